This is an optimization exercise on Yosys and OpenROAD, whose aim is small area, not a production implementation.
The RTL was checked by simulation tests, not by an equivalence proof against the original design.
Runs are listed by start time; runs that overlapped did not see each other's results, and the first one shown may already differ from the original design.
Some runs may be left out. An edit can pass the tests and still lose a function that they never use.

File: design.v
package recip_pkg;
	localparam int WL         = 24;                     
	localparam int WLO        = 24;                     
	localparam int ADDR_BITS  = 8;                      
	localparam int LUT_BITS   = 12;                     
	localparam int DWL        = 26;                     
	localparam int PROD_W     = LUT_BITS + DWL;         
	localparam int ROUND_BITS = PROD_W - WLO - 1;       
	typedef struct packed {
		logic                valid;                     
		logic [WL-1:0]       x;                         
		logic [LUT_BITS-1:0] seed;                      
	} seed_stage_t;
	typedef struct packed {
		logic                valid;                     
		logic [LUT_BITS-1:0] seed;                      
		logic [DWL-1:0]      corr;                      
	} corr_stage_t;
	typedef struct packed {
		logic                valid;                     
		logic [PROD_W-1:0]   prod;                      
	} refine_stage_t;
	function automatic logic [LUT_BITS-1:0] seed_of(input integer i);
		logic [63:0] num;                               
		logic [63:0] den;                               
		logic [63:0] q;                                 
		logic [63:0] q_max;                             
		num   = 64'd1 << (LUT_BITS + ADDR_BITS);
		den   = (64'd1 << (ADDR_BITS + 1)) + 2 * i + 1;
		q     = (num + den / 2) / den;                  
		q_max = (64'd1 << LUT_BITS) - 1;
		if (q > q_max) begin
			q = q_max;                                  
		end
		seed_of = q;
	endfunction
endpackage
`timescale 1ns/1ns
module recip_seed_lut (
	input  logic                          CLK,        
	input  logic                          nRST,       
	input  logic                          ce,         
	input  logic                          in_valid,   
	input  logic [recip_pkg::WL-1:0]      din,        
	output recip_pkg::seed_stage_t        seed_out    
);
	localparam int DEPTH = 2 ** recip_pkg::ADDR_BITS;         
	logic [recip_pkg::LUT_BITS-1:0]  seed_rom [DEPTH];        
	logic [recip_pkg::ADDR_BITS-1:0] addr;                    
	logic                            valid_q;                 
	logic [recip_pkg::WL-1:0]        x_q;                     
	logic [recip_pkg::LUT_BITS-1:0]  seed_q;                  
	for (genvar g = 0; g < DEPTH; g++) begin : g_rom
		assign seed_rom[g] = recip_pkg::seed_of(g);           
	end
	assign addr = din[recip_pkg::WL-2 -: recip_pkg::ADDR_BITS];
	always_ff @(posedge CLK) begin
		if (!nRST) begin
			valid_q <= 1'b0;                                  
		end else if (ce) begin
			valid_q <= in_valid;                              
		end
	end
	always_ff @(posedge CLK) begin
		if (ce) begin
			x_q    <= din;                                    
			seed_q <= seed_rom[addr];                         
		end
	end
	assign seed_out = {valid_q, x_q, seed_q};
endmodule
`timescale 1ns/1ns
module recip_nr_correct (
	input  logic                   CLK,        
	input  logic                   nRST,       
	input  logic                   ce,         
	input  recip_pkg::seed_stage_t seed_in,    
	output recip_pkg::corr_stage_t corr_out    
);
	localparam int PW = recip_pkg::WL + recip_pkg::LUT_BITS;   
	logic [PW-1:0]                  prod;                      
	logic [recip_pkg::DWL-1:0]      prod_t;                    
	logic                           valid_q;                   
	logic [recip_pkg::LUT_BITS-1:0] seed_q;                    
	logic [recip_pkg::DWL-1:0]      corr_q;                    
	assign prod = seed_in.x * seed_in.seed;                    
	assign prod_t = prod[PW-2 -: recip_pkg::DWL];
	always_ff @(posedge CLK) begin
		if (!nRST) begin
			valid_q <= 1'b0;
		end else if (ce) begin
			valid_q <= seed_in.valid;                          
		end
	end
	always_ff @(posedge CLK) begin
		if (ce) begin
			seed_q <= seed_in.seed;                            
			corr_q <= ~prod_t;                                 
		end
	end
	assign corr_out = {valid_q, seed_q, corr_q};
endmodule
`timescale 1ns/1ns
module recip_nr_refine (
	input  logic                     CLK,        
	input  logic                     nRST,       
	input  logic                     ce,         
	input  recip_pkg::corr_stage_t   corr_in,    
	output recip_pkg::refine_stage_t prod_out    
);
	logic [recip_pkg::PROD_W-1:0] prod;          
	logic                         valid_q;       
	logic [recip_pkg::PROD_W-1:0] prod_q;        
	assign prod = corr_in.seed * corr_in.corr;   
	always_ff @(posedge CLK) begin
		if (!nRST) begin
			valid_q <= 1'b0;
		end else if (ce) begin
			valid_q <= corr_in.valid;            
		end
	end
	always_ff @(posedge CLK) begin
		if (ce) begin
			prod_q <= prod;                      
		end
	end
	assign prod_out = {valid_q, prod_q};
endmodule
`timescale 1ns/1ns
module recip_round (
	input  logic                     CLK,         
	input  logic                     nRST,        
	input  logic                     ce,          
	input  recip_pkg::refine_stage_t prod_in,     
	output logic [recip_pkg::WLO-1:0] dout,       
	output logic                     out_valid    
);
	localparam int HI = recip_pkg::WLO + recip_pkg::ROUND_BITS;   
	localparam logic [recip_pkg::PROD_W:0] HALF_LSB = 1 << (recip_pkg::ROUND_BITS - 1);
	logic [recip_pkg::PROD_W:0]  sum;         
	logic                        sat;         
	logic [recip_pkg::WLO-1:0]   rounded;     
	assign sum     = {1'b0, prod_in.prod} + HALF_LSB;
	assign sat     = |sum[recip_pkg::PROD_W:HI];               
	assign rounded = sat ? '1 : sum[HI-1:recip_pkg::ROUND_BITS];
	always_ff @(posedge CLK) begin
		if (!nRST) begin
			out_valid <= 1'b0;
			dout      <= '0;                       
		end else if (ce) begin
			out_valid <= prod_in.valid;
			if (prod_in.valid) begin
				dout <= rounded;                   
			end
		end
	end
endmodule
`timescale 1ns/1ns
module recip_nr_top (
	input  logic                      CLK,         
	input  logic                      nRST,        
	input  logic                      ce,          
	input  logic                      in_valid,    
	input  logic [recip_pkg::WL-1:0]  din,         
	output logic [recip_pkg::WLO-1:0] dout,        
	output logic                      out_valid    
);
	recip_pkg::seed_stage_t   s1;                  
	recip_pkg::corr_stage_t   s2;                  
	recip_pkg::refine_stage_t s3;                  
	recip_seed_lut i_seed_lut (
		.CLK      (CLK),
		.nRST     (nRST),
		.ce       (ce),
		.in_valid (in_valid),
		.din      (din),
		.seed_out (s1)
	);
	recip_nr_correct i_nr_correct (
		.CLK      (CLK),
		.nRST     (nRST),
		.ce       (ce),
		.seed_in  (s1),
		.corr_out (s2)
	);
	recip_nr_refine i_nr_refine (
		.CLK      (CLK),
		.nRST     (nRST),
		.ce       (ce),
		.corr_in  (s2),
		.prod_out (s3)
	);
	recip_round i_round (
		.CLK       (CLK),
		.nRST      (nRST),
		.ce        (ce),
		.prod_in   (s3),
		.dout      (dout),
		.out_valid (out_valid)
	);
endmodule
File: run.sh
#!/bin/bash
# synth_recipe.tcl (not shown) runs the flow's synth.tcl, then flattens the netlist and writes it again
# the make line also repeats each setting of config.mk as NAME=value (left out here)
make -C /OpenROAD-flow-scripts/flow DESIGN_CONFIG=/design/flow/config.mk WORK_HOME=/design/flow/orfs CLKGATE_MAP_FILE= SYNTH_SCRIPT=/design/flow/synth_recipe.tcl finish
File: config.mk
export PLATFORM = sky130hd
export DESIGN_NAME = recip_nr_top
export DESIGN_NICKNAME = recip_nr_top
export VERILOG_FILES = /design/flow/design.v
export SDC_FILE = /design/flow/constraint.sdc
export NUM_CORES = 4
export LEC_CHECK = 0
export CAP_MARGIN = 20
export CORE_MARGIN = 2
export CORE_UTILIZATION = 40
export SLEW_MARGIN = 20
File: constraint.sdc
create_clock -name core_clock -period 6.0 [get_ports {CLK}]
set_input_delay 1.2000 -clock core_clock [delete_from_list [all_inputs] [get_ports {CLK}]]
set_output_delay 1.2000 -clock core_clock [all_outputs]
set_load 0.01 [all_outputs]
==> results of run 1 <==
area by class of cell:
type	instances	area share, %
tap	773	3.63
inverter	518	7.30
clock inverter	14	0.479
clock buffer	18	1.69
multi-input combinational	1978	67.4
sequential	124	12.9
timing repair buffer	199	6.52
final timing paths:
| check | startpoint | cells after the start | endpoint |
|---|---|---|---|
| setup / recovery | i_seed_lut.seed_q[8]$_DFFE_PP_ | 20 | i_nr_correct.corr_q[25]$_DFFE_PP_ |
| hold / removal | i_nr_refine.valid_q$_SDFFE_PN0P_ | 2 | i_nr_refine.valid_q$_SDFFE_PN0P_ |
| setup reg to reg | i_seed_lut.seed_q[8]$_DFFE_PP_ | 20 | i_nr_correct.corr_q[25]$_DFFE_PP_ |
| hold reg to reg | i_nr_refine.valid_q$_SDFFE_PN0P_ | 2 | i_nr_refine.valid_q$_SDFFE_PN0P_ |
cell usage in the layout, fill, tap and decap left out, drive strengths merged, types with 11 or more instances in the layout:
master / count
a211oi: 11
a21o: 15
a21oi: 116
a22oi: 12
a31oi: 20
a32oi: 12
and2: 134
and3: 14
buf: 151
clkbuf: 20
clkdlybuf4s50: 46
dfxtp: 28
edfxtp: 96
fa: 413
ha: 180
inv: 526
nand2: 479
nand2b: 14
nand3: 39
nand4: 15
nor2: 111
nor2b: 22
nor3: 31
o211ai: 11
o21ai: 115
o22ai: 22
or2: 11
xnor2: 39
xor2: 32
cells in the mapped netlist (15+ instances only):
master    instances
a21oi_1         116
nand2_1         476
fa_1            413
buf_2            36
ha_1            180
o22ai_1          22
xnor2_1          39
o21ai_0         112
nor2b_1          21
a21o_1           15
xor2_1           32
clkbuf_1        110
a31oi_1          20
edfxtp_1         96
nor2_1          109
nand4_1          15
and2_1          134
nor3_1           29
dfxtp_1          28
inv_1           518
nand3_1          38
per-layer routing:
layer  vias to the layer above  share of wire, %  wire length [µm]
li1                       8901                 -                 -
met1                      9858                41             28400
met2                       839                48             33300
met3                       165               7.0              4820
met4                         0               3.9              2700
met5                         -                 0                 0
worst max-delay path, stage by stage (launching register included):
cell      delay, ns
edfxtp_1       0.57
buf_4          0.20
nand2_1        0.06
fa_1           0.48
inv_1          0.05
fa_1           0.45
fa_1           0.42
fa_1           0.52
inv_1          0.05
fa_1           0.48
inv_1          0.04
ha_1           0.33
a21o_1         0.21
a221oi_2       0.31
a21oi_1        0.11
a211o_1        0.31
a211o_4        0.37
a21oi_2        0.15
a31oi_1        0.13
a21oi_1        0.19
xnor2_1        0.08
registers in the layout (all words and copies together), names as in the netlist:
register / count
i_nr_refine.prod_q: 26
i_seed_lut.seed_q: 10
i_round.out_valid: 1
i_nr_correct.corr_q: 26
i_nr_refine.valid_q: 1
i_seed_lut.x_q: 24
i_nr_correct.valid_q: 1
i_seed_lut.valid_q: 1
i_nr_correct.seed_q: 10
i_round.dout: 24
metrics by stage:
stage                     util [%]  setup WS [ns]  setup TNS, ns  cells
after global routing          45.0       -0.00774        -0.0175   3624
after CTS                     44.5         0.0321              0   3595
after global placement        43.5         0.0622              0   3559
final                         45.0          0.232              0   3624
after detailed placement      43.5         0.0225              0   3559
after floorplan                  -          0.350              0   2786
cells by family after synthesis:
logic type | count (synthesis) | synth area share [%]
xor+xnor | 71 | 2.59
mux | 4 | 0.167
compound gates | 404 | 10.4
buf+inv | 684 | 11.1
simple gates | 906 | 17.5
fa+ha+maj | 593 | 43.9
flops | 124 | 14.4
repair_timing:
action,4_1_cts,5_1_grt
resized for setup,0,13
gates cloned,0,1
pin swaps,0,6
endpoints found under the setup margin,1,13
setup buffers,4,28
hold buffers,0,0
==> qor.log, run 1 <==
INFO  cts            worst_skew_pair.late_latency=0.48ns
INFO  synthesis      synth-edff-count=96
INFO  timing         timing_hold_violations_final=0
INFO  drt            drt_first_pass_iters=19
INFO  timing         slew-limit-headroom=20.7%
INFO  grt            grt_util_overall=22.6%
INFO  synthesis      synthArstFlopShare=0%
INFO  place          dpl-instance-area=25,700µm²
INFO  critical_path  critPathKind=register to register
INFO  drt            antenna_left=0
INFO  cts            htree_levels=4
INFO  hold_path      hp-class=register to register
INFO  floorplanning  dieWidth=249µm
INFO  grt            global_route_wire_length_before_repair=111,000µm
INFO  drt            drcViolationCount=0
INFO  grt            met1_usage=29.1%
INFO  synthesis      synth_warnings=5
INFO  run_status     run_status=no timing/DRC/antenna violations
INFO  grt            grt_start_max_net_pins=72
INFO  layout         num_antenna_cells=0
INFO  drt            wl=69,300µm
INFO  critical_path  timing.critical_path.fanout_max=10
INFO  place          gpl.final_weighted_congestion=1.03
INFO  layout         multi_input_comb_area=18,000µm²
INFO  floorplanning  dieArea=61,900µm²
INFO  synthesis      syn-num-nets=3,407
INFO  synthesis      synth_cell_types=75
INFO  timing         layout_min_cycle_time=5.77ns
INFO  layout         design.final.nets=3,459
INFO  flow_run       maxCapViolCount=0
INFO  synthesis      synth.largest_area_cell=fa_1
INFO  layout         fillerInstances=5,639
INFO  place          detailed_place_hpwl=54,200µm
INFO  critical_path  crit_path_end_kind=register
INFO  synthesis      avgSynthCellArea=8.61µm²
INFO  timing         timing.clock.skew=0.0192ns
INFO  floorplanning  core=59,100µm²
INFO  cts            clock-sinks=124
INFO  synthesis      yosys.area.top_type_share=34.5%
INFO  timing         hold_slack=0.510ns
INFO  critical_path  worst-endpoint-required=6.24ns
INFO  drt            post_drt_wl_per_cell=19.1µm
INFO  critical_path  setup.worst_path.start_class=register
INFO  cts            tritoncts.num_buffers=17
INFO  critical_path  worst_ep_arrival_time=6.00ns
INFO  layout         final-seq-area=3440µm²
INFO  grt            use_met2=37.6%
INFO  layout         layout-drive-gt1-share=7.68%
INFO  floorplanning  std_cell_rows=89
INFO  timing         clock.fmax=173MHz
INFO  place          portBuffers=52
INFO  grt            grt_antenna_before_repair=0
INFO  timing         slew_viol_final=0
INFO  grt            gr-max-usage-layer=met2
INFO  timing         setup_viol=0
INFO  timing         worst_pin_slew=1.19ns
INFO  drt            via_count=19,763
INFO  cts            clockRootBuffer=clkbuf_16
INFO  cts            worst_setup_hold_path_clk_slew=0.07ns
INFO  layout         finalInstanceArea=26,600µm²
INFO  synthesis      synth-seq-area-share=14.4%
INFO  synthesis      synth_seq_cells=124
INFO  floorplanning  initial_core_util=40.5%
INFO  cts            tritoncts=built
INFO  synthesis      synthesis.instances=2,786
INFO  floorplanning  die_height=249µm
INFO  synthesis      ranking_of_synthesized_cells_by_area=fa_1, edfxtp_1, ha_1
INFO  timing         min_period_over_period=96.1%
INFO  synthesis      synth-main-ff-cell=edfxtp_1
INFO  drt            drt-vias-per-instance=5.45
INFO  grt            globalRouteMet3Util=3.81%
INFO  grt            grt_overflow=0
INFO  layout         syn2layout_area_growth=11.1%
INFO  drt            detail_route.iter0.violations=1,648
INFO  grt            first_global_vias=20,709
INFO  floorplanning  top_level_ports=53
INFO  critical_path  rrSetupSlack=0.23ns
INFO  synthesis      post_synth_instance_area=24,000µm²
INFO  cts            clockBufferDepth=2
Power of run 1 is left out: the tool's default activity adds up to more than one toggle a clock period on the data nets, which glitch-free logic cannot reach.
## Run 2: large edit since run 1, in outline
design.v: 201 -> 3327 lines; modules unchanged: 0
  recip_seed_lut: edited, 33 -> 11 lines
  recip_nr_correct: edited, 30 -> 1554 lines, not shown
  recip_nr_refine: edited, 25 -> 1653 lines, shown in part
  recip_round: edited, 28 -> 23 lines
  recip_nr_top: edited, 43 -> 58 lines
  code outside the modules changed too, not shown
==> module recip_seed_lut as of run 2 <==
module recip_seed_lut (
	input  logic [recip_pkg::ADDR_BITS-1:0] addr,   
	output logic [recip_pkg::SW-1:0]        sn      
);
	localparam int DEPTH = 2 ** recip_pkg::ADDR_BITS;
	logic [recip_pkg::LUT_BITS-1:0] seed_rom [DEPTH];
	for (genvar g = 0; g < DEPTH; g++) begin : g_rom
		assign seed_rom[g] = recip_pkg::seed_of(g);
	end
	assign sn = ~seed_rom[addr][recip_pkg::SW-1:0];
endmodule
==> module recip_nr_refine, changes in run 2, first 96 of 1676 lines <==
@@ -1,25 +1,1653 @@
 module recip_nr_refine (
-	input  logic                     CLK,        
-	input  logic                     nRST,       
-	input  logic                     ce,         
-	input  recip_pkg::corr_stage_t   corr_in,    
-	output recip_pkg::refine_stage_t prod_out    
+	input  logic [17:0] e,
+	input  logic [9:0]  sn,
+	output logic [22:0] r
 );
-	logic [recip_pkg::PROD_W-1:0] prod;          
-	logic                         valid_q;       
-	logic [recip_pkg::PROD_W-1:0] prod_q;        
-	assign prod = corr_in.seed * corr_in.corr;   
-	always_ff @(posedge CLK) begin
-		if (!nRST) begin
-			valid_q <= 1'b0;
-		end else if (ce) begin
-			valid_q <= corr_in.valid;            
-		end
-	end
-	always_ff @(posedge CLK) begin
-		if (ce) begin
-			prod_q <= prod;                      
-		end
-	end
-	assign prod_out = {valid_q, prod_q};
+	logic x0;
+	logic pp1;
+	logic pp2;
+	logic pp3;
+	logic pp4;
+	logic pp5;
+	logic pp6;
+	logic pp7;
+	logic pp8;
+	logic pp9;
+	logic pp10;
+	logic x11;
+	logic pp12;
+	logic pp13;
+	logic pp14;
+	logic pp15;
+	logic pp16;
+	logic pp17;
+	logic pp18;
+	logic pp19;
+	logic pp20;
+	logic pp21;
+	logic x22;
+	logic pp23;
+	logic pp24;
+	logic pp25;
+	logic pp26;
+	logic pp27;
+	logic pp28;
+	logic pp29;
+	logic pp30;
+	logic pp31;
+	logic pp32;
+	logic x33;
+	logic pp34;
+	logic pp35;
+	logic pp36;
+	logic pp37;
+	logic pp38;
+	logic pp39;
+	logic pp40;
+	logic pp41;
+	logic pp42;
+	logic pp43;
+	logic x44;
+	logic pp45;
+	logic pp46;
+	logic pp47;
+	logic pp48;
+	logic pp49;
+	logic pp50;
+	logic pp51;
+	logic pp52;
+	logic pp53;
+	logic pp54;
+	logic x55;
+	logic pp56;
+	logic pp57;
+	logic pp58;
+	logic pp59;
+	logic pp60;
+	logic pp61;
+	logic pp62;
+	logic pp63;
+	logic pp64;
+	logic pp65;
+	logic x66;
+	logic pp67;
==> module recip_round as of run 2 <==
module recip_round (
	input  logic                      CLK,
	input  logic                      nRST,
	input  logic                      ce,
	input  logic                      valid_in,
	input  logic [recip_pkg::RW-1:0]  r_in,
	output logic [recip_pkg::WLO-1:0] dout,
	output logic                      out_valid
);
	logic [recip_pkg::RW-1:0] dout_q;
	always_ff @(posedge CLK) begin
		if (!nRST) begin
			out_valid <= 1'b0;
			dout_q    <= '0;
		end else if (ce) begin
			out_valid <= valid_in;
			if (valid_in) begin
				dout_q <= r_in;
			end
		end
	end
	assign dout = {1'b0, dout_q};
endmodule
==> module recip_nr_top as of run 2 <==
module recip_nr_top (
	input  logic                      CLK,         
	input  logic                      nRST,        
	input  logic                      ce,          
	input  logic                      in_valid,    
	input  logic [recip_pkg::WL-1:0]  din,         
	output logic [recip_pkg::WLO-1:0] dout,        
	output logic                      out_valid    
);
	logic [2:0]                v;                  
	logic [recip_pkg::SW-1:0]  sn0;                
	logic [recip_pkg::WL-2:0]  xn1;                
	logic [recip_pkg::SW-1:0]  sn1;                
	logic [recip_pkg::EW-1:0]  e1;                 
	logic [recip_pkg::SW-1:0]  sn2;                
	logic [recip_pkg::EW-1:0]  e2;                 
	logic [recip_pkg::RW-1:0]  r2;                 
	logic [recip_pkg::RW-1:0]  r3;                 
	always_ff @(posedge CLK) begin
		if (!nRST) begin
			v <= '0;
		end else if (ce) begin
			v <= {v[1:0], in_valid};
		end
	end
	always_ff @(posedge CLK) begin
		if (ce) begin
			xn1 <= ~din[recip_pkg::WL-2:0];
			sn1 <= sn0;
			sn2 <= sn1;
			e2  <= e1;
			r3  <= r2;
		end
	end
	recip_seed_lut i_seed_lut (
		.addr (din[recip_pkg::WL-2 -: recip_pkg::ADDR_BITS]),
		.sn   (sn0)
	);
	recip_nr_correct i_nr_correct (
		.xn (xn1),
		.sn (sn1),
		.e  (e1)
	);
	recip_nr_refine i_nr_refine (
		.e  (e2),
		.sn (sn2),
		.r  (r2)
	);
	recip_round i_round (
		.CLK       (CLK),
		.nRST      (nRST),
		.ce        (ce),
		.valid_in  (v[2]),
		.r_in      (r3),
		.dout      (dout),
		.out_valid (out_valid)
	);
endmodule
==> run 2 against run 1 <==
  * Worst setup slack improved by 0.093 ns
  * Critical endpoint is now r3[18]$_DFFE_PP_
  * Die area decreased by 21%
  * First-iteration DRC count decreased by 24%
  * Largest cell class unchanged
==> qor.log, run 2 <==
INFO  run_status     run_status=no timing/DRC/antenna violations
INFO  cts            tritoncts.num_buffers=9
INFO  synthesis      synth-main-ff-cell=edfxtp_1
INFO  synthesis      syn-num-nets=2,540
INFO  floorplanning  core=46,500µm²
INFO  synthesis      synthesis.instances=2,084
INFO  grt            global_route_wire_length_before_repair=93,100µm
INFO  cts            clock-sinks=111
INFO  synthesis      ranking_of_synthesized_cells_by_area=fa_1, edfxtp_1, ha_1
INFO  drt            post_drt_wl_per_cell=21.5µm
INFO  cts            clockBufferDepth=2
INFO  critical_path  timing.critical_path.fanout_max=6
INFO  synthesis      avgSynthCellArea=9.00µm²
INFO  grt            first_global_vias=16,320
INFO  cts            worst_setup_hold_path_clk_slew=0.08ns
INFO  layout         top_regs=i_round.dout_q x23, r3 x23, xn1 x23
INFO  floorplanning  dieWidth=221µm
INFO  floorplanning  dieArea=48,600µm²
INFO  layout         syn2layout_area_growth=10.0%
INFO  floorplanning  top_level_ports=53
INFO  drt            drcViolationCount=0
INFO  drt            wl=59,000µm
INFO  timing         slew-limit-headroom=29.9%
INFO  synthesis      synth.largest_area_cell=fa_1
INFO  cts            tritoncts=built
INFO  critical_path  crit_path_end_kind=register
INFO  synthesis      yosys.area.top_type_share=34.8%
INFO  synthesis      synth.cells.most_frequent=fa_1, inv_1, nand2_1
INFO  place          gpl.final_weighted_congestion=1.01
INFO  cts            htree_levels=3
INFO  critical_path  worst-endpoint-required=6.13ns
INFO  synthesis      synth_seq_cells=111
INFO  timing         finalSetupTns=0ns
INFO  layout         fillerInstances=4,596
INFO  timing         grt_setup_unrepaired=false
INFO  timing         min_period_over_period=94.6%
INFO  cts            cts_hold_repair.buffers=0
INFO  drt            drt_first_pass_iters=6
INFO  synthesis      post_synth_instance_area=18,800µm²
INFO  floorplanning  std_cell_rows=79
INFO  layout         most-common-layout-cells=fa_1, inv_1, nand2_1
INFO  cts            worst_skew_pair.late_latency=0.40ns
INFO  synthesis      synthArstFlopShare=0%
INFO  timing         worst_pin_slew=1.04ns
INFO  synthesis      synth_warnings=4
INFO  hold_path      hp-class=register to register
INFO  synthesis      synth-edff-count=84
INFO  timing         slew_viol_final=0
INFO  floorplanning  initial_core_util=40.4%
INFO  drt            antenna_left=0
INFO  cts            clockRootBuffer=clkbuf_16
INFO  grt            grt_antenna_before_repair=1
INFO  critical_path  setup.worst_path.start_class=register
INFO  grt            grt_util_overall=25.2%
INFO  cts            cts_resized=0
INFO  drt            drt-vias-per-instance=5.66
INFO  layout         layout-drive-gt1-share=14.2%
INFO  layout         num_antenna_cells=0
INFO  timing         timing.clock.skew=0.0191ns
INFO  grt            grt_overflow=0
INFO  drt            detail_route.iter0.violations=1,255
INFO  grt            grt_start_max_net_pins=52
INFO  synthesis      synth_cell_types=85
INFO  layout         layout_commonest_cell=fa_1
INFO  critical_path  worst_ep_arrival_time=5.81ns
INFO  place          detailed_place_hpwl=45,600µm
INFO  drt            via_count=15,566
INFO  timing         setup_viol=0
INFO  timing         timing_hold_violations_final=0
INFO  timing         clock.fmax=176MHz
INFO  layout         design.final.nets=2,592
INFO  floorplanning  die_height=221µm
INFO  synthesis      synth-seq-area-share=16.3%
INFO  timing         layout_min_cycle_time=5.67ns
INFO  flow_run       maxCapViolCount=0
INFO  critical_path  critPathKind=register to register
INFO  synthesis      synth.most_common_cell=fa_1
INFO  place          portBuffers=50
## run 2: cell types whose count changed in the layout (fill, tap and decap cells not counted), sizes merged, moves of 14 or more
| cell | change |
|---|---|
| inv | -253 |
| nand2 | -246 |
| or2 | +144 |
| and2 | -131 |
| nor2 | +115 |
| fa | -87 |
| ha | -78 |
| buf | -42 |
| o21ai | -39 |
| a21oi | -25 |
| a21boi | +23 |
| nand3 | -15 |
| xor2 | -14 |
## run 2: cells by family after synthesis
| family | count (synthesis) | share of synthesized area [%] |
|---|---|---|
| AND/OR/NAND/NOR | 745 | 18.8 |
| adder cells (fa/ha/maj) | 429 | 41.6 |
| buffers and inverters | 391 | 8.06 |
| AO/OA/AOI/OAI | 350 | 12.4 |
| flip-flops | 111 | 16.3 |
| XOR/XNOR | 54 | 2.52 |
| multiplexers | 3 | 0.160 |
| other | 1 | 0.0200 |
## run 2: layer usage
metal / track usage, % / wire length [µm] / part of all wire, %
met1: 33.3 / 25000 / 42
met2: 41.6 / 27700 / 47
met3: 3.44 / 3790 / 6.4
met4: 10.6 / 2490 / 4.2
met5: 0 / 0 / 0
## run 2: worst max-delay path, cell delays in order, from the launching register on
cell	delay, ns
edfxtp_1	0.50
buf_4	0.19
or2_2	0.28
fa_1	0.48
inv_1	0.05
fa_1	0.48
inv_1	0.05
fa_1	0.39
inv_1	0.09
fa_1	0.40
inv_1	0.07
fa_1	0.40
inv_1	0.06
ha_1	0.23
and3_1	0.21
a21oi_1	0.15
a21oi_1	0.11
a221oi_2	0.31
buf_4	0.19
o221a_2	0.27
o21ai_1	0.13
o41ai_2	0.27
xnor2_1	0.13
## run 2: timing repair
action	CTS	global route
hold endpoints to repair	0	0
setup endpoints to repair	0	6
setup buffers	0	4
## run 2: area by class of cell
type / instances / area (µm²) / area share (%)
clock buffer: 10 / 239 / 1.16
clock inverter: 6 / 51.3 / 0.249
inverter: 278 / 1040 / 5.06
multi-input combinational: 1582 / 14200 / 68.9
sequential: 111 / 3060 / 14.8
tap: 607 / 759 / 3.68
timing repair buffer: 154 / 1270 / 6.16
## run 2: worst paths after layout
check | start | to | slack, ns | cells past startpoint
max | sn2[5]$_DFFE_PP_ | r3[18]$_DFFE_PP_ | 0.33 | 22
min | i_round.dout_q[22]$_SDFFE_PN0P_ | i_round.dout_q[22]$_SDFFE_PN0P_ | 0.47 | 2
max reg2reg | sn2[5]$_DFFE_PP_ | r3[18]$_DFFE_PP_ | 0.33 | 22
min reg2reg | i_round.dout_q[22]$_SDFFE_PN0P_ | i_round.dout_q[22]$_SDFFE_PN0P_ | 0.47 | 2
## run 2: per-stage QoR
| stage | utilization (%) | hold WS, ns | instances | cell area (µm²) | setup WS [ns] |
|---|---|---|---|---|---|
| 6_report | 44.4 | 0.471 | 2748 | 20600 | 0.325 |
| 4_1_cts | 44.4 | 0.477 | 2744 | 20600 | 0.238 |
| 2_1_floorplan | - | 0.421 | 2084 | 18800 | 0.532 |
| 5_1_grt | 44.4 | 0.493 | 2748 | 20600 | 0.00916 |
| 3_5_place_dp | 43.7 | 0.466 | 2728 | 20300 | 0.249 |
| 3_3_place_gp | 43.7 | 0.454 | 2728 | 20300 | 0.308 |
Power of run 2 is left out for the same reason.
==> run 3: changes to the inputs <==
--- a/design.v
+++ b/design.v
@@ -27,10 +27,1076 @@
 	output logic [recip_pkg::SW-1:0]        sn      
 );
-	localparam int DEPTH = 2 ** recip_pkg::ADDR_BITS;
-	logic [recip_pkg::LUT_BITS-1:0] seed_rom [DEPTH];
-	for (genvar g = 0; g < DEPTH; g++) begin : g_rom
-		assign seed_rom[g] = recip_pkg::seed_of(g);
-	end
-	assign sn = ~seed_rom[addr][recip_pkg::SW-1:0];
+	logic t19;
+	logic t20;
+	logic t21;
+	logic t22;
+	logic t23;
+	logic t24;
+	logic t25;
+	logic t26;
+	logic t27;
+	logic t28;
+	logic t29;
+	logic t30;
+	logic t31;
+	logic t32;
+	logic t33;
+	logic t34;
+	logic t35;
+	logic t36;
+	logic t37;
+	logic t38;
+	logic t39;
+	logic t40;
+	logic t41;
+	logic t42;
+	logic t43;
+	logic t44;
+	logic t45;
+	logic t46;
+	logic t47;
+	logic t48;
+	logic t49;
+	logic t50;
+	logic t51;
+	logic t52;
+	logic t53;
+	logic t54;
+	logic t55;
+	logic t56;
+	logic t57;
+	logic t59;
+	logic t60;
+	logic t61;
+	logic t62;
+	logic t63;
+	logic t64;
+	logic t65;
+	logic t66;
+	logic t67;
+	logic t68;
+	logic t69;
+	logic t70;
+	logic t71;
+	logic t72;
+	logic t73;
+	logic t74;
+	logic t75;
+	logic t76;
+	logic t77;
+	logic t78;
+	logic t79;
+	logic t80;
+	logic t81;
+	logic t82;
+	logic t83;
+	logic t84;
+	logic t85;
+	logic t86;
+	logic t87;
+	logic t88;
+	logic t89;
+	logic t90;
+	logic t91;
+	logic t92;
+	logic t93;
+	logic t94;
+	logic t95;
+	logic t96;
+	logic t97;
+	logic t98;
+	logic t99;
+	logic t100;
+	logic t101;
+	logic t102;
+	logic t103;
+	logic t104;
+	logic t105;
+	logic t106;
+	logic t107;
+	logic t108;
+	logic t109;
+	logic t110;
+	logic t111;
+	logic t112;
+	logic t113;
+	logic t114;
+	logic t115;
+	logic t116;
+	logic t117;
+	logic t118;
+	logic t119;
+	logic t120;
+	logic t121;
+	logic t122;
+	logic t123;
+	logic t124;
+	logic t125;
+	logic t126;
+	logic t127;
+	logic t128;
+	logic t129;
+	logic t130;
+	logic t131;
+	logic t132;
+	logic t133;
+	logic t134;
+	logic t135;
+	logic t136;
+	logic t137;
+	logic t138;
+	logic t139;
+	logic t140;
+	logic t141;
+	logic t142;
+	logic t143;
+	logic t144;
+	logic t145;
+	logic t146;
+	logic t147;
+	logic t148;
+	logic t149;
+	logic t150;
+	logic t151;
+	logic t152;
+	logic t153;
+	logic t154;
+	logic t155;
+	logic t156;
+	logic t157;
+	logic t158;
+	logic t159;
+	logic t160;
+	logic t161;
+	logic t162;
+	logic t163;
+	logic t165;
+	logic t166;
+	logic t168;
+	logic t169;
+	logic t170;
+	logic t171;
+	logic t172;
+	logic t173;
+	logic t174;
+	logic t175;
+	logic t177;
+	logic t178;
+	logic t179;
+	logic t180;
+	logic t181;
+	logic t182;
+	logic t183;
+	logic t184;
+	logic t185;
+	logic t186;
+	logic t187;
+	logic t188;
+	logic t189;
+	logic t190;
+	logic t191;
+	logic t192;
+	logic t193;
+	logic t194;
+	logic t195;
+	logic t196;
+	logic t198;
+	logic t199;
+	logic t200;
+	logic t201;
+	logic t202;
+	logic t203;
+	logic t204;
+	logic t205;
+	logic t206;
+	logic t207;
+	logic t208;
+	logic t209;
+	logic t210;
+	logic t211;
+	logic t212;
+	logic t213;
+	logic t214;
+	logic t215;
+	logic t216;
+	logic t217;
+	logic t218;
+	logic t219;
+	logic t220;
+	logic t221;
+	logic t222;
+	logic t223;
+	logic t224;
+	logic t225;
+	logic t226;
+	logic t227;
+	logic t228;
+	logic t229;
+	logic t230;
+	logic t231;
+	logic t232;
+	logic t233;
+	logic t234;
+	logic t235;
+	logic t236;
+	logic t237;
+	logic t238;
+	logic t239;
+	logic t240;
+	logic t241;
+	logic t242;
+	logic t243;
+	logic t244;
+	logic t245;
+	logic t246;
+	logic t247;
+	logic t248;
+	logic t249;
+	logic t250;
+	logic t251;
+	logic t252;
+	logic t253;
+	logic t254;
+	logic t255;
+	logic t256;
+	logic t257;
+	logic t258;
+	logic t259;
+	logic t260;
+	logic t261;
+	logic t262;
+	logic t263;
+	logic t265;
+	logic t266;
+	logic t267;
+	logic t268;
+	logic t269;
+	logic t270;
+	logic t271;
+	logic t272;
+	logic t273;
+	logic t274;
+	logic t275;
+	logic t276;
+	logic t277;
+	logic t278;
+	logic t279;
+	logic t280;
+	logic t281;
+	logic t282;
+	logic t283;
+	logic t284;
+	logic t285;
+	logic t286;
+	logic t287;
+	logic t288;
+	logic t289;
+	logic t290;
+	logic t291;
+	logic t292;
+	logic t293;
+	logic t294;
+	logic t295;
+	logic t296;
+	logic t297;
+	logic t298;
+	logic t299;
+	logic t300;
+	logic t301;
+	logic t302;
+	logic t303;
+	logic t304;
+	logic t305;
+	logic t306;
+	logic t307;
+	logic t308;
+	logic t309;
+	logic t310;
+	logic t311;
+	logic t312;
+	logic t313;
+	logic t314;
+	logic t315;
+	logic t316;
+	logic t317;
+	logic t318;
+	logic t319;
+	logic t320;
+	logic t321;
+	logic t322;
+	logic t323;
+	logic t324;
+	logic t325;
+	logic t326;
+	logic t327;
+	logic t328;
+	logic t329;
+	logic t330;
+	logic t331;
+	logic t332;
+	logic t333;
+	logic t334;
+	logic t335;
+	logic t336;
+	logic t337;
+	logic t338;
+	logic t339;
+	logic t340;
+	logic t341;
+	logic t342;
+	logic t343;
+	logic t344;
+	logic t345;
+	logic t346;
+	logic t347;
+	logic t348;
+	logic t349;
+	logic t350;
+	logic t351;
+	logic t352;
+	logic t353;
+	logic t355;
+	logic t356;
+	logic t357;
+	logic t358;
+	logic t359;
+	logic t360;
+	logic t361;
+	logic t362;
+	logic t363;
+	logic t364;
+	logic t365;
+	logic t366;
+	logic t367;
+	logic t368;
+	logic t369;
+	logic t370;
+	logic t371;
+	logic t372;
+	logic t373;
+	logic t374;
+	logic t375;
+	logic t376;
+	logic t377;
+	logic t378;
+	logic t379;
+	logic t380;
+	logic t381;
+	logic t382;
+	logic t383;
+	logic t384;
+	logic t385;
+	logic t386;
+	logic t387;
+	logic t388;
+	logic t389;
+	logic t390;
+	logic t391;
+	logic t392;
+	logic t393;
+	logic t394;
+	logic t395;
+	logic t396;
+	logic t397;
+	logic t398;
+	logic t399;
+	logic t400;
+	logic t401;
+	logic t402;
+	logic t403;
+	logic t404;
+	logic t405;
+	logic t406;
+	logic t407;
+	logic t408;
+	logic t409;
+	logic t410;
+	logic t411;
+	logic t412;
+	logic t413;
+	logic t414;
+	logic t415;
+	logic t416;
+	logic t417;
+	logic t418;
+	logic t419;
+	logic t420;
+	logic t421;
+	logic t422;
+	logic t423;
+	logic t424;
+	logic t426;
+	logic t427;
+	logic t428;
+	logic t429;
+	logic t430;
+	logic t431;
+	logic t432;
+	logic t433;
+	logic t434;
+	logic t435;
+	logic t436;
+	logic t437;
+	logic t438;
+	logic t439;
+	logic t440;
+	logic t441;
+	logic t442;
+	logic t443;
+	logic t444;
+	logic t445;
+	logic t446;
+	logic t447;
+	logic t448;
+	logic t449;
+	logic t450;
+	logic t451;
+	logic t452;
+	logic t453;
+	logic t454;
+	logic t455;
+	logic t456;
+	logic t457;
+	logic t458;
+	logic t459;
+	logic t460;
+	logic t461;
+	logic t462;
+	logic t463;
+	logic t464;
+	logic t465;
+	logic t466;
+	logic t467;
+	logic t468;
+	logic t469;
+	logic t470;
+	logic t471;
+	logic t472;
+	logic t473;
+	logic t474;
+	logic t475;
+	logic t476;
+	logic t477;
+	logic t478;
+	logic t479;
+	logic t481;
+	logic t482;
+	logic t483;
+	logic t484;
+	logic t485;
+	logic t486;
+	logic t487;
+	logic t488;
+	logic t489;
+	logic t490;
+	logic t491;
+	logic t492;
+	logic t493;
+	logic t494;
+	logic t495;
+	logic t496;
+	logic t497;
+	logic t498;
+	logic t499;
+	logic t500;
+	logic t501;
+	logic t502;
+	logic t503;
+	logic t504;
+	logic t505;
+	logic t506;
+	logic t507;
+	logic t508;
+	logic t509;
+	logic t510;
+	logic t511;
+	logic t512;
+	logic t513;
+	logic t514;
+	logic t515;
+	logic t516;
+	logic t517;
+	logic t518;
+	logic t519;
+	logic t520;
+	logic t521;
+	logic t522;
+	logic t523;
+	logic t524;
+	logic t525;
+	logic t526;
+	logic t527;
+	logic t528;
+	logic t529;
+	logic t530;
+	logic t531;
+	logic t532;
+	logic t533;
+	logic t534;
+	logic t535;
+	logic t536;
+	logic t537;
+	logic t538;
+	logic t539;
+	logic t540;
+	logic t541;
+	logic t542;
+	logic t543;
+	logic t544;
+	logic t545;
+	logic t546;
+	logic t547;
+	logic t548;
+	logic t549;
+	logic t550;
+	logic t551;
+	logic t552;
+	logic t553;
+	logic t554;
+	logic t555;
+	logic t556;
+	logic t557;
+	logic t558;
+	assign t19 = addr[6] & ~addr[5];
+	assign t20 = ~addr[3] & ~addr[2];
+	assign t21 = addr[6] & t20;
+	assign t22 = ~addr[6] & addr[2];
+	assign t23 = ~addr[5] & ~addr[3];
+	assign t24 = ~addr[1] & ~addr[0];
+	assign t25 = t23 & t24;
+	assign t26 = ~t22 & t25;
+	assign t27 = ~t21 & ~t26;
+	assign t28 = addr[4] & ~t27;
+	assign t29 = ~addr[6] & addr[3];
+	assign t30 = ~t24 & ~t29;
+	assign t31 = addr[4] & ~t30;
+	assign t32 = ~addr[5] & ~addr[4];
+	assign t33 = addr[6] & ~addr[1];
+	assign t34 = t32 & t33;
+	assign t35 = ~t31 & ~t34;
+	assign t36 = ~addr[6] & addr[5];
+	assign t37 = ~addr[4] & t36;
+	assign t38 = addr[0] & t37;
+	assign t39 = ~addr[6] & addr[4];
+	assign t40 = ~t24 & ~t39;
+	assign t41 = ~addr[5] & ~t40;
+	assign t42 = ~t38 & ~t41;
+	assign t43 = t35 & t42;
+	assign t44 = addr[3] & addr[2];
+	assign t45 = addr[2] & ~addr[1];
+	assign t46 = ~addr[6] & t45;
+	assign t47 = ~t44 & ~t46;
+	assign t48 = t43 & ~t47;
+	assign t49 = ~addr[4] & ~addr[3];
+	assign t50 = addr[5] & ~addr[2];
+	assign t51 = t49 & t50;
+	assign t52 = ~t48 & ~t51;
+	assign t53 = ~t28 & t52;
+	assign t54 = ~addr[3] & ~t53;
+	assign t55 = addr[4] & ~t54;
+	assign t56 = t19 & ~t55;
+	assign t57 = addr[6] & ~t56;
+	assign sn[9] = addr[7] | t57;
+	assign t59 = ~addr[6] & ~addr[5];
+	assign t60 = ~t36 & t53;
+	assign t61 = ~addr[3] & ~t60;
+	assign t62 = addr[1] & addr[0];
+	assign t63 = addr[4] & ~addr[2];
+	assign t64 = ~t62 & t63;
+	assign t65 = t36 & t64;
+	assign t66 = ~t19 & ~t65;
+	assign t67 = ~t61 & t66;
+	assign t68 = addr[4] & t67;
+	assign t69 = t37 & ~t52;
+	assign t70 = ~t67 & t69;
+	assign t71 = ~t68 & ~t70;
+	assign t72 = ~addr[6] & t71;
+	assign t73 = ~addr[7] & ~t72;
+	assign t74 = ~t59 & ~t73;
+	assign t75 = addr[7] & addr[4];
+	assign t76 = ~t36 & ~t75;
+	assign t77 = addr[3] & ~addr[0];
+	assign t78 = ~t20 & ~t44;
+	assign t79 = ~t77 & ~t78;
+	assign t80 = t37 & ~t79;
+	assign t81 = ~addr[3] & ~addr[0];
+	assign t82 = addr[4] & ~addr[1];
+	assign t83 = ~t81 & t82;
+	assign t84 = ~addr[4] & ~addr[1];
+	assign t85 = addr[4] & addr[1];
+	assign t86 = ~t84 & ~t85;
+	assign t87 = t59 & t86;
+	assign t88 = ~t83 & t87;
+	assign t89 = ~addr[3] & addr[1];
+	assign t90 = ~addr[6] & addr[0];
+	assign t91 = t89 & t90;
+	assign t92 = addr[6] & addr[1];
+	assign t93 = addr[3] & addr[0];
+	assign t94 = t92 & t93;
+	assign t95 = ~t91 & ~t94;
+	assign t96 = ~t88 & t95;
+	assign t97 = ~addr[1] & t93;
+	assign t98 = ~t92 & ~t97;
+	assign t99 = addr[4] & ~t98;
+	assign t100 = addr[4] & addr[3];
+	assign t101 = addr[5] & ~t100;
+	assign t102 = t81 & t84;
+	assign t103 = ~t101 & ~t102;
+	assign t104 = addr[3] & ~addr[1];
+	assign t105 = ~t89 & ~t104;
+	assign t106 = ~addr[6] & t105;
+	assign t107 = ~t103 & ~t106;
+	assign t108 = ~t99 & ~t107;
+	assign t109 = t96 & t108;
+	assign t110 = addr[0] & ~t20;
+	assign t111 = ~t81 & ~t110;
+	assign t112 = addr[4] & ~t111;
+	assign t113 = ~addr[4] & ~t93;
+	assign t114 = ~t81 & t113;
+	assign t115 = ~t112 & ~t114;
+	assign t116 = addr[6] & ~addr[0];
+	assign t117 = addr[2] & t116;
+	assign t118 = t115 & t117;
+	assign t119 = t109 & t118;
+	assign t120 = addr[2] & addr[1];
+	assign t121 = addr[6] & addr[4];
+	assign t122 = t23 & ~t121;
+	assign t123 = ~t120 & t122;
+	assign t124 = ~addr[4] & t105;
+	assign t125 = t21 & t124;
+	assign t126 = ~t123 & ~t125;
+	assign t127 = ~t119 & t126;
+	assign t128 = ~t80 & t127;
+	assign t129 = addr[7] & ~t128;
+	assign t130 = ~addr[3] & addr[2];
+	assign t131 = addr[4] & addr[0];
+	assign t132 = ~addr[1] & ~t131;
+	assign t133 = addr[5] & ~t132;
+	assign t134 = ~addr[5] & ~addr[0];
+	assign t135 = t84 & t134;
+	assign t136 = t21 & ~t135;
+	assign t137 = ~t133 & t136;
+	assign t138 = ~t130 & ~t137;
+	assign t139 = t32 & ~t138;
+	assign t140 = t29 & t64;
+	assign t141 = ~t139 & ~t140;
+	assign t142 = t53 & t141;
+	assign t143 = ~addr[7] & ~t142;
+	assign t144 = ~addr[5] & addr[3];
+	assign t145 = addr[7] & addr[5];
+	assign t146 = t120 & ~t145;
+	assign t147 = ~addr[3] & ~t146;
+	assign t148 = ~t144 & ~t147;
+	assign t149 = ~addr[2] & ~addr[1];
+	assign t150 = ~addr[6] & ~t149;
+	assign t151 = ~t148 & t150;
+	assign t152 = ~addr[1] & t51;
+	assign t153 = ~t137 & ~t152;
+	assign t154 = ~t120 & ~t149;
+	assign t155 = ~addr[6] & ~addr[4];
+	assign t156 = t154 & t155;
+	assign t157 = t39 & t89;
+	assign t158 = ~t75 & ~t157;
+	assign t159 = ~t156 & t158;
+	assign t160 = ~t65 & ~t159;
+	assign t161 = t153 & t160;
+	assign t162 = ~t151 & t161;
+	assign t163 = ~t143 & ~t162;
+	assign sn[5] = t129 | ~t163;
+	assign t165 = ~t76 & ~sn[5];
+	assign t166 = ~t56 & ~t165;
+	assign sn[8] = t74 | ~t166;
+	assign t168 = addr[7] & ~addr[5];
+	assign t169 = t166 & t168;
+	assign t170 = ~t56 & t71;
+	assign t171 = ~addr[7] & ~t170;
+	assign t172 = ~addr[5] & ~t127;
+	assign t173 = addr[7] & addr[6];
+	assign t174 = ~t172 & t173;
+	assign t175 = ~t171 & ~t174;
+	assign sn[7] = t169 | ~t175;
+	assign t177 = addr[3] & addr[1];
+	assign t178 = ~addr[6] & ~t177;
+	assign t179 = ~sn[5] & ~t178;
+	assign t180 = addr[6] & ~t49;
+	assign t181 = ~addr[4] & ~t180;
+	assign t182 = ~t179 & t181;
+	assign t183 = t171 & ~t182;
+	assign t184 = ~t171 & t182;
+	assign t185 = addr[5] & ~t184;
+	assign t186 = ~t183 & t185;
+	assign t187 = ~t120 & t155;
+	assign t188 = ~t23 & ~t149;
+	assign t189 = addr[7] & ~t188;
+	assign t190 = ~t187 & t189;
+	assign t191 = ~t75 & ~t121;
+	assign t192 = t144 & t191;
+	assign t193 = ~t64 & t192;
+	assign t194 = ~t190 & ~t193;
+	assign t195 = ~t28 & t194;
+	assign t196 = ~t174 & ~t195;
+	assign sn[6] = t186 | t196;
+	assign t198 = addr[2] & ~addr[0];
+	assign t199 = ~t100 & t198;
+	assign t200 = ~addr[5] & addr[0];
+	assign t201 = addr[1] & t200;
+	assign t202 = ~t199 & ~t201;
+	assign t203 = t29 & ~t202;
+	assign t204 = addr[7] & ~t203;
+	assign t205 = addr[7] & ~addr[2];
+	assign t206 = ~t43 & t205;
+	assign t207 = ~t204 & ~t206;
+	assign t208 = t43 & t44;
+	assign t209 = ~addr[3] & ~t24;
+	assign t210 = t22 & t209;
+	assign t211 = ~t94 & ~t210;
+	assign t212 = addr[4] & ~t211;
+	assign t213 = ~addr[4] & ~addr[0];
+	assign t214 = addr[6] & ~t213;
+	assign t215 = ~addr[1] & ~t214;
+	assign t216 = addr[4] & t62;
+	assign t217 = addr[3] & t50;
+	assign t218 = ~t216 & t217;
+	assign t219 = ~t215 & t218;
+	assign t220 = t153 & ~t219;
+	assign t221 = ~t212 & t220;
+	assign t222 = ~t208 & t221;
+	assign t223 = ~t207 & t222;
+	assign t224 = ~addr[5] & t45;
+	assign t225 = ~addr[4] & t224;
+	assign t226 = ~addr[3] & t225;
+	assign t227 = t223 & ~t226;
+	assign t228 = ~addr[2] & t109;
+	assign t229 = ~addr[1] & ~t90;
+	assign t230 = ~t81 & t229;
+	assign t231 = ~t89 & ~t230;
+	assign t232 = t32 & ~t231;
+	assign t233 = ~addr[3] & ~addr[1];
+	assign t234 = ~addr[5] & t233;
+	assign t235 = ~t177 & ~t234;
+	assign t236 = t39 & ~t235;
+	assign t237 = ~addr[0] & t36;
+	assign t238 = t105 & t237;
+	assign t239 = addr[2] & ~t238;
+	assign t240 = ~t236 & t239;
+	assign t241 = t41 & t121;
+	assign t242 = addr[5] & ~t89;
+	assign t243 = t86 & t90;
+	assign t244 = ~t242 & t243;
+	assign t245 = ~t241 & ~t244;
+	assign t246 = t240 & t245;
+	assign t247 = ~t232 & t246;
+	assign t248 = ~t228 & ~t247;
+	assign t249 = ~addr[7] & ~t140;
+	assign t250 = ~t248 & t249;
+	assign t251 = ~t227 & ~t250;
+	assign t252 = ~t144 & t213;
+	assign t253 = ~addr[6] & ~t225;
+	assign t254 = ~t252 & t253;
+	assign t255 = ~addr[4] & ~addr[2];
+	assign t256 = addr[4] & addr[2];
+	assign t257 = ~t255 & ~t256;
+	assign t258 = t104 & t257;
+	assign t259 = t254 & t258;
+	assign t260 = ~addr[2] & t89;
+	assign t261 = t155 & t260;
+	assign t262 = ~t259 & ~t261;
+	assign t263 = ~t119 & t262;
+	assign sn[4] = t251 | ~t263;
+	assign t265 = ~addr[7] & ~addr[0];
+	assign t266 = ~addr[2] & addr[1];
+	assign t267 = ~t258 & ~t266;
+	assign t268 = ~t212 & ~t267;
+	assign t269 = sn[7] & ~t268;
+	assign t270 = t39 & t269;
+	assign t271 = ~t39 & ~t269;
+	assign t272 = t23 & ~t271;
+	assign t273 = ~t270 & t272;
+	assign t274 = ~t154 & ~t248;
+	assign t275 = t154 & t248;
+	assign t276 = t144 & ~t275;
+	assign t277 = ~t274 & t276;
+	assign t278 = ~t22 & ~t82;
+	assign t279 = addr[3] & ~t39;
+	assign t280 = ~t278 & t279;
+	assign t281 = ~t277 & ~t280;
+	assign t282 = ~t273 & t281;
+	assign t283 = t265 & ~t282;
+	assign t284 = ~t186 & ~t212;
+	assign t285 = t92 & ~t205;
+	assign t286 = ~t284 & t285;
+	assign t287 = t209 & t255;
+	assign t288 = addr[7] & t19;
+	assign t289 = ~t287 & t288;
+	assign t290 = ~t269 & t289;
+	assign t291 = ~addr[7] & ~addr[4];
+	assign t292 = ~t82 & ~t291;
+	assign t293 = t22 & ~t292;
+	assign t294 = t77 & ~t293;
+	assign t295 = t223 & t294;
+	assign t296 = addr[4] & ~addr[0];
+	assign t297 = t92 & ~t296;
+	assign t298 = ~t78 & t82;
+	assign t299 = ~t255 & ~t298;
+	assign t300 = t90 & ~t299;
+	assign t301 = ~t297 & ~t300;
+	assign t302 = ~addr[7] & ~t301;
+	assign t303 = t81 & t293;
+	assign t304 = addr[2] & addr[0];
+	assign t305 = t39 & ~t177;
+	assign t306 = t304 & ~t305;
+	assign t307 = ~t124 & t306;
+	assign t308 = ~t137 & ~t307;
+	assign t309 = addr[7] & ~t308;
+	assign t310 = ~t303 & ~t309;
+	assign t311 = ~t302 & t310;
+	assign t312 = ~t295 & t311;
+	assign t313 = addr[5] & ~t312;
+	assign t314 = ~t20 & ~t291;
+	assign t315 = t180 & ~t314;
+	assign t316 = ~addr[2] & t29;
+	assign t317 = ~t315 & ~t316;
+	assign t318 = ~addr[1] & ~t317;
+	assign t319 = addr[3] & ~t85;
+	assign t320 = ~addr[7] & ~t33;
+	assign t321 = ~t63 & t320;
+	assign t322 = ~t319 & t321;
+	assign t323 = ~t318 & ~t322;
+	assign t324 = t200 & ~t323;
+	assign t325 = ~addr[2] & addr[0];
+	assign t326 = t177 & t325;
+	assign t327 = ~t233 & ~t326;
+	assign t328 = t124 & t327;
+	assign t329 = addr[4] & ~addr[3];
+	assign t330 = ~t198 & t329;
+	assign t331 = ~addr[4] & addr[3];
+	assign t332 = ~addr[0] & t331;
+	assign t333 = ~addr[1] & ~t332;
+	assign t334 = ~t330 & t333;
+	assign t335 = ~t328 & ~t334;
+	assign t336 = ~addr[5] & ~t335;
+	assign t337 = ~addr[2] & ~t32;
+	assign t338 = ~t105 & t337;
+	assign t339 = t177 & t198;
+	assign t340 = ~t338 & ~t339;
+	assign t341 = ~t336 & t340;
+	assign t342 = addr[7] & ~t341;
+	assign t343 = ~t198 & ~t325;
+	assign t344 = addr[4] & t343;
+	assign t345 = t78 & t344;
+	assign t346 = t148 & t345;
+	assign t347 = t341 & t346;
+	assign t348 = ~t342 & ~t347;
+	assign t349 = ~addr[6] & ~t348;
+	assign t350 = ~t324 & ~t349;
+	assign t351 = ~t313 & t350;
+	assign t352 = ~t290 & t351;
+	assign t353 = ~t286 & t352;
+	assign sn[3] = t283 | ~t353;
+	assign t355 = t62 & ~t78;
+	assign t356 = t90 & ~t331;
+	assign t357 = ~t355 & ~t356;
+	assign t358 = ~t256 & ~t357;
+	assign t359 = t85 & t198;
+	assign t360 = ~t82 & ~t213;
+	assign t361 = t316 & ~t360;
+	assign t362 = ~t359 & ~t361;
+	assign t363 = ~t358 & t362;
+	assign t364 = ~addr[5] & ~t363;
+	assign t365 = ~addr[4] & ~t45;
+	assign t366 = ~t304 & t365;
+	assign t367 = addr[2] & ~t89;
+	assign t368 = ~t334 & t367;
+	assign t369 = t131 & t267;
+	assign t370 = ~t368 & t369;
+	assign t371 = ~t366 & ~t370;
+	assign t372 = t36 & ~t371;
+	assign t373 = ~t24 & ~t216;
+	assign t374 = ~addr[3] & ~t373;
+	assign t375 = ~t97 & ~t374;
+	assign t376 = ~t81 & t375;
+	assign t377 = addr[2] & t24;
+	assign t378 = t19 & ~t377;
+	assign t379 = ~t376 & t378;
+	assign t380 = ~addr[4] & addr[1];
+	assign t381 = ~t110 & t380;
+	assign t382 = addr[6] & addr[5];
+	assign t383 = ~t83 & t382;
+	assign t384 = ~t97 & t383;
+	assign t385 = ~t381 & t384;
+	assign t386 = ~t379 & ~t385;
+	assign t387 = ~t372 & t386;
+	assign t388 = ~addr[2] & ~addr[0];
+	assign t389 = addr[1] & t388;
+	assign t390 = ~t387 & ~t389;
+	assign t391 = ~t364 & ~t390;
+	assign t392 = addr[7] & ~t391;
+	assign t393 = addr[4] & t104;
+	assign t394 = ~addr[4] & ~t104;
+	assign t395 = ~t149 & ~t394;
+	assign t396 = ~t393 & t395;
+	assign t397 = ~addr[0] & t396;
+	assign t398 = addr[7] & ~t397;
+	assign t399 = ~t84 & t375;
+	assign t400 = addr[5] & ~t399;
+	assign t401 = ~t24 & ~t32;
+	assign t402 = ~t234 & t401;
+	assign t403 = ~addr[3] & t32;
+	assign t404 = addr[2] & ~t403;
+	assign t405 = ~t402 & t404;
+	assign t406 = addr[5] & ~t344;
+	assign t407 = ~t134 & t177;
+	assign t408 = ~t406 & t407;
+	assign t409 = ~t405 & ~t408;
+	assign t410 = ~t400 & t409;
+	assign t411 = ~addr[6] & ~t410;
+	assign t412 = addr[1] & ~t50;
+	assign t413 = t343 & t412;
+	assign t414 = ~t93 & t224;
+	assign t415 = ~t32 & ~t213;
+	assign t416 = ~t414 & ~t415;
+	assign t417 = ~t413 & t416;
+	assign t418 = addr[6] & ~t112;
+	assign t419 = ~t417 & t418;
+	assign t420 = ~t411 & ~t419;
+	assign t421 = ~t398 & ~t420;
+	assign t422 = t85 & t265;
+	assign t423 = t78 & t422;
+	assign t424 = ~t421 & ~t423;
+	assign sn[2] = t392 | ~t424;
+	assign t426 = ~addr[5] & ~t149;
+	assign t427 = t115 & ~t426;
+	assign t428 = addr[1] & ~t100;
+	assign t429 = t325 & ~t428;
+	assign t430 = ~t199 & ~t429;
+	assign t431 = ~addr[5] & ~t430;
+	assign t432 = t120 & ~t131;
+	assign t433 = ~t339 & t432;
+	assign t434 = t173 & ~t433;
+	assign t435 = ~t431 & t434;
+	assign t436 = ~t427 & t435;
+	assign t437 = ~t277 & t436;
+	assign t438 = t32 & t79;
+	assign t439 = t142 & t438;
+	assign t440 = ~t345 & t382;
+	assign t441 = addr[4] & ~t24;
+	assign t442 = ~t130 & t441;
+	assign t443 = ~t24 & ~t62;
+	assign t444 = t113 & ~t443;
+	assign t445 = t378 & ~t444;
+	assign t446 = ~t442 & t445;
+	assign t447 = ~t254 & ~t446;
+	assign t448 = ~t440 & t447;
+	assign t449 = ~t20 & t344;
+	assign t450 = t327 & ~t449;
+	assign t451 = t59 & ~t450;
+	assign t452 = addr[5] & ~t85;
+	assign t453 = t63 & t93;
+	assign t454 = t452 & t453;
+	assign t455 = ~t90 & ~t120;
+	assign t456 = addr[5] & t329;
+	assign t457 = ~t304 & t456;
+	assign t458 = ~t455 & t457;
+	assign t459 = ~t454 & ~t458;
+	assign t460 = ~t451 & t459;
+	assign t461 = ~t448 & t460;
+	assign t462 = ~addr[7] & ~t461;
+	assign t463 = ~t368 & ~t444;
+	assign t464 = addr[5] & ~t463;
+	assign t465 = t100 & ~t443;
+	assign t466 = addr[7] & ~t326;
+	assign t467 = ~t465 & t466;
+	assign t468 = ~addr[5] & ~t45;
+	assign t469 = t209 & t468;
+	assign t470 = t260 & t296;
+	assign t471 = ~t469 & ~t470;
+	assign t472 = t467 & t471;
+	assign t473 = t253 & t472;
+	assign t474 = ~t464 & t473;
+	assign t475 = t36 & t44;
+	assign t476 = ~t373 & t475;
+	assign t477 = ~t474 & ~t476;
+	assign t478 = ~t462 & t477;
+	assign t479 = ~t439 & t478;
+	assign sn[1] = t437 | ~t479;
+	assign t481 = ~addr[5] & addr[1];
+	assign t482 = ~t213 & t481;
+	assign t483 = ~t257 & t482;
+	assign t484 = t92 & t255;
+	assign t485 = addr[3] & ~t484;
+	assign t486 = ~t483 & t485;
+	assign t487 = ~t241 & t486;
+	assign t488 = ~t213 & ~t216;
+	assign t489 = t50 & ~t488;
+	assign t490 = ~addr[4] & ~t198;
+	assign t491 = t59 & t443;
+	assign t492 = ~t490 & t491;
+	assign t493 = addr[6] & addr[2];
+	assign t494 = ~t134 & t493;
+	assign t495 = ~t200 & t255;
+	assign t496 = ~t494 & ~t495;
+	assign t497 = ~addr[1] & ~t496;
+	assign t498 = ~t492 & ~t497;
+	assign t499 = ~t489 & t498;
+	assign t500 = t487 & t499;
+	assign t501 = addr[2] & t201;
+	assign t502 = addr[5] & t82;
+	assign t503 = ~t198 & t502;
+	assign t504 = ~t32 & ~t503;
+	assign t505 = ~t501 & t504;
+	assign t506 = t254 & ~t505;
+	assign t507 = ~addr[6] & ~addr[2];
+	assign t508 = ~t82 & ~t507;
+	assign t509 = t134 & ~t508;
+	assign t510 = ~addr[3] & ~t509;
+	assign t511 = ~t80 & t510;
+	assign t512 = t133 & t493;
+	assign t513 = t19 & ~t488;
+	assign t514 = ~t512 & ~t513;
+	assign t515 = t511 & t514;
+	assign t516 = ~t506 & t515;
+	assign t517 = ~t500 & ~t516;
+	assign t518 = ~addr[7] & ~t517;
+	assign t519 = t36 & t85;
+	assign t520 = ~t90 & ~t116;
+	assign t521 = t452 & ~t520;
+	assign t522 = t39 & t134;
+	assign t523 = ~t521 & ~t522;
+	assign t524 = ~t44 & ~t63;
+	assign t525 = ~t523 & t524;
+	assign t526 = ~t519 & ~t525;
+	assign t527 = ~addr[3] & t304;
+	assign t528 = t523 & t527;
+	assign t529 = ~t388 & ~t528;
+	assign t530 = ~t526 & t529;
+	assign t531 = ~addr[5] & ~addr[1];
+	assign t532 = ~t296 & ~t531;
+	assign t533 = ~t396 & ~t532;
+	assign t534 = ~t81 & ~t453;
+	assign t535 = addr[6] & ~t534;
+	assign t536 = t523 & ~t535;
+	assign t537 = t533 & t536;
+	assign t538 = ~addr[2] & ~t213;
+	assign t539 = addr[5] & ~t538;
+	assign t540 = t200 & ~t256;
+	assign t541 = ~addr[3] & ~t540;
+	assign t542 = ~t539 & t541;
+	assign t543 = addr[5] & ~t331;
+	assign t544 = addr[2] & ~t200;
+	assign t545 = ~t543 & t544;
+	assign t546 = addr[1] & ~t545;
+	assign t547 = ~t542 & t546;
+	assign t548 = ~addr[4] & t304;
+	assign t549 = ~addr[1] & ~t548;
+	assign t550 = ~t457 & t549;
+	assign t551 = addr[6] & ~t550;
+	assign t552 = ~t547 & t551;
+	assign t553 = t204 & ~t552;
+	assign t554 = ~t537 & t553;
+	assign t555 = ~t530 & t554;
+	assign t556 = ~t518 & ~t555;
+	assign t557 = t36 & t100;
+	assign t558 = ~t341 & t557;
+	assign sn[0] = t556 | t558;
 endmodule
 `timescale 1ns/1ns
==> flow/run.sh (new file) <==
#!/bin/bash
# Layout flow: the standard ORFS flow, with one change to synthesis:
# Yosys's synth runs with -noabc, so the full/half adders written in the RTL
# reach extract_fa as written (the pre-mapping ABC pass re-encodes their
# polarity, which leaves inverters around most adder cells). The final ABC
# mapping, flip-flop mapping, flattening and renaming are the standard flow's own.
set -euo pipefail
cp flow/synth.tcl synth_custom.tcl
bash standard.sh SYNTH_SCRIPT="$PWD/synth_custom.tcl" finish > flow_standard.log 2>&1
==> flow/synth.tcl (new file) <==
proc synth {args} { yosys synth -nofsm -noshare -noabc {*}$args }
source $::env(SCRIPTS_DIR)/synth.tcl
# left out here: clear keep_hierarchy, flatten, clean up, hide names made inside functions, write 1_2_yosys.v
==> standard.sh (new file) <==
#!/bin/bash
# synth_recipe.tcl (not shown) runs the flow's synth.tcl, then flattens the netlist and writes it again
# the make line also repeats each setting of config.mk as NAME=value (left out here)
make -C /OpenROAD-flow-scripts/flow DESIGN_CONFIG=/design/flow/config.mk WORK_HOME=/design/flow/orfs CLKGATE_MAP_FILE= SYNTH_SCRIPT=/design/flow/synth_recipe.tcl "${@:-finish}"
removed: run.sh
==> run 3 against run 2 <==
  * Sequential share of layout area grew 1.6 points
  * Via count down 18%
  * Die area shrank 8.7%
  * Synthesized cell count shrank 15%
  * Clock-buffer cell count fell by 1
  * Critical path depth down 5
  * Clock skew decreased by 0.0020 ns
  * Maximum frequency down 0.88%
  * Largest cell class unchanged
==> qor.log, run 3 <==
INFO  layout         most-common-layout-cells=nor2_1, fa_1, ha_1
INFO  timing         slew-limit-headroom=45.4%
INFO  critical_path  critPathKind=register to register
INFO  grt            grt_overflow=0
INFO  synthesis      syn-num-nets=2,250
INFO  cts            clockBufferDepth=2
INFO  grt            grt_antenna_before_repair=0
INFO  floorplanning  dieArea=44,400µm²
INFO  layout         design.final.nets=2,266
INFO  drt            via_count=12,793
INFO  layout         top_regs=i_round.dout_q x23, r3 x23, xn1 x23
INFO  layout         finalInstanceArea=18,700µm²
INFO  critical_path  worst-endpoint-required=6.14ns
INFO  synthesis      synth.largest_area_cell=fa_1
INFO  critical_path  crit_path_end_kind=register
INFO  cts            clock-sinks=111
INFO  run_status     run_status=no timing/DRC/antenna violations
INFO  timing         setup_ws=0.275ns
INFO  grt            global_route_wire_length_before_repair=73,500µm
INFO  place          place_worst_setup_slack=0.145ns
INFO  timing         min_period_over_period=95.4%
INFO  drt            drt-vias-per-instance=5.50
INFO  critical_path  timing.critical_path.fanout_max=6
INFO  floorplanning  die_height=211µm
INFO  layout         final-seq-area=3060µm²
INFO  cts            htree_levels=3
INFO  synthesis      post_synth_instance_area=17,100µm²
INFO  synthesis      synth.most_common_cell=nor2_1
INFO  timing         timing_hold_violations_final=0
INFO  hold_path      hp-class=register to register
INFO  timing         clock.fmax=175MHz
INFO  synthesis      synth-edff-count=84
INFO  synthesis      synth_warnings=2
INFO  cts            clockRootBuffer=clkbuf_16
INFO  layout         layout-drive-gt1-share=8.11%
INFO  synthesis      synth-main-ff-cell=edfxtp_1
INFO  layout         num_antenna_cells=0
INFO  drt            antenna_left=0
INFO  layout         fillerInstances=4,016
INFO  grt            grt_start_max_net_pins=52
INFO  cts            worst_setup_hold_path_clk_slew=0.08ns
INFO  synthesis      synth_seq_cells=111
INFO  timing         grt_setup_unrepaired=false
INFO  layout         syn2layout_area_growth=9.10%
INFO  synthesis      yosys.area.top_type_share=38.2%
INFO  synthesis      avgSynthCellArea=9.68µm²
INFO  synthesis      synth.cells.most_frequent=nor2_1, fa_1, ha_1
INFO  floorplanning  dieWidth=211µm
INFO  timing         finalSetupTns=0ns
INFO  synthesis      synth-seq-area-share=17.9%
INFO  layout         layout_commonest_cell=nor2_1
INFO  synthesis      synth_cell_types=69
INFO  timing         setup_viol=0
INFO  synthesis      synthArstFlopShare=0%
INFO  cts            worst_skew_pair.late_latency=0.39ns
INFO  drt            wl=44,600µm
INFO  cts            tritoncts=built
INFO  timing         worst_pin_slew=0.817ns
INFO  floorplanning  core=42,000µm²
INFO  floorplanning  initial_core_util=40.7%
INFO  place          dpl-instance-area=18,300µm²
INFO  floorplanning  top_level_ports=53
INFO  floorplanning  std_cell_rows=75
INFO  critical_path  worst_ep_arrival_time=5.86ns
INFO  drt            detail_route.iter0.violations=1,076
INFO  drt            drcViolationCount=0
INFO  timing         layout_min_cycle_time=5.73ns
INFO  cts            tritoncts.num_buffers=9
INFO  synthesis      ranking_of_synthesized_cells_by_area=fa_1, edfxtp_1, ha_1
INFO  timing         slew_viol_final=0
INFO  flow_run       maxCapViolCount=0
INFO  grt            grt_util_overall=21.1%
INFO  critical_path  setup.worst_path.start_class=register
INFO  grt            first_global_vias=13,756
INFO  place          gpl.final_weighted_congestion=0.954
INFO  layout         multi_input_comb_area=13,100µm²
INFO  drt            drt_first_pass_iters=5
INFO  timing         timing.clock.skew=0.0171ns
INFO  synthesis      synthesis.instances=1,767
INFO  place          detailed_place_hpwl=35,400µm
INFO  drt            post_drt_wl_per_cell=19.2µm
INFO  place          portBuffers=50
[run 3: cell types whose count changed after synthesis, moves of 23 or more]
cell	before	now
nor2_1	224	392
inv_1	269	119
nand2_1	233	115
or2_2	154	41
a21oi_1	90	60
ha_1	102	129
o21ai_0	72	48
clkbuf_1	71	94
[run 3: worst paths after layout]
path                             startpoint                        endpoint  slack, ns  depth (start not counted)
max                         e2[4]$_DFFE_PP_                r3[22]$_DFFE_PP_       0.27                         17
max reg2reg                 e2[4]$_DFFE_PP_                r3[22]$_DFFE_PP_       0.27                         17
min reg2reg  i_round.dout_q[8]$_SDFFE_PN0P_  i_round.dout_q[8]$_SDFFE_PN0P_       0.47                          2
min          i_round.dout_q[8]$_SDFFE_PN0P_  i_round.dout_q[8]$_SDFFE_PN0P_       0.47                          2
[run 3: per-layer routing]
metal  share of wire, %  vias to the layer above  GRT usage, %
met2                 49                      465          35.3
met1                 42                     6458          27.8
met3                6.0                       89          3.29
met5                  0                        -             0
met4                3.0                        0          7.77
li1                   -                     5781             -
[run 3: logic make-up (layout without fill, tap and decap cells)]
| group | count (synthesis) | count (layout) | synth area share (%) |
|---|---|---|---|
| buf+inv | 240 | 261 | 5.47 |
| compound gates | 260 | 260 | 10.1 |
| flops | 111 | 111 | 17.9 |
| fa+ha+maj | 455 | 455 | 47.6 |
| mux | 6 | 6 | 0.351 |
| other cells | 1 | 1 | 0.0219 |
| simple gates | 644 | 644 | 16.0 |
| xor+xnor | 50 | 50 | 2.56 |
[run 3: area by class of cell]
type | instances | share of cell area, %
sequential | 111 | 16.4
clock buffer | 9 | 1.21
tap | 539 | 3.61
inverter | 124 | 2.49
timing repair buffer | 121 | 5.53
multi-input combinational | 1416 | 70.3
clock inverter | 7 | 0.456
[run 3: what timing repair did]
action                     CTS  global route
gates resized for setup      0             2
setup endpoints to repair    0             2
hold buffers                 0             0
setup buffers                0             3
[run 3: stage by stage]
stage          hold slack (ns)  util [%]  cells
2_1_floorplan            0.449         -   1767
3_3_place_gp             0.459      43.6   2308
3_5_place_dp             0.462      43.6   2308
4_1_cts                  0.474      44.3   2324
5_1_grt                  0.488      44.4   2327
6_report                 0.468      44.4   2327
[run 3: worst max-delay path, stage by stage (launching register included)]
cell      delay [ns]
edfxtp_1        0.53
or2_2           0.35
fa_1            0.51
inv_1           0.06
fa_1            0.49
fa_1            0.48
fa_1            0.51
fa_1            0.49
ha_1            0.37
a21o_1          0.19
a21o_1          0.19
a21o_1          0.23
o21ai_2         0.24
nand2_1         0.12
a21oi_2         0.21
o21ai_1         0.14
o41ai_2         0.28
xor2_1          0.10
Power of run 3 is left out for the same reason.
==> run 4: changes to the inputs <==
==> run.sh (new file) <==
#!/bin/bash
# synth_recipe.tcl (not shown) runs the flow's synth.tcl, then flattens the netlist and writes it again
# the make line also repeats each setting of config.mk as NAME=value (left out here)
make -C /OpenROAD-flow-scripts/flow DESIGN_CONFIG=/design/flow/config.mk WORK_HOME=/design/flow/orfs CLKGATE_MAP_FILE= SYNTH_SCRIPT=/design/flow/synth_recipe.tcl finish
removed: flow/run.sh
removed: flow/synth.tcl
removed: standard.sh
==> run 4 against run 3 <==
  * Still clean
  * Register-to-register slack worse by 0.07 ns
  * Global-route usage is 0.20 points higher
  * Flip-flop and latch count unchanged
  * Hold slack barely moved
  * Critical path depth up 1
  * Maximum frequency fell by 1.1%
  * Core utilization rose by 0.81 points
==> qor.log, run 4 <==
INFO  synthesis      synth.cells.most_frequent=fa_1, inv_1, nor2_1
INFO  timing         timing.clock.skew=0.0200ns
INFO  place          detailed_place_hpwl=38,700µm
INFO  layout         layout_commonest_cell=fa_1
INFO  drt            detail_route.iter0.violations=988
INFO  critical_path  worst_ep_arrival_time=5.93ns
INFO  timing         layout_min_cycle_time=5.79ns
INFO  drt            wl=48,200µm
INFO  synthesis      avgSynthCellArea=9.52µm²
INFO  hold_path      hold-path-cell-count=2
INFO  layout         layout-drive-gt1-share=15.9%
INFO  synthesis      ranking_of_synthesized_cells_by_area=fa_1, edfxtp_1, ha_1
INFO  layout         finalInstanceArea=20,100µm²
INFO  synthesis      synth.most_common_cell=fa_1
INFO  critical_path  rrSetupSlack=0.21ns
INFO  floorplanning  top_level_ports=53
INFO  layout         design.final.nets=2,467
INFO  layout         syn2layout_area_growth=11.2%
INFO  critical_path  timing.critical_path.fanout_max=6
INFO  grt            grt_util_overall=21.3%
INFO  place          gpl.final_weighted_congestion=0.909
INFO  layout         multi_input_comb_area=13,600µm²
INFO  hold_path      min_delay_worst_endpoint=i_round.dout_q[9]$_SDFFE_PN0P_
INFO  synthesis      synth-main-ff-cell=edfxtp_1
INFO  place          place_worst_setup_slack=-0.0514ns
INFO  drt            antenna_left=0
INFO  run_status     run_status=no timing/DRC/antenna violations
INFO  synthesis      yosys.area.top_type_share=36.2%
INFO  floorplanning  die_height=216µm
INFO  floorplanning  std_cell_rows=77
INFO  timing         slew-limit-headroom=34.0%
INFO  timing         setup_ws=0.209ns
INFO  drt            post_drt_wl_per_cell=18.6µm
INFO  grt            global_route_wire_length_before_repair=78,100µm
INFO  timing         setup_viol=0
INFO  critical_path  critPathKind=register to register
INFO  critical_path  crit_path_end_kind=register
INFO  drt            via_count=13,560
INFO  critical_path  worst-endpoint-required=6.14ns
INFO  timing         grt_setup_unrepaired=true
INFO  layout         most-common-layout-cells=fa_1, inv_1, nor2_1
INFO  floorplanning  dieWidth=216µm
INFO  grt            grt_overflow=0
INFO  critical_path  r2r_start=e2[5]$_DFFE_PP_
INFO  grt            grt_antenna_before_repair=0
INFO  cts            worst_skew_pair.late_latency=0.39ns
INFO  synthesis      synthArstFlopShare=0%
INFO  timing         slew_viol_final=0
INFO  synthesis      synth_cell_types=84
INFO  critical_path  worst_reg2reg_path_endpoint=r3[22]$_DFFE_PP_
INFO  drt            drt_first_pass_iters=6
INFO  drt            drt-vias-per-instance=5.25
INFO  cts            cts_hold_repair.buffers=0
INFO  synthesis      syn-num-nets=2,378
INFO  cts            tritoncts.num_buffers=9
INFO  layout         top_regs=i_round.dout_q x23, r3 x23, xn1 x23
INFO  floorplanning  dieArea=46,800µm²
INFO  synthesis      synthesis.instances=1,896
INFO  hold_path      hp-class=register to register
INFO  layout         final-seq-area=3060µm²
INFO  timing         clock.fmax=173MHz
INFO  floorplanning  initial_core_util=40.6%
INFO  place          portBuffers=50
INFO  cts            clock-sinks=111
INFO  critical_path  setup.worst_path.start_class=register
INFO  synthesis      post_synth_instance_area=18,000µm²
INFO  cts            tritoncts=built
INFO  cts            clockRootBuffer=clkbuf_16
INFO  place          dp_cells=2,556
INFO  cts            htree_levels=3
INFO  layout         num_antenna_cells=0
INFO  layout         final-instance-count-excl-fill=2,582
INFO  hold_path      timing.hold.worst.start=i_round.dout_q[9]$_SDFFE_PN0P_
INFO  timing         worst_pin_slew=0.990ns
INFO  synthesis      synth_seq_cells=111
INFO  timing         min_period_over_period=96.5%
INFO  grt            first_global_vias=14,390
INFO  place          dpl-instance-area=19,600µm²
INFO  critical_path  reg2regPathDepth=18
INFO  synthesis      synth_warnings=2
INFO  synthesis      synth-seq-area-share=17.0%
INFO  cts            worst_setup_hold_path_clk_slew=0.08ns
INFO  drt            drcViolationCount=0
INFO  layout         finalCoreUtilization=45.2%
INFO  layout         fillerInstances=4,253
INFO  floorplanning  core=44,400µm²
INFO  cts            clockBufferDepth=2
INFO  timing         timing_hold_violations_final=0
INFO  synthesis      synth-edff-count=84
INFO  synthesis      synth.largest_area_cell=fa_1
INFO  grt            grt_start_max_net_pins=75
INFO  flow_run       maxCapViolCount=0
## run 4: cell count changes in the layout (fill, tap and decap cells not counted), moves of 6 or more
cell | before | now
a21oi_1 | 60 | 54
a31oi_1 | 18 | 11
buf_4 | 72 | 110
inv_1 | 119 | 271
nand2_1 | 115 | 178
nand3_1 | 19 | 12
nor2_1 | 392 | 209
nor2b_1 | 17 | 10
o21ai_0 | 48 | 56
or2_2 | 41 | 147
or2_4 | 0 | 10
## run 4: what timing repair did
action                                  4_1_cts  5_1_grt
pin swaps                                     0       15
setup buffers                                 1        9
gates resized for setup                       3       25
gates cloned                                  0        0
endpoints found under the setup margin        2        2
## run 4: routing by layer
metal | GRT usage [%] | part of all wire [%] | vias to the layer above
met5 | 0 | 0 | -
met4 | 5.34 | 2.2 | 0
met3 | 3.30 | 6.0 | 61
met1 | 29.3 | 44 | 6857
met2 | 35.3 | 47 | 427
li1 | - | - | 6215
## run 4: how the worst max path moves through the flow
stage / depth (start not counted) / slack, ns / endpoint / start
CTS: 18 / 0.005 / r3[22]$_DFFE_PP_ / e2[6]$_DFFE_PP_
global route: 20 / -0.07 / r3[22]$_DFFE_PP_ / sn2[7]$_DFFE_PP_
finish: 18 / 0.21 / r3[22]$_DFFE_PP_ / e2[5]$_DFFE_PP_
detailed placement: 19 / -0.05 / r3[22]$_DFFE_PP_ / sn2[7]$_DFFE_PP_
floorplan: 20 / 0.20 / r3[22]$_DFFE_PP_ / sn2[5]$_DFFE_PP_
global placement: 19 / -0.08 / r3[22]$_DFFE_PP_ / sn2[7]$_DFFE_PP_
## run 4: layout make-up
type / count / share of cell area (%)
multi-input combinational: 1417 / 67.5
sequential: 111 / 15.3
timing repair buffer: 160 / 6.66
inverter: 286 / 5.37
tap: 592 / 3.69
clock buffer: 10 / 1.25
clock inverter: 6 / 0.231
## run 4: cells by family (layout without fill, tap and decap cells)
group | Yosys count | in the layout | synth area share, %
simple gates | 645 | 645 | 17.0
xor+xnor | 53 | 53 | 2.57
compound gates | 256 | 256 | 9.55
other cells | 1 | 1 | 0.0208
fa+ha+maj | 454 | 454 | 45.0
buf+inv | 368 | 462 | 8.34
flops | 111 | 111 | 17.0
mux | 8 | 8 | 0.458
## run 4: worst max-delay path, stage by stage (launching register included)
cell,delay [ns]
edfxtp_1,0.50
or2_2,0.33
fa_1,0.56
fa_2,0.46
fa_1,0.41
fa_1,0.52
inv_1,0.05
fa_1,0.44
ha_1,0.31
nand4_1,0.15
nor4_1,0.30
buf_4,0.18
o2111ai_4,0.11
nand4b_1,0.22
a31oi_2,0.13
o21a_1,0.23
o41ai_2,0.38
a21oi_1,0.12
xor2_1,0.15
## run 4: through the flow
stage | hold WS, ns | TNS (ns)
after floorplan | 0.424 | 0
after global placement | 0.457 | -0.0817
after detailed placement | 0.460 | -0.0514
after CTS | 0.473 | 0
after global routing | 0.494 | -0.0705
final | 0.468 | 0
Power of run 4 is left out for the same reason.

[static timing again, ports no longer ideal]
How much do the figures lean on ideal ports? The routed layouts below were timed once more, with nothing changed but the port constraints.
Step 1 (the two cells are an assumption about what drives the block):
set clk [get_ports {CLK}]
set_driving_cell -lib_cell sky130_fd_sc_hd__clkbuf_16 $clk
set_driving_cell -lib_cell sky130_fd_sc_hd__buf_2 [delete_from_list [all_inputs] $clk]
Step 2 also shifts input and output timing later by t, the mid clock arrival at the registers, as if the neighbouring blocks saw the same clock.
Slacks: ideal ports / drivers / drivers and shift; pairs: ideal ports / drivers.
| run | t (ns) | slack for setup (ns) | clock arrival spread, ns | worst data-port slew with drivers (ns) |
|---|---|---|---|---|
| run 1 | 0.518 | 0.232 / 0.232 / 0.232 | 0.020 / 0.020 | 0.04 |
| run 2 | 0.447 | 0.325 / 0.325 / 0.325 | 0.021 / 0.021 | 0.05 |
| run 3 | 0.430 | 0.275 / 0.275 / 0.275 | 0.018 / 0.017 | 0.05 |
| run 4 | 0.427 | 0.209 / 0.209 / 0.209 | 0.022 / 0.021 | 0.05 |
After both steps setup and hold are still met in every run listed.
